From an optimization exercise on the open Yosys and OpenROAD flow, aimed at small area and a short achievable clock period; shortcuts taken in it are not production practice. RTL that was checked went through simulation tests only; none was proved equivalent to the original. Runs are listed by start time; runs that overlapped did not see each other's results, and the first one shown may already differ from the original design. The series may have gaps, and a smaller design here may also do less where the tests do not look. Only the layout flow was run in run 3; the RTL was not checked for function there. Power figures rest on the tool's default switching activity, not on a simulated workload.

--- run.sh ---
#!/bin/bash
# synth_recipe.tcl (not shown) runs the flow's synth.tcl, then flattens the netlist and writes it again
# the make line also repeats each setting of config.mk as NAME=value (left out here)
make -C /OpenROAD-flow-scripts/flow DESIGN_CONFIG=/design/flow/config.mk WORK_HOME=/design/flow/orfs CLKGATE_MAP_FILE= SYNTH_SCRIPT=/design/flow/synth_recipe.tcl finish
--- config.mk ---
export PLATFORM = sky130hd
export DESIGN_NAME = rvExecTop
export DESIGN_NICKNAME = rvExecTop
export VERILOG_FILES = /design/flow/design.v
export SDC_FILE = /design/flow/constraint.sdc
export NUM_CORES = 4
export LEC_CHECK = 0
export CAP_MARGIN = 20
export CORE_MARGIN = 2
export CORE_UTILIZATION = 45
export SLEW_MARGIN = 20
--- constraint.sdc ---
create_clock -name core_clock -period 6.0 [get_ports {clk}]
set_input_delay 1.2000 -clock core_clock [delete_from_list [all_inputs] [get_ports {clk}]]
set_output_delay 1.2000 -clock core_clock [all_outputs]
set_load 0.01 [all_outputs]
--- design.v ---
`timescale 1ns/1ps
`default_nettype none
package rvExecPkg;
    localparam int Xlen     = 32;                  
    localparam int RegAddrW = 5;                   
    localparam logic [3:0] AluAdd   = 4'b0000;
    localparam logic [3:0] AluSub   = 4'b0001;
    localparam logic [3:0] AluPassB = 4'b0010;     
    localparam logic [3:0] AluAnd   = 4'b0011;
    localparam logic [3:0] AluXor   = 4'b0100;
    localparam logic [3:0] AluOr    = 4'b0101;
    localparam logic [3:0] AluSll   = 4'b0110;
    localparam logic [3:0] AluSrl   = 4'b0111;
    localparam logic [3:0] AluSra   = 4'b1000;
    localparam logic [3:0] AluSlt   = 4'b1001;
    localparam logic [3:0] AluSltu  = 4'b1010;
    localparam logic SrcARs1 = 1'b0;
    localparam logic SrcAPc  = 1'b1;
    localparam logic [1:0] SrcBRs2  = 2'd0;
    localparam logic [1:0] SrcBImm  = 2'd1;
    localparam logic [1:0] SrcBFour = 2'd2;        
    localparam logic [1:0] FwdNone = 2'd0;
    localparam logic [1:0] FwdWb   = 2'd1;
    localparam logic [1:0] FwdMem  = 2'd2;
endpackage
`default_nettype wire
`timescale 1ns/1ps
`default_nettype none
import rvExecPkg::*;
module alu (
    input  logic [8:0]                     opSel,    
    input  logic                           invB,     
    input  logic                           sra,
    input  logic [rvExecPkg::Xlen-1:0]     a,
    input  logic [rvExecPkg::Xlen-1:0]     b,
    output logic [rvExecPkg::Xlen-1:0]     result
);
    logic [Xlen+1:0] sumExt;
    logic [Xlen-1:0] sum;
    logic [Xlen-1:0] bx;
    logic [4:0]      shamt;
    logic [Xlen-1:0] shl;
    logic [Xlen:0]   shrIn;
    logic [Xlen:0]   shr;
    logic            lt;
    logic            ltu;
    assign bx     = b ^ {Xlen{invB}};
    assign sumExt = {1'b0, a, invB} + {1'b0, bx, invB};
    assign sum    = sumExt[Xlen:1];
    assign lt  = (a[Xlen-1] == b[Xlen-1]) ? sum[Xlen-1] : a[Xlen-1];
    assign ltu = (a[Xlen-1] == b[Xlen-1]) ? sum[Xlen-1] : b[Xlen-1];
    assign shamt = b[4:0];
    assign shl   = a << shamt;
    assign shrIn = {sra & a[Xlen-1], a};
    assign shr   = $unsigned($signed(shrIn) >>> shamt);
    always_comb begin
        result = ({Xlen{opSel[0]}} & sum)
               | ({Xlen{opSel[1]}} & b)
               | ({Xlen{opSel[2]}} & (a & b))
               | ({Xlen{opSel[3]}} & (a ^ b))
               | ({Xlen{opSel[4]}} & (a | b))
               | ({Xlen{opSel[5]}} & shl)
               | ({Xlen{opSel[6]}} & shr[Xlen-1:0]);
        result[0] = result[0] | (opSel[7] & lt) | (opSel[8] & ltu);
    end
endmodule
`default_nettype wire
`timescale 1ns/1ps
`default_nettype none
import rvExecPkg::*;
module regFile (
    input  logic                              clk,
    input  logic                              rst,
    input  logic [31:1]                       wrEn,        
    input  logic [rvExecPkg::Xlen-1:0]        wrData,
    output logic [31:1][rvExecPkg::Xlen-1:0]  regs
);
    logic [Xlen-1:0] wd;
    logic [31:1]     we;
    assign wd = rst ? {Xlen{1'b0}} : wrData;
    assign we = wrEn | {31{rst}};
    always_ff @(posedge clk) begin
        for (int i = 1; i < 32; i++) begin
            if (we[i]) regs[i] <= wd;
        end
    end
endmodule
module readPort (
    input  logic [rvExecPkg::RegAddrW-1:0]    addr,
    input  logic                              useAlt,      
    input  logic [rvExecPkg::Xlen-1:0]        altData,
    input  logic [31:1]                       memWe,       
    input  logic [rvExecPkg::Xlen-1:0]        memResult,
    input  logic [31:1][rvExecPkg::Xlen-1:0]  regs,
    output logic [rvExecPkg::Xlen-1:0]        data
);
    logic [3:0]  lo;
    logic [7:0]  hi;
    logic [31:1] sel;
    logic        selMem;
    always_comb begin
        for (int j = 0; j < 4; j++) lo[j] = (addr[1:0] == j[1:0]);
        for (int j = 0; j < 8; j++) hi[j] = (addr[4:2] == j[2:0]) && !useAlt;
        for (int i = 1; i < 32; i++) sel[i] = lo[i & 3] && hi[i >> 2] && !memWe[i];
        selMem = 1'b0;
        for (int i = 1; i < 32; i++) selMem = selMem | (lo[i & 3] && hi[i >> 2] && memWe[i]);
    end
    always_comb begin
        data = ({Xlen{useAlt}} & altData) | ({Xlen{selMem}} & memResult);
        for (int i = 1; i < 32; i++) data = data | ({Xlen{sel[i]}} & regs[i]);
    end
endmodule
`default_nettype wire
`timescale 1ns/1ps
`default_nettype none
import rvExecPkg::*;
module idExReg (
    input  logic                              clk,
    input  logic                              rst,
    input  logic                              valid,
    input  logic [3:0]                        aluCode,
    input  logic                              srcA,
    input  logic [1:0]                        srcB,
    input  logic [rvExecPkg::Xlen-1:0]        imm,
    input  logic [rvExecPkg::RegAddrW-1:0]    rs1Addr,
    input  logic [rvExecPkg::RegAddrW-1:0]    rs2Addr,
    input  logic [rvExecPkg::RegAddrW-1:0]    rdAddr,
    input  logic                              regWrite,
    input  logic [rvExecPkg::Xlen-1:0]        aData,
    input  logic [rvExecPkg::Xlen-1:0]        rs2Data,
    output logic                              validEx,
    output logic                              regWriteEx,
    output logic [rvExecPkg::RegAddrW-1:0]    rdAddrEx,
    output logic [rvExecPkg::Xlen-1:0]        aEx,
    output logic [rvExecPkg::Xlen-1:0]        rs2Ex,
    output logic [rvExecPkg::Xlen-1:0]        immEx,
    output logic                              aSelMem,
    output logic                              bSelImm,
    output logic                              bSelMem,
    output logic                              bSelReg,
    output logic                              sSelMem,
    output logic                              invB,
    output logic                              sraEx,
    output logic [8:0]                        opSel
);
    logic fwdA;
    logic fwdB;
    logic exWe;
    assign exWe = regWriteEx && (rdAddrEx != {RegAddrW{1'b0}});
    assign fwdA = exWe && (rdAddrEx == rs1Addr) && !srcA;
    assign fwdB = exWe && (rdAddrEx == rs2Addr);
    always_ff @(posedge clk) begin
        if (rst) begin
            validEx    <= 1'b0;
            regWriteEx <= 1'b0;
        end else begin
            validEx    <= valid;
            regWriteEx <= valid & regWrite;
        end
        rdAddrEx <= rdAddr;
        aEx      <= aData;
        rs2Ex    <= rs2Data;
        immEx    <= srcB[1] ? 32'd4 : imm;
        aSelMem  <= fwdA;
        bSelImm  <= (srcB != SrcBRs2);
        bSelMem  <= (srcB == SrcBRs2) && fwdB;
        bSelReg  <= (srcB == SrcBRs2) && !fwdB;
        sSelMem  <= fwdB;
        invB     <= (aluCode == AluSub) || (aluCode == AluSlt) || (aluCode == AluSltu);
        sraEx    <= (aluCode == AluSra);
        opSel[0] <= (aluCode == AluAdd) || (aluCode == AluSub);
        opSel[1] <= (aluCode == AluPassB);
        opSel[2] <= (aluCode == AluAnd);
        opSel[3] <= (aluCode == AluXor);
        opSel[4] <= (aluCode == AluOr);
        opSel[5] <= (aluCode == AluSll);
        opSel[6] <= (aluCode == AluSrl) || (aluCode == AluSra);
        opSel[7] <= (aluCode == AluSlt);
        opSel[8] <= (aluCode == AluSltu);
    end
endmodule
`default_nettype wire
`timescale 1ns/1ps
`default_nettype none
import rvExecPkg::*;
module exStage (
    input  logic [rvExecPkg::Xlen-1:0]        aEx,
    input  logic [rvExecPkg::Xlen-1:0]        rs2Ex,
    input  logic [rvExecPkg::Xlen-1:0]        immEx,
    input  logic                              aSelMem,
    input  logic                              bSelImm,
    input  logic                              bSelMem,
    input  logic                              bSelReg,
    input  logic                              sSelMem,
    input  logic                              invB,
    input  logic                              sraEx,
    input  logic [8:0]                        opSel,
    input  logic [rvExecPkg::Xlen-1:0]        memResult,
    output logic [rvExecPkg::Xlen-1:0]        aluResult,
    output logic [rvExecPkg::Xlen-1:0]        storeData
);
    logic [Xlen-1:0] opA;
    logic [Xlen-1:0] opB;
    assign opA = aSelMem ? memResult : aEx;
    assign opB = ({Xlen{bSelImm}} & immEx)
               | ({Xlen{bSelMem}} & memResult)
               | ({Xlen{bSelReg}} & rs2Ex);
    assign storeData = sSelMem ? memResult : rs2Ex;
    alu aluInst (
        .opSel  (opSel),
        .invB   (invB),
        .sra    (sraEx),
        .a      (opA),
        .b      (opB),
        .result (aluResult)
    );
endmodule
`default_nettype wire
`timescale 1ns/1ps
`default_nettype none
module retireStages (
    input  logic                              clk,
    input  logic                              rst,
    input  logic                              validEx,
    input  logic                              regWriteEx,
    input  logic [rvExecPkg::RegAddrW-1:0]    rdAddrEx,
    input  logic [rvExecPkg::Xlen-1:0]        aluResult,
    input  logic [rvExecPkg::Xlen-1:0]        storeData,
    output logic                              memValid,
    output logic                              memRegWrite,
    output logic [rvExecPkg::RegAddrW-1:0]    memRdAddr,
    output logic [rvExecPkg::Xlen-1:0]        memResult,
    output logic                              wbValid,
    output logic                              wbRegWrite,
    output logic [rvExecPkg::RegAddrW-1:0]    wbRdAddr,
    output logic [rvExecPkg::Xlen-1:0]        wbResult,
    output logic [rvExecPkg::Xlen-1:0]        memStoreData
);
    always_ff @(posedge clk) begin
        if (rst) begin
            memValid    <= 1'b0;
            memRegWrite <= 1'b0;
            wbValid     <= 1'b0;
            wbRegWrite  <= 1'b0;
        end else begin
            memValid    <= validEx;
            memRegWrite <= regWriteEx;
            wbValid     <= memValid;
            wbRegWrite  <= memRegWrite;
        end
        memRdAddr    <= rdAddrEx;
        memResult    <= aluResult;
        memStoreData <= storeData;
        wbRdAddr     <= memRdAddr;
        wbResult     <= memResult;
    end
endmodule
`default_nettype wire
`timescale 1ns/1ps
`default_nettype none
import rvExecPkg::*;
module rvExecTop (
    input  logic                              clk,
    input  logic                              rst,
    input  logic                              issueValid,
    input  logic [3:0]                        aluCode,
    input  logic                              srcA,
    input  logic [1:0]                        srcB,
    input  logic [rvExecPkg::Xlen-1:0]        imm,
    input  logic [rvExecPkg::Xlen-1:0]        pc,
    input  logic [rvExecPkg::RegAddrW-1:0]    rs1Addr,
    input  logic [rvExecPkg::RegAddrW-1:0]    rs2Addr,
    input  logic [rvExecPkg::RegAddrW-1:0]    rdAddr,
    input  logic                              regWrite,
    output logic                              memValid,
    output logic [rvExecPkg::RegAddrW-1:0]    memRdAddr,
    output logic                              memRegWrite,
    output logic [rvExecPkg::Xlen-1:0]        memResult,
    output logic [rvExecPkg::Xlen-1:0]        memStoreData,
    output logic                              wbValid,
    output logic [rvExecPkg::RegAddrW-1:0]    wbRdAddr,
    output logic                              wbRegWrite,
    output logic [rvExecPkg::Xlen-1:0]        wbData
);
    logic [31:1][Xlen-1:0] regs;
    logic [31:1]           memWe;
    logic [Xlen-1:0]       aData;
    logic [Xlen-1:0]       rs2Data;
    logic                  validEx;
    logic                  regWriteEx;
    logic [RegAddrW-1:0]   rdAddrEx;
    logic [Xlen-1:0]       aEx;
    logic [Xlen-1:0]       rs2Ex;
    logic [Xlen-1:0]       immEx;
    logic                  aSelMem;
    logic                  bSelImm;
    logic                  bSelMem;
    logic                  bSelReg;
    logic                  sSelMem;
    logic                  invB;
    logic                  sraEx;
    logic [8:0]            opSel;
    logic [Xlen-1:0]       aluResult;
    logic [Xlen-1:0]       storeData;
    always_comb begin
        for (int i = 1; i < 32; i++) memWe[i] = memRegWrite && (memRdAddr == i[RegAddrW-1:0]);
    end
    regFile regFileInst (
        .clk    (clk),
        .rst    (rst),
        .wrEn   (memWe),
        .wrData (memResult),
        .regs   (regs)
    );
    readPort readAInst (
        .addr      (rs1Addr),
        .useAlt    (srcA),
        .altData   (pc),
        .memWe     (memWe),
        .memResult (memResult),
        .regs      (regs),
        .data      (aData)
    );
    readPort readBInst (
        .addr      (rs2Addr),
        .useAlt    (1'b0),
        .altData   ({Xlen{1'b0}}),
        .memWe     (memWe),
        .memResult (memResult),
        .regs      (regs),
        .data      (rs2Data)
    );
    idExReg idExInst (
        .clk        (clk),
        .rst        (rst),
        .valid      (issueValid),
        .aluCode    (aluCode),
        .srcA       (srcA),
        .srcB       (srcB),
        .imm        (imm),
        .rs1Addr    (rs1Addr),
        .rs2Addr    (rs2Addr),
        .rdAddr     (rdAddr),
        .regWrite   (regWrite),
        .aData      (aData),
        .rs2Data    (rs2Data),
        .validEx    (validEx),
        .regWriteEx (regWriteEx),
        .rdAddrEx   (rdAddrEx),
        .aEx        (aEx),
        .rs2Ex      (rs2Ex),
        .immEx      (immEx),
        .aSelMem    (aSelMem),
        .bSelImm    (bSelImm),
        .bSelMem    (bSelMem),
        .bSelReg    (bSelReg),
        .sSelMem    (sSelMem),
        .invB       (invB),
        .sraEx      (sraEx),
        .opSel      (opSel)
    );
    exStage exInst (
        .aEx       (aEx),
        .rs2Ex     (rs2Ex),
        .immEx     (immEx),
        .aSelMem   (aSelMem),
        .bSelImm   (bSelImm),
        .bSelMem   (bSelMem),
        .bSelReg   (bSelReg),
        .sSelMem   (sSelMem),
        .invB      (invB),
        .sraEx     (sraEx),
        .opSel     (opSel),
        .memResult (memResult),
        .aluResult (aluResult),
        .storeData (storeData)
    );
    retireStages retireInst (
        .clk          (clk),
        .rst          (rst),
        .validEx      (validEx),
        .regWriteEx   (regWriteEx),
        .rdAddrEx     (rdAddrEx),
        .aluResult    (aluResult),
        .storeData    (storeData),
        .memValid     (memValid),
        .memRegWrite  (memRegWrite),
        .memRdAddr    (memRdAddr),
        .memResult    (memResult),
        .wbValid      (wbValid),
        .wbRegWrite   (wbRegWrite),
        .wbRdAddr     (wbRdAddr),
        .wbResult     (wbData),
        .memStoreData (memStoreData)
    );
endmodule
`default_nettype wire
==> qor.csv, run 1 <==
stage,metric,value,unit
outcome,outcome,finished clean,
synthesis,synth-xor-area-share,0.0105,
synthesis,yosysTopAreaCell,edfxtp_1,
pwr,p_per_area,364,mW/mm^2
global_route,grt_usage,0.440,
worst_setup_path,path_max_fanout,17,
pwr,power,23.7,mW
clocking,cts-buffers-inserted,133,
floorplan,dieArea,0.127,sq mm
clocking,cts_resized,0,
worst_hold_path,holdCritPathClass,reg -> reg,
worst_hold_path,hp-start,retireInst.memResult[6]$_DFF_P_,
synthesis,ys_dominant_reg_cell,edfxtp_1,
synthesis,synth_simple_gate_area_share,0.0737,
global_route,grt_max_degree,59,
clocking,cts_tree,built,
synthesis,syn_inst,4311,
sta,rsz0062_at_grt,no,
global_route,grt-ovfl-total,0,
cells_and_area,fill_cells,10500,
cells_and_area,final_common_cell,edfxtp_1,
worst_setup_path,r2r-end,retireInst.memResult[0]$_DFF_P_,
clocking,clock-sinks,1221,
clocking,post_cts_buffers,0,
clocking,clock_path_buffers,3,
cells_and_area,fin_nets,4704,
worst_setup_path,crit_slowest_cell,dfxtp_2,
synthesis,synth_compound_area_frac,0.221,
pwr,leakage,23.4,nW
worst_setup_path,cp-end-kind,flip-flop,
synthesis,synthMuxAreaShare,0.0303,
clocking,clk_pin_slew_worst_paths,0.06,ns
cells_and_area,syn_to_final_growth,16.6,%
placement,dpl.cell_count,6019,
synthesis,seq_area_frac_synth,0.614,
clocking,insertion_delay,0.80,ns
clocking,htreeDepth,4,
placement,place_ws,1.40,ns
synthesis,syn_area_per_cell,13.0,sq um
worst_setup_path,worstPathArrival,5.25,ns
floorplan,core_region_area,0.124,sq mm
global_route,antenna_found_initial,18,
sta,finalWorstSetupSlack,1.41,ns
synthesis,synthAdderAreaFrac,0.0214,
sta,finClkSkew,0.0502,ns
pwr,ir_drop,0.263,mV
synthesis,synth_edf_count,992,
synthesis,synth_comb_area_leader,compound AO/OA/AOI/OAI gates,
floorplan,ios,200,
worst_hold_path,hold_depth,0,
floorplan,die_h,357,um
global_route,grt_pass1_wl,384000,um
sta,post-route-period-util,0.765,
clocking,cts-root-buf,clkbuf_16,
cells_and_area,seqCellArea,0.0344,sq mm
cells_and_area,layout-drive-gt1-share,0.131,
detailed_routing,wl_per_cell,46.0,um
cells_and_area,final_cell_mix,"992 x edfxtp_1, 370 x a221oi_1, 355 x a22o_1, 301 x a22oi_1, 225 x dfxtp_1",
clocking,ctsHoldBuffers,0,
worst_setup_path,critPathKind,reg -> reg,
synthesis,ys_ff_latch,1221,
detailed_routing,first_iter_violations,11700,
worst_hold_path,holdPathEnd,retireInst.wbResult[6]$_DFF_P_,
sta,tightest_slew,1.36,ns
worst_setup_path,worstPathRequired,6.65,ns
cells_and_area,final_cell_area,0.0653,sq mm
cells_and_area,multi_input_area,0.0204,sq mm
synthesis,ys_warn_count,6,
detailed_routing,antenna_left,0,
sta,slew_headroom,0.0911,
worst_setup_path,rrSetupSlack,1.41,ns
sta,hold_viol,0,
synthesis,synth_cell_types,82,
placement,placed_area,0.0608,sq mm
detailed_routing,via_per_inst,7.87,
placement,place_hpwl,160000,um
sta,setup_viol,0,
floorplan,start_util,0.453,
floorplan,row_count,129,
cells_and_area,fin_cells,6273,
synthesis,synth_area,0.0560,sq mm
floorplan,fp.dieW,357,um
run,cap_viol_max_count,0,
detailed_routing,drt-total-wl,288000,um
worst_setup_path,slowest_delay,0.67,ns
worst_setup_path,startpoint_type,flip-flop,
worst_setup_path,timing.rr.start,idExInst.aSelMem$_DFF_P_,
synthesis,ys_async_sr_fraction,0,
detailed_routing,via_count,49400,
sta,fin_tns_setup,0,ns
placement,place_congestion,1.00,
synthesis,ys_top_cells_by_area,"edfxtp_1 53%, dfxtp_1 8.2%, a221oi_1 5.8%",
worst_setup_path,ff2ff_path_depth,13,
sta,period_minus_slack,4.59,ns
synthesis,synth_top_area_share,0.532,
global_route,grt_pass1_vias,46200,
sta,drv_slew,0,
worst_setup_path,path_cells,"buf_4, mux2i_2, inv_1, ha_1, nand4_1, nor3_2, o211ai_1, a2bb2oi_2, a21oi_2, nand3_1, a21oi_1, xnor2_1, o31ai_1",
sta,fmax,218,MHz
placement,port_buffers,199,
synthesis,syn_nets,4497,
detailed_routing,route.detailed.drc,0,
detailed_routing,drtPass1Iterations,11,
## synth_stat cells, types with 15 or more instances
library cell / instances
a211oi_1: 28
clkbuf_1: 232
a21oi_1: 112
ha_1: 96
nor2_1: 123
a222oi_1: 36
nand2b_1: 19
a2111o_1: 33
a22o_1: 355
xor2_1: 36
nor3_1: 98
o211ai_1: 49
a211o_1: 37
nor2b_1: 76
a221oi_1: 370
or2_2: 39
xnor2_1: 31
nand4_1: 167
buf_2: 59
mux2i_1: 101
nand3_1: 33
a31oi_1: 15
a22oi_1: 301
nand2_1: 214
mux2_2: 48
dfxtp_1: 229
buf_1: 29
o21ai_0: 96
o21ai_1: 21
inv_1: 67
edfxtp_1: 992
## logic make-up (layout without fill, tap and decap cells)
logic type               Yosys count  after routing
AO/OA/AOI/OAI                   1556           1556
XOR/XNOR                          67             67
adder cells (fa/ha/maj)           96             96
buffers and inverters            403            720
flip-flops                      1221           1221
multiplexers                     157            157
other                              0              8
AND/OR/NAND/NOR                  811            811
## routing by layer
metal,GRT usage,vias up,part of all wire,routed length [um]
met2,0.617,5669,0.40,115000
met3,0.202,1625,0.18,50700
li1,-,18300,-,-
met4,0.294,25,0.088,25500
met5,0.0193,-,0.0019,543
met1,0.540,23800,0.33,96600
## state kept, by name (all words and copies together) (netlist names), 5 cells and up
signal / count
regFileInst.regs: 992
idExInst.immEx: 32
retireInst.memStoreData: 32
retireInst.wbResult: 32
retireInst.memResult: 32
idExInst.rdAddrEx: 5
idExInst.aEx: 32
idExInst.opSel: 9
retireInst.wbRdAddr: 5
retireInst.memRdAddr: 5
idExInst.rs2Ex: 32
## power by group
group	total (mW)	switching, mW	internal [mW]
clock network	8.50	3.63	4.87
logic	3.91	2.61	1.30
registers	11.3	0.964	10.4
## worst max-delay path, delay by kind of cell, from the launching register on
| family | cells | cell delay (ns) |
|---|---|---|
| compound gates | 5 | 1.35 |
| mux | 1 | 0.41 |
| flops | 1 | 0.67 |
| xor+xnor | 1 | 0.15 |
| fa+ha+maj | 1 | 0.50 |
| simple gates | 3 | 0.71 |
| buf+inv | 2 | 0.66 |
## how the worst max path moves through the flow
stage	endpoint	slack, ns	depth (start not counted)	startpoint
2_1_floorplan	retireInst.memResult[16]$_DFF_P_	2.31	16	retireInst.memResult[1]$_DFF_P_
3_3_place_gp	idExInst.aEx[0]$_DFF_P_	1.33	9	rs1Addr[4]
3_5_place_dp	idExInst.aEx[9]$_DFF_P_	1.40	10	rs1Addr[4]
4_1_cts	retireInst.memResult[0]$_DFF_P_	1.45	13	idExInst.aSelMem$_DFF_P_
5_1_grt	retireInst.memResult[0]$_DFF_P_	1.14	13	idExInst.aSelMem$_DFF_P_
6_report	retireInst.memResult[0]$_DFF_P_	1.41	13	idExInst.aSelMem$_DFF_P_
## layout make-up
cell class | instances | area share
Sequential cell | 1221 | 0.526
Multi-Input combinational cell | 2687 | 0.312
Timing Repair Buffer | 404 | 0.0575
Clock buffer | 185 | 0.0574
Tap cell | 1637 | 0.0314
Clock inverter | 60 | 0.0115
Inverter | 71 | 0.00408
Antenna cell | 8 | 0.000306
## metrics by stage
step                 util  hold slack [ns]
detailed placement  0.492            0.408
global route        0.528            0.423
floorplan               -            0.382
CTS                 0.528            0.414
finish              0.528            0.412
global placement    0.491            0.400
==> run 2, diff against run 1 <==
==> flow/run.sh (new file) <==
#!/bin/bash
set -e
export BUFFER_PORTS_ARGS="-buffer_cell sky130_fd_sc_hd__buf_2"
bash standard.sh > standard.log 2>&1
==> standard.sh (new file) <==
#!/bin/bash
# synth_recipe.tcl (not shown) runs the flow's synth.tcl, then flattens the netlist and writes it again
# the make line also repeats each setting of config.mk as NAME=value (left out here)
make -C /OpenROAD-flow-scripts/flow DESIGN_CONFIG=/design/flow/config.mk WORK_HOME=/design/flow/orfs CLKGATE_MAP_FILE= SYNTH_SCRIPT=/design/flow/synth_recipe.tcl "${@:-finish}"
--- a/config.mk
+++ b/config.mk
@@ -8,4 +8,5 @@
 export CAP_MARGIN = 20
 export CORE_MARGIN = 2
 export CORE_UTILIZATION = 45
+export SETUP_SLACK_MARGIN = 2.5
 export SLEW_MARGIN = 20
removed: run.sh
==> run 2 against run 1 <==
Net effect:
- flip-flop and latch count is the same
- largest power group unchanged
- synthesized cell count is the same
- setup slack gained 0.96 ns
- cell area is essentially flat
- critical path type is now in -> reg
==> qor.csv, run 2 <==
stage,metric,value,unit,change
floorplan,core_region_area,0.124,sq mm,unchanged
floorplan,dieArea,0.127,sq mm,unchanged
cells_and_area,top_register,regFileInst.regs,,
synthesis,synth_top_cells_by_count,"992 x edfxtp_1, 370 x a221oi_1, 355 x a22o_1",,
detailed_routing,via_per_inst,7.80,,-0.90%
placement,place_congestion,1.01,,+1.2%
sta,fmax,275,MHz,+26%
cells_and_area,seqCellArea,0.0344,sq mm,+0.12%
worst_setup_path,worst-path-buf-inv,3,,+1
synthesis,seq_area_frac_synth,0.614,,unchanged
detailed_routing,route.detailed.drc,0,,unchanged
detailed_routing,first_iter_violations,12300,,+5.2%
synthesis,syn_area_per_cell,13.0,sq um,unchanged
worst_setup_path,path_cells,"buf_2, buf_6, nor2b_1, nand3_1, nor3_2, buf_4, a22o_1, a221oi_1, nand4_1, a211o_1",,
cells_and_area,multi_input_area,0.0208,sq mm,+2.4%
worst_hold_path,hold_depth,0,,unchanged
clocking,cts-buffers-inserted,130,,-2.3%
clocking,clock-sinks,1221,,unchanged
clocking,insertion_delay,0.78,ns,-0.02 ns
sta,tightest_slew,1.39,ns,+0.0231 ns
floorplan,die_h,357,um,unchanged
cells_and_area,final_cell_area,0.0653,sq mm,about the same
synthesis,synth_edf_count,992,,unchanged
sta,hold_viol,0,,unchanged
worst_setup_path,startpoint_type,input pin,,
global_route,grt_pass1_vias,46300,,+0.23%
synthesis,synth_cell_types,82,,unchanged
worst_setup_path,r2r-end,idExInst.rs2Ex[27]$_DFF_P_,,
cells_and_area,layout-drive-gt1-share,0.205,,+0.0733
synthesis,syn_inst,4311,,unchanged
worst_setup_path,worstPathArrival,4.30,ns,-0.95 ns
worst_setup_path,rrSetupSlack,2.49,ns,+1.08 ns
synthesis,ys_top_cells_by_area,"edfxtp_1 53%, dfxtp_1 8.2%, a221oi_1 5.8%",,
worst_setup_path,path_delay_family,buffers and inverters,,
detailed_routing,antenna_left,0,,unchanged
clocking,clock_path_buffers,3,,unchanged
detailed_routing,wl_per_cell,45.2,um,-1.7%
global_route,grt_usage,0.437,,-0.00322
worst_setup_path,worstPathRequired,6.66,ns,about the same
floorplan,row_count,129,,unchanged
synthesis,synth_top_area_share,0.532,,unchanged
placement,placed_area,0.0597,sq mm,-1.7%
global_route,grt_pass1_wl,380000,um,-0.91%
worst_hold_path,holdCritPathClass,reg -> reg,,
clocking,ctsHoldBuffers,0,,unchanged
floorplan,start_util,0.453,,unchanged
synthesis,ys_dominant_reg_cell,edfxtp_1,,
floorplan,ios,200,,unchanged
worst_hold_path,hp-start,idExInst.rdAddrEx[4]$_DFF_P_,,
sta,setup_viol,0,,unchanged
synthesis,ys_warn_count,6,,unchanged
worst_setup_path,crit_slowest_cell,buf_6,,
sta,fin_tns_setup,0,ns,unchanged
sta,slew_headroom,0.0707,,-0.0204
sta,finClkSkew,0.0292,ns,-0.0211 ns
cells_and_area,fill_cells,10500,,unchanged
detailed_routing,drtPass1Iterations,11,,unchanged
synthesis,yosysMostFrequentCell,edfxtp_1,,
sta,post-route-period-util,0.605,,-0.160
synthesis,synth_area,0.0560,sq mm,unchanged
global_route,grt_max_degree,98,,+66%
worst_setup_path,cp-end-kind,flip-flop,,
pwr,ir_drop,0.273,mV,+3.7%
sta,rsz0062_at_grt,yes,,
outcome,outcome,finished clean,,
placement,port_buffers,199,,unchanged
detailed_routing,via_count,49300,,-0.13%
clocking,cts_tree,built,,
worst_setup_path,critPathKind,in -> reg,,
synthesis,ys_ff_latch,1221,,unchanged
detailed_routing,drt-total-wl,286000,um,-0.91%
cells_and_area,syn_to_final_growth,16.6,%,about the same
global_route,grt-ovfl-total,0,,unchanged
synthesis,ys_async_sr_fraction,0,,unchanged
clocking,htreeDepth,4,,unchanged
worst_setup_path,critPathLaunch,srcA,,
cells_and_area,fin_nets,4759,,+1.2%
clocking,cts-root-buf,clkbuf_16,,
floorplan,fp.dieW,357,um,unchanged
run,cap_viol_max_count,0,,unchanged
sta,drv_slew,0,,unchanged
pwr,p_per_area,363,mW/mm^2,about the same
worst_setup_path,path_max_fanout,35,,+18
cells_and_area,final_common_cell,edfxtp_1,,
cells_and_area,largest_reg_flops,992,,unchanged
worst_setup_path,slowest_delay,0.58,ns,-0.09 ns
worst_setup_path,timing.rr.start,retireInst.memRegWrite$_SDFF_PP0_,,
worst_setup_path,ff2ff_path_depth,9,,-4
global_route,antenna_found_initial,10,,-8
cells_and_area,utilization,0.529,,about the same
worst_hold_path,holdPathEnd,retireInst.memRdAddr[4]$_DFF_P_,,
synthesis,yosysTopAreaCell,edfxtp_1,,
sta,period_minus_slack,3.63,ns,-0.959 ns
pwr,leakage,23.9,nW,+2.3%
placement,place_hpwl,161000,um,+0.14%
clocking,clk_pin_slew_worst_paths,0.06,ns,about the same
cells_and_area,final_cell_mix,"992 x edfxtp_1, 370 x a221oi_1, 355 x a22o_1, 299 x a22oi_1, 233 x buf_4",,
synthesis,syn_nets,4497,,unchanged
==> run 2: cell counts after synthesis <==
Identical to the previous run, type by type.
==> run 2: routing by layer <==
metal / GRT usage / wire (um) / up-vias
li1: - / - / 18400
met1: 0.528 / 93900 / 23700
met2: 0.611 / 115000 / 5594
met3: 0.219 / 52100 / 1590
met4: 0.285 / 24500 / 11
met5: 0.0230 / 310 / -
==> run 2: power by group <==
part           switching (mW)  internal, mW
Sequential              0.936          10.4
Clock                    3.53          4.97
Combinational            2.68          1.25
Total                    7.15          16.6
==> run 2: cell type report <==
type | instances | share of cell area
Sequential cell | 1221 | 0.527
Antenna cell | 4 | 0.000153
Timing Repair Buffer | 462 | 0.0501
Clock buffer | 166 | 0.0551
Clock inverter | 74 | 0.0133
Tap cell | 1637 | 0.0313
Inverter | 71 | 0.00425
Multi-Input combinational cell | 2687 | 0.319
==> run 2: stage by stage <==
stage	worst slack, ns	instances	power [mW]	hold slack [ns]
after detailed placement	1.50	6022	14.9	0.410
after global placement	1.44	6020	14.9	0.401
after global routing	2.42	6318	24.2	0.429
final	2.37	6322	23.7	0.419
after floorplan	2.47	4311	12.9	0.382
after CTS	2.45	6296	23.4	0.416
==> run 2: worst max-delay path by stage <==
stage	end	slack, ns	cells after the start
after global placement	idExInst.rs2Ex[27]$_DFF_P_	1.44	10
final	idExInst.aEx[29]$_DFF_P_	2.37	10
after detailed placement	retireInst.memResult[28]$_DFF_P_	1.50	15
after CTS	retireInst.memResult[28]$_DFF_P_	2.45	12
after floorplan	retireInst.memResult[16]$_DFF_P_	2.47	16
after global routing	retireInst.memResult[27]$_DFF_P_	2.42	13
==> run 2: repair_timing <==
item,CTS,global route
setup buffers,34,20
endpoints found under the setup margin,45,77
pin swaps,20,33
gates cloned,0,2
gates resized for setup,76,80
endpoints found under the hold margin,0,0
==> run 2: logic make-up after synthesis <==
logic type / synth area share
XOR/XNOR: 0.0105
AND/OR/NAND/NOR: 0.0737
flip-flops: 0.614
buffers and inverters: 0.0298
multiplexers: 0.0303
adder cells (fa/ha/maj): 0.0214
AO/OA/AOI/OAI: 0.221
==> run 3, diff against run 2 <==
--- a/design.v
+++ b/design.v
@@ -35,33 +35,63 @@
     input  logic [rvExecPkg::Xlen-1:0]     b,
     output logic [rvExecPkg::Xlen-1:0]     result
 );
-    logic [Xlen+1:0] sumExt;
-    logic [Xlen-1:0] sum;
     logic [Xlen-1:0] bx;
+    logic [Xlen-1:0] p;
+    logic [Xlen-1:0] g;
+    logic [Xlen-1:0] gl [0:5];
+    logic [Xlen-1:0] pl [0:5];
+    logic [Xlen-1:0] cin;         
     logic [4:0]      shamt;
-    logic [Xlen-1:0] shl;
-    logic [Xlen:0]   shrIn;
+    logic [Xlen-1:0] shIn;
     logic [Xlen:0]   shr;
-    logic            lt;
-    logic            ltu;
-    assign bx     = b ^ {Xlen{invB}};
-    assign sumExt = {1'b0, a, invB} + {1'b0, bx, invB};
-    assign sum    = sumExt[Xlen:1];
-    assign lt  = (a[Xlen-1] == b[Xlen-1]) ? sum[Xlen-1] : a[Xlen-1];
-    assign ltu = (a[Xlen-1] == b[Xlen-1]) ? sum[Xlen-1] : b[Xlen-1];
+    logic [Xlen-1:0] shOut;
+    logic [Xlen-1:0] other;       
+    logic [Xlen-1:0] res0;        
+    logic [Xlen-1:0] res1;        
+    assign bx = b ^ {Xlen{invB}};
+    assign p  = a ^ bx;
+    assign g  = a & bx;
+    always_comb begin
+        gl[0] = g;
+        pl[0] = p;
+        gl[0][0] = g[0] | (p[0] & invB);
+        for (int l = 0; l < 5; l++) begin
+            for (int i = 0; i < Xlen; i++) begin
+                if (i >= (1 << l)) begin
+                    gl[l+1][i] = gl[l][i] | (pl[l][i] & gl[l][i - (1 << l)]);
+                    pl[l+1][i] = pl[l][i] & pl[l][i - (1 << l)];
+                end else begin
+                    gl[l+1][i] = gl[l][i];
+                    pl[l+1][i] = pl[l][i];
+                end
+            end
+        end
+        cin = {gl[5][Xlen-2:0], invB};
+    end
+    always_comb begin
+        for (int i = 0; i < Xlen; i++) shIn[i] = opSel[5] ? a[Xlen-1-i] : a[i];
+    end
     assign shamt = b[4:0];
-    assign shl   = a << shamt;
-    assign shrIn = {sra & a[Xlen-1], a};
-    assign shr   = $unsigned($signed(shrIn) >>> shamt);
+    assign shr   = $unsigned($signed({sra & a[Xlen-1], shIn}) >>> shamt);
+    always_comb begin
+        for (int i = 0; i < Xlen; i++) shOut[i] = opSel[5] ? shr[Xlen-1-i] : shr[i];
+    end
     always_comb begin
-        result = ({Xlen{opSel[0]}} & sum)
-               | ({Xlen{opSel[1]}} & b)
-               | ({Xlen{opSel[2]}} & (a & b))
-               | ({Xlen{opSel[3]}} & (a ^ b))
-               | ({Xlen{opSel[4]}} & (a | b))
-               | ({Xlen{opSel[5]}} & shl)
-               | ({Xlen{opSel[6]}} & shr[Xlen-1:0]);
-        result[0] = result[0] | (opSel[7] & lt) | (opSel[8] & ltu);
+        other = ({Xlen{opSel[1]}} & b)
+              | ({Xlen{opSel[2]}} & (a & b))
+              | ({Xlen{opSel[3]}} & (a ^ b))
+              | ({Xlen{opSel[4]}} & (a | b))
+              | ({Xlen{opSel[5] | opSel[6]}} & shOut);
+        res0 = other | ({Xlen{opSel[0]}} & p);
+        res1 = other | ({Xlen{opSel[0]}} & ~p);
+        res0[0] = other[0] | (opSel[0] & (p[0] ^ invB))
+                | (opSel[7] & (p[Xlen-1] ? 1'b1 : a[Xlen-1]))
+                | (opSel[8] & (p[Xlen-1] ? 1'b1 : b[Xlen-1]));
+        res1[0] = other[0] | (opSel[0] & (p[0] ^ invB))
+                | (opSel[7] & (p[Xlen-1] ? 1'b0 : a[Xlen-1]))
+                | (opSel[8] & (p[Xlen-1] ? 1'b0 : b[Xlen-1]));
+        for (int i = 1; i < Xlen; i++) result[i] = cin[i] ? res1[i] : res0[i];
+        result[0] = cin[Xlen-1] ? res1[0] : res0[0];
     end
 endmodule
 `default_nettype wire
==> run 3 against run 2 <==
Net effect:
- synthesized cell count decreased by 4.7%
- register-to-register slack got worse by 0.11 ns
- critical path depth rose by 4
- global-route usage grew 0.22 points
- flip-flop and latch count stayed put
- clock skew rose by 0.011 ns
- final cell count decreased by 3.1%
- count of clock-buffer cells in the layout decreased by 16
- critical endpoint is now retireInst.memResult[26]$_DFF_P_
- largest cell class unchanged
==> qor.csv, run 3 <==
stage,metric,value,unit,change
synthesis,synth_area,0.0554,sq mm,-1.1%
placement,place_ws,1.29,ns,-0.201 ns
sta,fin_tns_setup,0,ns,unchanged
detailed_routing,via_per_inst,7.95,,+1.9%
clocking,cts-root-buf,clkbuf_16,,
detailed_routing,first_iter_violations,11900,,-3.2%
detailed_routing,drt-total-wl,285000,um,-0.27%
outcome,outcome,finished clean,,
sta,slew_headroom,0.103,,+0.0324
placement,dpl.cell_count,5839,,-3.0%
clocking,cts_tree,built,,
worst_setup_path,r2r-end,retireInst.memResult[26]$_DFF_P_,,
pwr,leakage,23.6,nW,-1.4%
cells_and_area,fin_nets,4572,,-3.9%
global_route,grt_usage,0.439,,+0.00217
global_route,grt-ovfl-total,0,,unchanged
sta,period_minus_slack,3.62,ns,-0.00752 ns
sta,finClkSkew,0.0397,ns,+0.0105 ns
global_route,grt_pass1_vias,45400,,-1.9%
global_route,grt_max_degree,51,,-48%
worst_setup_path,worstPathRequired,6.65,ns,about the same
worst_setup_path,critPathKind,reg -> reg,,
floorplan,dieArea,0.126,sq mm,-1.1%
detailed_routing,wl_per_cell,46.5,um,+2.9%
cells_and_area,final_cell_mix,"992 x edfxtp_1, 374 x a221oi_1, 356 x a22o_1, 298 x a22oi_1, 224 x buf_4",,
synthesis,synth_top_area_share,0.538,,+0.00614
worst_setup_path,startpoint_type,flip-flop,,
placement,place_congestion,1.00,,-1.1%
sta,finalWorstSetupSlack,2.38,ns,+0.00752 ns
placement,place_hpwl,162000,um,+0.99%
synthesis,synth_cell_types,74,,-9.8%
synthesis,syn_inst,4110,,-4.7%
cells_and_area,top_register,regFileInst.regs,,
synthesis,ys_async_sr_fraction,0,,unchanged
floorplan,core_region_area,0.122,sq mm,-1.4%
clocking,clock-sinks,1221,,unchanged
synthesis,ys_top_cells_by_area,"edfxtp_1 54%, dfxtp_1 8.3%, a221oi_1 6.0%",,
clocking,cts-buffers-inserted,121,,-6.9%
worst_setup_path,cp-end-kind,flip-flop,,
clocking,htreeDepth,3,,-1
floorplan,ios,200,,unchanged
cells_and_area,final_cell_area,0.0647,sq mm,-0.96%
floorplan,die_h,355,um,-0.57%
worst_setup_path,timing.rr.start,idExInst.bSelMem$_DFF_P_,,
sta,tightest_slew,1.35,ns,-0.0411 ns
placement,placed_area,0.0593,sq mm,-0.67%
floorplan,row_count,128,,-0.78%
worst_setup_path,ff2ff_path_depth,14,,+5
worst_hold_path,hp-start,idExInst.rdAddrEx[0]$_DFF_P_,,
global_route,antenna_found_initial,21,,+11
placement,port_buffers,199,,unchanged
sta,rsz0062_at_grt,yes,,
pwr,p_per_area,358,mW/mm^2,-1.5%
cells_and_area,fin_cells,6129,,-3.1%
sta,fmax,276,MHz,+0.21%
floorplan,start_util,0.454,,+0.00129
clocking,insertion_delay,0.80,ns,+0.02 ns
worst_hold_path,hold_depth,0,,unchanged
worst_hold_path,holdPathEnd,retireInst.memRdAddr[0]$_DFF_P_,,
cells_and_area,fill_cells,10200,,-3.5%
floorplan,fp.dieW,355,um,-0.57%
cells_and_area,largest_reg_flops,992,,unchanged
worst_setup_path,worstPathArrival,4.28,ns,-0.02 ns
sta,drv_slew,0,,unchanged
cells_and_area,final_common_cell,edfxtp_1,,
detailed_routing,route.detailed.drc,0,,unchanged
synthesis,syn_area_per_cell,13.5,sq um,+3.7%
worst_setup_path,rrSetupSlack,2.38,ns,-0.11 ns
cells_and_area,syn_to_final_growth,16.9,%,
synthesis,ys_ff_latch,1221,,unchanged
clocking,clock_path_buffers,3,,unchanged
worst_hold_path,holdCritPathClass,reg -> reg,,
sta,setup_viol,0,,unchanged
synthesis,yosysTopAreaCell,edfxtp_1,,
detailed_routing,antenna_left,0,,unchanged
synthesis,synth_edf_count,992,,unchanged
pwr,power,23.2,mW,-2.4%
synthesis,seq_area_frac_synth,0.621,,+0.00708
run,cap_viol_max_count,0,,unchanged
synthesis,synth_top_cells_by_count,"992 x edfxtp_1, 377 x a221oi_1, 356 x a22o_1",,
synthesis,ys_warn_count,8,,+2
synthesis,yosysMostFrequentCell,edfxtp_1,,
global_route,grt_pass1_wl,380000,um,-0.23%
cells_and_area,layout-drive-gt1-share,0.213,,+0.00856
clocking,clk_pin_slew_worst_paths,0.06,ns,about the same
synthesis,syn_nets,4296,,-4.5%
synthesis,ys_dominant_reg_cell,edfxtp_1,,
clocking,ctsHoldBuffers,0,,unchanged
pwr,ir_drop,0.250,mV,-8.3%
detailed_routing,via_count,48700,,-1.2%
sta,hold_viol,0,,unchanged
worst_setup_path,path_max_fanout,6,,-83%
detailed_routing,drtPass1Iterations,10,,-1
sta,post-route-period-util,0.604,,-0.00125
-- run 3: cell count changes after synthesis, sizes merged, moves of 32 or more --
cell / delta
a21oi: -50
o211ai: -32
nand2: -56
o21ai: -40
buf: -66
clkbuf: +41
-- run 3: repair_timing --
action,CTS,global route
gates resized for setup,87,74
pin swaps,18,20
setup endpoints to repair,95,71
gates cloned,4,2
setup buffers,24,19
-- run 3: power breakdown --
group	switching [mW]	internal [mW]
Combinational	2.63	1.26
Sequential	0.898	10.4
Clock	3.58	4.43
Total	7.11	16.1
-- run 3: cell families (layout without fill, tap and decap cells) --
kind of cell / count (synthesis) / after routing / synth area share
simple gates: 724 / 724 / 0.0687
buf+inv: 386 / 769 / 0.0265
fa+ha+maj: 96 / 96 / 0.0217
mux: 180 / 180 / 0.0407
other cells: 0 / 11 / 0
flops: 1221 / 1221 / 0.621
compound gates: 1438 / 1438 / 0.212
xor+xnor: 65 / 65 / 0.0103
-- run 3: cell type report --
class	count	area, sq um	share of cell area
Multi-Input combinational cell	2503	20400	0.315
Inverter	79	300	0.00464
Timing Repair Buffer	460	3460	0.0534
Antenna cell	11	27.5	0.000425
Tap cell	1625	2030	0.0314
Clock inverter	80	856	0.0132
Clock buffer	150	3280	0.0507
Sequential cell	1221	34400	0.532
-- run 3: worst max-delay path: stages, from the launching register on --
cell      delay (ns)
dfxtp_4         0.37
buf_12          0.15
a222oi_1        0.34
buf_4           0.19
xnor2_2         0.06
ha_1            0.34
and4_4          0.26
nand2_4         0.09
a2111o_2        0.52
nand3_4         0.15
a41oi_4         0.16
o41a_1          0.44
buf_4           0.15
xor2_1          0.14
o221ai_1        0.12
-- run 3: worst max-delay path by stage --
stage	from	endpoint	slack, ns	cells after the start
6_report	idExInst.bSelMem$_DFF_P_	retireInst.memResult[26]$_DFF_P_	2.38	14
5_1_grt	idExInst.bSelMem$_DFF_P_	retireInst.memResult[26]$_DFF_P_	2.31	15
4_1_cts	idExInst.bSelMem$_DFF_P_	retireInst.memResult[28]$_DFF_P_	2.50	14
3_5_place_dp	idExInst.bSelMem$_DFF_P_	retireInst.memResult[0]$_DFF_P_	1.29	12
3_3_place_gp	idExInst.bSelMem$_DFF_P_	retireInst.memResult[0]$_DFF_P_	1.41	12
2_1_floorplan	idExInst.aSelMem$_DFF_P_	retireInst.memResult[30]$_DFF_P_	2.42	15
-- run 3: stage by stage --
stage                     utilization  hold slack, ns
after CTS                       0.527           0.413
final                           0.531           0.418
after global placement          0.487           0.411
after detailed placement        0.487           0.409
after global routing            0.531           0.439
after floorplan                     -           0.380
-- run 3: layer usage --
layer | track usage | part of all wire | vias to the layer above
met3 | 0.210 | 0.18 | 1729
met5 | 0.0121 | 0.0013 | -
met1 | 0.522 | 0.32 | 23600
met2 | 0.619 | 0.40 | 5601
li1 | - | - | 17800
met4 | 0.317 | 0.095 | 30
==> run 4, diff against run 3 <==
--- a/design.v
+++ b/design.v
@@ -32,23 +32,21 @@
     input  logic                           invB,     
     input  logic                           sra,
     input  logic [rvExecPkg::Xlen-1:0]     a,
-    input  logic [rvExecPkg::Xlen-1:0]     b,
+    input  logic [rvExecPkg::Xlen-1:0]     bx,       
+    input  logic [4:0]                     shamt,    
+    input  logic [rvExecPkg::Xlen-1:0]     shIn,     
     output logic [rvExecPkg::Xlen-1:0]     result
 );
-    logic [Xlen-1:0] bx;
     logic [Xlen-1:0] p;
     logic [Xlen-1:0] g;
     logic [Xlen-1:0] gl [0:5];
     logic [Xlen-1:0] pl [0:5];
     logic [Xlen-1:0] cin;         
-    logic [4:0]      shamt;
-    logic [Xlen-1:0] shIn;
     logic [Xlen:0]   shr;
     logic [Xlen-1:0] shOut;
     logic [Xlen-1:0] other;       
     logic [Xlen-1:0] res0;        
     logic [Xlen-1:0] res1;        
-    assign bx = b ^ {Xlen{invB}};
     assign p  = a ^ bx;
     assign g  = a & bx;
     always_comb begin
@@ -68,28 +66,24 @@
         end
         cin = {gl[5][Xlen-2:0], invB};
     end
-    always_comb begin
-        for (int i = 0; i < Xlen; i++) shIn[i] = opSel[5] ? a[Xlen-1-i] : a[i];
-    end
-    assign shamt = b[4:0];
-    assign shr   = $unsigned($signed({sra & a[Xlen-1], shIn}) >>> shamt);
+    assign shr   = $unsigned($signed({sra & shIn[Xlen-1], shIn}) >>> shamt);
     always_comb begin
         for (int i = 0; i < Xlen; i++) shOut[i] = opSel[5] ? shr[Xlen-1-i] : shr[i];
     end
     always_comb begin
-        other = ({Xlen{opSel[1]}} & b)
-              | ({Xlen{opSel[2]}} & (a & b))
-              | ({Xlen{opSel[3]}} & (a ^ b))
-              | ({Xlen{opSel[4]}} & (a | b))
+        other = ({Xlen{opSel[1]}} & bx)
+              | ({Xlen{opSel[2]}} & (a & bx))
+              | ({Xlen{opSel[3]}} & (a ^ bx))
+              | ({Xlen{opSel[4]}} & (a | bx))
               | ({Xlen{opSel[5] | opSel[6]}} & shOut);
         res0 = other | ({Xlen{opSel[0]}} & p);
         res1 = other | ({Xlen{opSel[0]}} & ~p);
         res0[0] = other[0] | (opSel[0] & (p[0] ^ invB))
                 | (opSel[7] & (p[Xlen-1] ? 1'b1 : a[Xlen-1]))
-                | (opSel[8] & (p[Xlen-1] ? 1'b1 : b[Xlen-1]));
+                | (opSel[8] & (p[Xlen-1] ? 1'b1 : ~bx[Xlen-1]));
         res1[0] = other[0] | (opSel[0] & (p[0] ^ invB))
                 | (opSel[7] & (p[Xlen-1] ? 1'b0 : a[Xlen-1]))
-                | (opSel[8] & (p[Xlen-1] ? 1'b0 : b[Xlen-1]));
+                | (opSel[8] & (p[Xlen-1] ? 1'b0 : ~bx[Xlen-1]));
         for (int i = 1; i < Xlen; i++) result[i] = cin[i] ? res1[i] : res0[i];
         result[0] = cin[Xlen-1] ? res1[0] : res0[0];
     end
@@ -164,18 +158,35 @@
     output logic [rvExecPkg::Xlen-1:0]        aEx,
     output logic [rvExecPkg::Xlen-1:0]        rs2Ex,
     output logic [rvExecPkg::Xlen-1:0]        immEx,
-    output logic                              aSelMem,
-    output logic                              bSelImm,
-    output logic                              bSelMem,
-    output logic                              bSelReg,
+    output logic [1:0]                        aSelMem,      
+    output logic [1:0]                        shSelMem,
+    output logic [1:0]                        shSelMemRev,
+    output logic [1:0]                        shSelA,
+    output logic [1:0]                        shSelARev,
+    output logic [1:0]                        bSelImm,      
+    output logic [1:0]                        bSelMemP,     
+    output logic [1:0]                        bSelMemN,     
+    output logic [1:0]                        bSelReg,      
     output logic                              sSelMem,
-    output logic                              invB,
+    output logic [1:0]                        invB,      
+    output logic [4:0]                        shamtEx,
     output logic                              sraEx,
     output logic [8:0]                        opSel
 );
     logic fwdA;
     logic fwdB;
     logic exWe;
+    logic invOp;
+    assign invOp = (aluCode == AluSub) || (aluCode == AluSlt) || (aluCode == AluSltu);
+    logic fwdA2;
+    logic fwdB2;
+    logic invOp2;
+    logic exWe2;
+    assign invOp2 = !aluCode[2] && ((!aluCode[3] && !aluCode[1] && aluCode[0]) ||
+                                    (aluCode[3] && (aluCode[1] ^ aluCode[0])));
+    assign exWe2  = regWriteEx && (|rdAddrEx);
+    assign fwdA2  = exWe2 && !srcA && (&(rdAddrEx ~^ rs1Addr));
+    assign fwdB2  = exWe2 && (&(rdAddrEx ~^ rs2Addr));
     assign exWe = regWriteEx && (rdAddrEx != {RegAddrW{1'b0}});
     assign fwdA = exWe && (rdAddrEx == rs1Addr) && !srcA;
     assign fwdB = exWe && (rdAddrEx == rs2Addr);
@@ -189,14 +200,30 @@
         end
         rdAddrEx <= rdAddr;
         aEx      <= aData;
-        rs2Ex    <= rs2Data;
-        immEx    <= srcB[1] ? 32'd4 : imm;
-        aSelMem  <= fwdA;
-        bSelImm  <= (srcB != SrcBRs2);
-        bSelMem  <= (srcB == SrcBRs2) && fwdB;
-        bSelReg  <= (srcB == SrcBRs2) && !fwdB;
+        rs2Ex    <= rs2Data ^ {Xlen{invOp}};      
+        immEx    <= (srcB[1] ? 32'd4 : imm) ^ {Xlen{invOp}};
+        aSelMem[0] <= fwdA;
+        bSelImm[0] <= (srcB != SrcBRs2);
+        bSelMemP[0] <= (srcB == SrcBRs2) && fwdB && !invOp;
+        bSelMemN[0] <= (srcB == SrcBRs2) && fwdB && invOp;
+        bSelReg[0] <= (srcB == SrcBRs2) && !fwdB;
+        aSelMem[1] <= fwdA2;
+        shSelMem[0]    <= fwdA && (aluCode != AluSll);
+        shSelMemRev[0] <= fwdA && (aluCode == AluSll);
+        shSelA[0]      <= !fwdA && (aluCode != AluSll);
+        shSelARev[0]   <= !fwdA && (aluCode == AluSll);
+        shSelMem[1]    <= valid && fwdA2 && (aluCode != AluSll);
+        shSelMemRev[1] <= valid && fwdA2 && (aluCode == AluSll);
+        shSelA[1]      <= valid && !fwdA2 && (aluCode != AluSll);
+        shSelARev[1]   <= valid && !fwdA2 && (aluCode == AluSll);
+        bSelImm[1] <= valid && (srcB[0] | srcB[1]);
+        bSelMemP[1] <= valid && !srcB[0] && !srcB[1] && fwdB2 && !invOp2;
+        bSelMemN[1] <= valid && !srcB[0] && !srcB[1] && fwdB2 && invOp2;
+        bSelReg[1] <= valid && !(srcB[0] | srcB[1] | fwdB2);
         sSelMem  <= fwdB;
-        invB     <= (aluCode == AluSub) || (aluCode == AluSlt) || (aluCode == AluSltu);
+        invB[0]  <= invOp;
+        invB[1]  <= invOp2;
+        shamtEx  <= (srcB == SrcBRs2) ? rs2Data[4:0] : (srcB[1] ? 5'd4 : imm[4:0]);
         sraEx    <= (aluCode == AluSra);
         opSel[0] <= (aluCode == AluAdd) || (aluCode == AluSub);
         opSel[1] <= (aluCode == AluPassB);
@@ -217,12 +244,18 @@
     input  logic [rvExecPkg::Xlen-1:0]        aEx,
     input  logic [rvExecPkg::Xlen-1:0]        rs2Ex,
     input  logic [rvExecPkg::Xlen-1:0]        immEx,
-    input  logic                              aSelMem,
-    input  logic                              bSelImm,
-    input  logic                              bSelMem,
-    input  logic                              bSelReg,
+    input  logic [1:0]                        aSelMem,
+    input  logic [1:0]                        shSelMem,     
+    input  logic [1:0]                        shSelMemRev,  
+    input  logic [1:0]                        shSelA,       
+    input  logic [1:0]                        shSelARev,    
+    input  logic [1:0]                        bSelImm,
+    input  logic [1:0]                        bSelMemP,
+    input  logic [1:0]                        bSelMemN,
+    input  logic [1:0]                        bSelReg,
     input  logic                              sSelMem,
-    input  logic                              invB,
+    input  logic [1:0]                        invB,
+    input  logic [4:0]                        shamtEx,
     input  logic                              sraEx,
     input  logic [8:0]                        opSel,
     input  logic [rvExecPkg::Xlen-1:0]        memResult,
@@ -231,17 +264,36 @@
 );
     logic [Xlen-1:0] opA;
     logic [Xlen-1:0] opB;
-    assign opA = aSelMem ? memResult : aEx;
-    assign opB = ({Xlen{bSelImm}} & immEx)
-               | ({Xlen{bSelMem}} & memResult)
-               | ({Xlen{bSelReg}} & rs2Ex);
-    assign storeData = sSelMem ? memResult : rs2Ex;
+    logic [4:0]      shamt;
+    logic [Xlen-1:0] shIn;
+    localparam int H = Xlen / 2;
+    always_comb begin
+        for (int i = 0; i < Xlen; i++) begin
+            opA[i] = aSelMem[i / H] ? memResult[i] : aEx[i];
+            opB[i] = (bSelImm[i / H] & immEx[i])
+                   | (bSelMemP[i / H] & memResult[i])
+                   | (bSelMemN[i / H] & ~memResult[i])
+                   | (bSelReg[i / H] & rs2Ex[i]);
+        end
+    end
+    always_comb begin
+        for (int i = 0; i < Xlen; i++) begin
+            shIn[i] = (shSelMem[i / H]    & memResult[i])
+                    | (shSelMemRev[i / H] & memResult[Xlen-1-i])
+                    | (shSelA[i / H]      & aEx[i])
+                    | (shSelARev[i / H]   & aEx[Xlen-1-i]);
+        end
+    end
+    assign shamt = bSelMemP[0] ? memResult[4:0] : shamtEx;    
+    assign storeData = sSelMem ? memResult : (rs2Ex ^ {Xlen{invB[0]}});
     alu aluInst (
         .opSel  (opSel),
-        .invB   (invB),
+        .invB   (invB[0]),
         .sra    (sraEx),
         .a      (opA),
-        .b      (opB),
+        .bx     (opB),
+        .shamt  (shamt),
+        .shIn   (shIn),
         .result (aluResult)
     );
 endmodule
@@ -322,12 +374,18 @@
     logic [Xlen-1:0]       aEx;
     logic [Xlen-1:0]       rs2Ex;
     logic [Xlen-1:0]       immEx;
-    logic                  aSelMem;
-    logic                  bSelImm;
-    logic                  bSelMem;
-    logic                  bSelReg;
+    logic [1:0]            aSelMem;
+    logic [1:0]            shSelMem;
+    logic [1:0]            shSelMemRev;
+    logic [1:0]            shSelA;
+    logic [1:0]            shSelARev;
+    logic [1:0]            bSelImm;
+    logic [1:0]            bSelMemP;
+    logic [1:0]            bSelMemN;
+    logic [1:0]            bSelReg;
     logic                  sSelMem;
-    logic                  invB;
+    logic [1:0]            invB;
+    logic [4:0]            shamtEx;
     logic                  sraEx;
     logic [8:0]            opSel;
     logic [Xlen-1:0]       aluResult;
@@ -381,11 +439,17 @@
         .rs2Ex      (rs2Ex),
         .immEx      (immEx),
         .aSelMem    (aSelMem),
+        .shSelMem   (shSelMem),
+        .shSelMemRev(shSelMemRev),
+        .shSelA     (shSelA),
+        .shSelARev  (shSelARev),
         .bSelImm    (bSelImm),
-        .bSelMem    (bSelMem),
+        .bSelMemP   (bSelMemP),
+        .bSelMemN   (bSelMemN),
         .bSelReg    (bSelReg),
         .sSelMem    (sSelMem),
         .invB       (invB),
+        .shamtEx    (shamtEx),
         .sraEx      (sraEx),
         .opSel      (opSel)
     );
@@ -394,11 +458,17 @@
         .rs2Ex     (rs2Ex),
         .immEx     (immEx),
         .aSelMem   (aSelMem),
+        .shSelMem  (shSelMem),
+        .shSelMemRev(shSelMemRev),
+        .shSelA    (shSelA),
+        .shSelARev (shSelARev),
         .bSelImm   (bSelImm),
-        .bSelMem   (bSelMem),
+        .bSelMemP  (bSelMemP),
+        .bSelMemN  (bSelMemN),
         .bSelReg   (bSelReg),
         .sSelMem   (sSelMem),
         .invB      (invB),
+        .shamtEx   (shamtEx),
         .sraEx     (sraEx),
         .opSel     (opSel),
         .memResult (memResult),
--- a/config.mk
+++ b/config.mk
@@ -8,5 +8,5 @@
 export CAP_MARGIN = 20
 export CORE_MARGIN = 2
 export CORE_UTILIZATION = 45
-export SETUP_SLACK_MARGIN = 2.5
+export SETUP_SLACK_MARGIN = 2.8
 export SLEW_MARGIN = 20
==> run 4 against run 3 <==
Net effect:
- still clean
- cell area grew 4.9%
- die area grew 3.4%
- count of clock-buffer cells in the layout grew 11
- synthesized area grew 3.4%
- register-to-register slack gained 0.30 ns
- global-route usage shrank 1.7 points
- total power grew 4.4%
- largest cell class unchanged
==> qor.csv, run 4 <==
stage,metric,value,unit,change
worst_setup_path,worstPathRequired,6.59,ns,-0.06 ns
synthesis,ys_dominant_reg_cell,edfxtp_1,,
cells_and_area,fill_cells,10700,,+5.5%
sta,post-route-period-util,0.554,,-0.0501
clocking,htreeDepth,4,,+1
synthesis,yosysTopAreaCell,edfxtp_1,,
run,cap_viol_max_count,0,,unchanged
worst_hold_path,holdCritPathClass,reg -> reg,,
synthesis,synth_top_cells_by_count,"992 x edfxtp_1, 853 x a22oi_1, 311 x nand2_1",,
synthesis,syn_inst,4675,,+14%
synthesis,yosysMostFrequentCell,edfxtp_1,,
synthesis,syn_nets,4836,,+13%
placement,port_buffers,199,,unchanged
worst_setup_path,cp-end-kind,flip-flop,,
global_route,grt_pass1_vias,47100,,+3.7%
worst_setup_path,r2r-end,idExInst.aEx[18]$_DFF_P_,,
pwr,power,24.2,mW,+4.4%
floorplan,core_region_area,0.126,sq mm,+3.3%
detailed_routing,drt-total-wl,284000,um,-0.46%
worst_setup_path,worstPathArrival,3.92,ns,-0.36 ns
placement,place_ws,1.13,ns,-0.162 ns
synthesis,ys_top_cells_by_area,"edfxtp_1 52%, a22oi_1 11%, dfxtp_1 8.7%",,
sta,setup_viol,0,,unchanged
synthesis,synth_area,0.0573,sq mm,+3.4%
placement,place_congestion,1.04,,+4.1%
pwr,leakage,24.3,nW,+3.2%
cells_and_area,final_common_cell,edfxtp_1,,
pwr,ir_drop,0.250,mV,about the same
pwr,switching_share,0.305,,-0.00243
global_route,antenna_found_initial,12,,-43%
clocking,insertion_delay,0.82,ns,+0.02 ns
floorplan,die_h,361,um,+1.7%
global_route,grt-ovfl-total,0,,unchanged
sta,fmax,301,MHz,+9.0%
sta,drv_slew,0,,unchanged
detailed_routing,via_per_inst,7.56,,-5.0%
sta,finClkSkew,0.0549,ns,+0.0152 ns
worst_setup_path,rrSetupSlack,2.68,ns,+0.30 ns
synthesis,ys_ff_latch,1240,,+1.6%
synthesis,syn_area_per_cell,12.3,sq um,-9.1%
worst_setup_path,timing.rr.start,retireInst.memRdAddr[3]$_DFF_P_,,
sta,tightest_slew,1.33,ns,-0.0168 ns
sta,fin_tns_setup,0,ns,unchanged
pwr,p_switching,7.36,mW,+3.5%
global_route,grt_pass1_wl,381000,um,+0.50%
worst_hold_path,hold_depth,0,,unchanged
pwr,p_int,16.8,mW,+4.7%
floorplan,fp.dieW,361,um,+1.7%
synthesis,synth_cell_types,89,,+20%
detailed_routing,via_count,50900,,+4.4%
worst_setup_path,path_max_fanout,32,,+26
clocking,cts_tree,built,,
sta,period_minus_slack,3.32,ns,-0.301 ns
sta,finalWorstSetupSlack,2.68,ns,+0.301 ns
clocking,cts-root-buf,clkbuf_16,,
floorplan,row_count,130,,+1.6%
synthesis,ys_warn_count,9,,+1
worst_setup_path,critPathLaunch,retireInst.memRdAddr[3]$_DFF_P_,,
cells_and_area,syn_to_final_growth,18.5,%,
cells_and_area,utilization,0.539,,+0.00820
worst_setup_path,critPathKind,reg -> reg,,
synthesis,synth_edf_count,992,,unchanged
worst_setup_path,startpoint_type,flip-flop,,
worst_setup_path,ff2ff_path_depth,9,,-5
detailed_routing,route.detailed.drc,0,,unchanged
global_route,grt_max_degree,65,,+27%
sta,hold_viol,0,,unchanged
floorplan,start_util,0.455,,+0.000621
pwr,power_frac_clock,0.362,,+0.016
cells_and_area,layout-drive-gt1-share,0.212,,-0.00100
cells_and_area,seqCellArea,0.0348,sq mm,+1.3%
detailed_routing,wl_per_cell,42.1,um,-9.4%
floorplan,ios,200,,unchanged
clocking,clock-sinks,1240,,+1.6%
synthesis,synth_top_area_share,0.520,,-0.0179
cells_and_area,largest_reg_flops,992,,unchanged
synthesis,seq_area_frac_synth,0.607,,-0.0140
global_route,grt_usage,0.422,,-0.0170
pwr,p_comb_frac,0.159,,-0.009
pwr,p_per_area,356,mW/mm^2,-0.51%
placement,place_hpwl,174000,um,+7.2%
floorplan,dieArea,0.130,sq mm,+3.4%
sta,slew_headroom,0.114,,+0.0112
detailed_routing,drtPass1Iterations,13,,+3
detailed_routing,antenna_left,0,,unchanged
clocking,clk_pin_slew_worst_paths,0.06,ns,about the same
pwr,p_seq_frac,0.479,,-0.007
cells_and_area,fin_nets,5125,,+12%
outcome,outcome,finished clean,,
cells_and_area,multi_input_area,0.0217,sq mm,+6.5%
worst_hold_path,holdPathEnd,retireInst.wbResult[16]$_DFF_P_,,
detailed_routing,first_iter_violations,12200,,+2.4%
worst_hold_path,hp-start,retireInst.memResult[16]$_DFF_P_,,
synthesis,ys_async_sr_fraction,0,,unchanged
cells_and_area,final_cell_mix,"992 x edfxtp_1, 851 x a22oi_1, 306 x nand2_1, 276 x buf_4, 205 x dfxtp_1",,
sta,rsz0062_at_grt,yes,,
clocking,clock_path_buffers,3,,unchanged
cells_and_area,top_register,regFileInst.regs,,
clocking,cts-buffers-inserted,133,,+9.9%
==> run 4: cell count changes after synthesis, moves of 49 or more <==
| cell | previous run | this run |
|---|---|---|
| mux2i_1 | 96 | 47 |
| nor2b_1 | 78 | 25 |
| a22o_1 | 356 | 56 |
| a221oi_1 | 377 | 67 |
| xnor2_1 | 36 | 112 |
| o21ai_0 | 79 | 161 |
| buf_2 | 7 | 116 |
| a222oi_1 | 36 | 97 |
| nand2_1 | 158 | 311 |
| nand3_1 | 22 | 134 |
| a22oi_1 | 302 | 853 |
==> run 4: kinds of logic after synthesis <==
kind of cell | Yosys count | synth area share
XOR/XNOR | 124 | 0.0190
flip-flops | 1240 | 0.607
AO/OA/AOI/OAI | 1624 | 0.211
adder cells (fa/ha/maj) | 71 | 0.0156
buffers and inverters | 500 | 0.0360
AND/OR/NAND/NOR | 1013 | 0.0913
multiplexers | 103 | 0.0201
==> run 4: timing repair <==
action                     CTS  global route
gates resized for setup    125           116
setup buffers               51            56
pin swaps                   22            38
hold buffers                 0             0
setup endpoints to repair  289           101
gates cloned                 1             0
==> run 4: worst max-delay path, cell delays in order (launching register included) <==
cell	delay, ns
dfxtp_4	0.48
nand4b_1	0.29
nor2_4	0.32
nor3_4	0.07
buf_4	0.38
a22o_1	0.31
a221oi_1	0.26
nand3_1	0.13
nor4_1	0.45
o21ai_1	0.32
==> run 4: worst max path at each step <==
stage	endpoint	slack (ns)	cells after the start
finish	idExInst.aEx[18]$_DFF_P_	2.68	9
global route	retireInst.memResult[0]$_DFF_P_	2.65	13
CTS	idExInst.rs2Ex[8]$_DFF_P_	2.74	10
detailed placement	idExInst.rs2Ex[8]$_DFF_P_	1.13	11
global placement	idExInst.rs2Ex[8]$_DFF_P_	1.19	11
floorplan	retireInst.memResult[0]$_DFF_P_	2.77	12
==> run 4: cell type report <==
type	instances	area share
Clock buffer	161	0.0519
Sequential cell	1240	0.513
Multi-Input combinational cell	2936	0.319
Timing Repair Buffer	542	0.0617
Tap cell	1650	0.0304
Antenna cell	10	0.000369
Clock inverter	85	0.0169
Inverter	111	0.00619
==> run 4: per-stage QoR <==
stage	cell area, sq um	instances	hold WS (ns)
2_1_floorplan	57300	4675	0.382
3_3_place_gp	61300	6365	0.358
3_5_place_dp	61400	6370	0.363
4_1_cts	66900	6668	0.373
5_1_grt	67900	6725	0.395
6_report	67900	6735	0.384
==> run 4: per-layer routing <==
layer	part of all wire	routed length, um	vias to the layer above	GRT usage
li1	-	-	19400	-
met3	0.17	46900	1691	0.172
met2	0.41	116000	5635	0.609
met1	0.32	91900	24200	0.508
met4	0.099	28100	18	0.304
met5	0.0016	449	-	0.0111
==> run 4: power groups by stage <==
stage	sequential [mW]	clock (mW)	combinational [mW]
finish	11.6	8.75	3.85
global route	11.6	9.11	3.96
CTS	11.5	8.76	3.53
detailed placement	11.6	0	3.43
global placement	11.6	0	3.42
floorplan	11.2	0	1.89
==> run 5, diff against run 4 <==
--- a/config.mk
+++ b/config.mk
@@ -8,5 +8,7 @@
 export CAP_MARGIN = 20
 export CORE_MARGIN = 2
 export CORE_UTILIZATION = 45
+export CTS_CLUSTER_DIAMETER = 100
+export CTS_CLUSTER_SIZE = 20
 export SETUP_SLACK_MARGIN = 2.8
 export SLEW_MARGIN = 20
==> run 5 against run 4 <==
Net effect:
- still clean
- sequential share of layout area rose by 1.8 points
- combinational power barely moved
- final cell count fell by 1.6%
- hold slack improved by 0.0042 ns
- maximum frequency rose by 0.30%
- synthesized area did not move
- via count fell by 0.93%
==> qor.csv, run 5 <==
stage,metric,value,unit,change
global_route,grt_pass1_vias,46600,,-0.95%
global_route,grt-ovfl-total,0,,unchanged
synthesis,syn_area_per_cell,12.3,sq um,unchanged
worst_hold_path,hp-start,retireInst.memResult[16]$_DFF_P_,,
sta,finalWorstSetupSlack,2.69,ns,+0.00982 ns
detailed_routing,via_count,50400,,-0.93%
floorplan,die_h,361,um,unchanged
floorplan,fp.dieW,361,um,unchanged
detailed_routing,drt-total-wl,282000,um,-0.68%
global_route,antenna_found_initial,8,,-4
sta,tightest_slew,1.29,ns,-0.0424 ns
synthesis,synth_cell_types,89,,unchanged
clocking,insertion_delay,0.73,ns,-0.09 ns
clocking,cts-buffers-inserted,74,,-44%
pwr,leakage,23.2,nW,-4.6%
sta,setup_viol,0,,unchanged
worst_setup_path,worstPathArrival,3.89,ns,-0.03 ns
placement,place_hpwl,174000,um,unchanged
sta,drv_slew,0,,unchanged
detailed_routing,first_iter_violations,12700,,+3.8%
clocking,clk_pin_slew_worst_paths,0.09,ns,+0.03 ns
cells_and_area,largest_reg_flops,992,,unchanged
clocking,ctsHoldBuffers,0,,unchanged
synthesis,ys_dominant_reg_cell,edfxtp_1,,
outcome,outcome,finished clean,,
floorplan,start_util,0.455,,unchanged
detailed_routing,wl_per_cell,42.5,um,+0.93%
worst_setup_path,ff2ff_path_depth,8,,-1
sta,slew_headroom,0.143,,+0.0282
worst_hold_path,holdPathEnd,retireInst.wbResult[16]$_DFF_P_,,
synthesis,synth_edf_count,992,,unchanged
cells_and_area,seqCellArea,0.0348,sq mm,about the same
worst_setup_path,worstPathRequired,6.57,ns,-0.02 ns
sta,fmax,302,MHz,+0.30%
cells_and_area,utilization,0.521,,-0.0178
pwr,ir_drop,0.254,mV,+1.5%
clocking,cts-root-buf,clkbuf_16,,
placement,placed_area,0.0614,sq mm,unchanged
synthesis,ys_ff_latch,1240,,unchanged
worst_hold_path,holdCritPathClass,reg -> reg,,
placement,place_congestion,1.04,,unchanged
detailed_routing,drtPass1Iterations,15,,+2
cells_and_area,final_common_cell,edfxtp_1,,
synthesis,yosysTopAreaCell,edfxtp_1,,
cells_and_area,layout-drive-gt1-share,0.195,,-0.0174
cells_and_area,fill_cells,11000,,+2.2%
worst_setup_path,rrSetupSlack,2.72,ns,+0.04 ns
worst_setup_path,critPathKind,in -> reg,,
clocking,clock-sinks,1240,,unchanged
synthesis,ys_top_cells_by_area,"edfxtp_1 52%, a22oi_1 11%, dfxtp_1 8.7%",,
detailed_routing,antenna_left,0,,unchanged
sta,period_minus_slack,3.31,ns,-0.00982 ns
worst_setup_path,timing.rr.start,retireInst.memRdAddr[2]$_DFF_P_,,
synthesis,synth_area,0.0573,sq mm,unchanged
synthesis,syn_nets,4836,,unchanged
detailed_routing,route.detailed.drc,0,,unchanged
cells_and_area,top_register,regFileInst.regs,,
worst_setup_path,path_max_fanout,21,,-34%
sta,rsz0062_at_grt,yes,,
global_route,grt_pass1_wl,380000,um,-0.49%
worst_hold_path,hold_depth,0,,unchanged
cells_and_area,fin_nets,5070,,-1.1%
pwr,p_per_area,318,mW/mm^2,-11%
run,cap_viol_max_count,0,,unchanged
cells_and_area,final_cell_mix,"992 x edfxtp_1, 850 x a22oi_1, 303 x nand2_1, 277 x buf_4, 203 x dfxtp_1",,
floorplan,core_region_area,0.126,sq mm,unchanged
sta,finClkSkew,0.0512,ns,-0.00370 ns
floorplan,row_count,130,,unchanged
floorplan,dieArea,0.130,sq mm,unchanged
cells_and_area,syn_to_final_growth,14.6,%,
clocking,clock_path_buffers,3,,unchanged
global_route,grt_usage,0.419,,-0.00305
synthesis,syn_inst,4675,,unchanged
sta,post-route-period-util,0.552,,-0.00164
synthesis,ys_warn_count,9,,unchanged
global_route,grt_max_degree,65,,unchanged
cells_and_area,final_cell_area,0.0656,sq mm,-3.3%
synthesis,yosysMostFrequentCell,edfxtp_1,,
placement,place_ws,1.13,ns,unchanged
cells_and_area,multi_input_area,0.0217,sq mm,+0.37%
sta,fin_tns_setup,0,ns,unchanged
floorplan,ios,200,,unchanged
placement,port_buffers,199,,unchanged
worst_setup_path,r2r-end,idExInst.aEx[4]$_DFF_P_,,
synthesis,seq_area_frac_synth,0.607,,unchanged
synthesis,synth_top_cells_by_count,"992 x edfxtp_1, 853 x a22oi_1, 311 x nand2_1",,
synthesis,ys_async_sr_fraction,0,,unchanged
placement,dpl.cell_count,6370,,unchanged
sta,hold_viol,0,,unchanged
worst_setup_path,startpoint_type,input pin,,
clocking,htreeDepth,3,,-1
worst_setup_path,cp-end-kind,flip-flop,,
detailed_routing,via_per_inst,7.61,,+0.67%
cells_and_area,fin_cells,6628,,-1.6%
synthesis,synth_top_area_share,0.520,,unchanged
clocking,cts_tree,built,,
==> run 5: cell counts after synthesis <==
No cell type changed its count.
==> run 5: where the power goes <==
part           total (mW)  internal (mW)  switching [mW]  leakage (nW)
clock network        5.47           2.49            2.98          1.08
logic                3.84           1.25            2.59          9.84
registers            11.6           10.5            1.03          12.3
==> run 5: layout make-up <==
type | count | area share
flip-flops and latches | 1240 | 0.531
multi-input cells | 2936 | 0.331
repair buffers | 546 | 0.0651
clock buffers | 123 | 0.0320
well taps | 1650 | 0.0314
inverters | 111 | 0.00640
clock inverters | 13 | 0.00255
diodes | 9 | 0.000343
==> run 5: cell families after synthesis <==
family	count (synthesis)	share of synthesized area
compound gates	1624	0.211
simple gates	1013	0.0913
fa+ha+maj	71	0.0156
xor+xnor	124	0.0190
flops	1240	0.607
mux	103	0.0201
buf+inv	500	0.0360
==> run 5: metal layers <==
layer	wire, um	GRT usage
met1	92000	0.503
met2	116000	0.609
met3	46500	0.172
met4	27100	0.296
met5	138	0
==> run 5: worst max path at each step <==
stage / start / end / depth (start not counted)
2_1_floorplan: idExInst.aSelMem[1]$_DFF_P_ / retireInst.memResult[0]$_DFF_P_ / 12
3_3_place_gp: rs2Addr[2] / idExInst.rs2Ex[8]$_DFF_P_ / 11
3_5_place_dp: rs2Addr[2] / idExInst.rs2Ex[8]$_DFF_P_ / 11
4_1_cts: rs1Addr[4] / idExInst.aEx[18]$_DFF_P_ / 10
5_1_grt: idExInst.aSelMem[1]$_DFF_P_ / retireInst.memResult[0]$_DFF_P_ / 10
6_report: rs2Addr[4] / idExInst.rs2Ex[8]$_DFF_P_ / 12
==> run 5: per-stage QoR <==
stage	total power, mW	hold WS (ns)
floorplan	13.1	0.382
global placement	15.1	0.358
detailed placement	15.1	0.363
CTS	20.5	0.378
global route	21.3	0.400
finish	20.9	0.388
==> run 5: repair_timing <==
item / CTS / global route
endpoints found under the setup margin: 289 / 85
setup buffers: 56 / 56
pin swaps: 25 / 41
gates cloned: 1 / 0
gates resized for setup: 127 / 141
==> run 5: critical path: stages <==
cell,delay [ns]
buf_6,0.17
nand3b_1,0.17
buf_4,0.20
a211oi_4,0.08
buf_4,0.25
buf_6,0.23
a22oi_1,0.21
nand2_1,0.08
nor3_1,0.19
nand4_1,0.56
a21oi_2,0.42
xnor2_1,0.10
==> run 6, diff against run 5 <==
--- a/config.mk
+++ b/config.mk
@@ -10,5 +10,5 @@
 export CORE_UTILIZATION = 45
 export CTS_CLUSTER_DIAMETER = 100
 export CTS_CLUSTER_SIZE = 20
-export SETUP_SLACK_MARGIN = 2.8
+export SETUP_SLACK_MARGIN = 3.0
 export SLEW_MARGIN = 20
==> run 6 against run 5 <==
Net effect:
- first-iteration DRC count decreased by 8.0%
- non-clock buffer count grew 101
- die area unchanged
- sequential share of layout area decreased by 1.2 points
- still clean on timing, DRC and antenna
- final cell count up 1.5%
- clock power barely moved
- highest routed layer unchanged
- synthesized area is the same
- register-to-register slack improved by 0.14 ns
- count of clock-buffer cells in the layout rose by 2
- flip-flop and latch count did not move
- cell area up 2.5%
==> qor.csv, run 6 <==
stage,metric,value,unit,change
synthesis,synth_compound_area_frac,0.211,,unchanged
floorplan,die_h,361,um,unchanged
pwr,ir_drop,0.257,mV,+1.3%
global_route,grt_pass1_vias,47500,,+1.8%
floorplan,dieArea,0.130,sq mm,unchanged
worst_setup_path,worst-path-buf-inv,3,,-1
floorplan,ios,200,,unchanged
sta,drv_slew,0,,unchanged
detailed_routing,via_count,51300,,+1.8%
detailed_routing,drtPass1Iterations,22,,+7
floorplan,row_count,130,,unchanged
global_route,grt_pass1_wl,399000,um,+5.2%
synthesis,yosysTopAreaCell,edfxtp_1,,
sta,fin_tns_setup,0,ns,unchanged
detailed_routing,drt-total-wl,301000,um,+6.9%
floorplan,core_region_area,0.126,sq mm,unchanged
cells_and_area,fin_cells,6727,,+1.5%
detailed_routing,wl_per_cell,44.8,um,+5.3%
worst_setup_path,path_delay_family,compound AO/OA/AOI/OAI gates,,
cells_and_area,top_register,regFileInst.regs,,
worst_setup_path,cp-end-kind,flip-flop,,
cells_and_area,largest_reg_flops,992,,unchanged
sta,setup_viol,0,,unchanged
clocking,cts-root-buf,clkbuf_16,,
worst_hold_path,holdCritPathClass,reg -> reg,,
sta,slew_headroom,0.205,,+0.0624
global_route,antenna_found_initial,14,,+6
worst_setup_path,crit_slowest_cell,a211o_1,,
synthesis,ys_async_sr_fraction,0,,unchanged
detailed_routing,route.detailed.drc,0,,unchanged
synthesis,synth_comb_area_leader,compound AO/OA/AOI/OAI gates,,
placement,dpl.cell_count,6372,,+0.031%
synthesis,syn_inst,4675,,unchanged
worst_setup_path,startpoint_type,flip-flop,,
pwr,leakage,23.9,nW,+3.1%
worst_setup_path,path_max_fanout,8,,-62%
outcome,outcome,finished clean,,
synthesis,synthMuxAreaShare,0.0201,,unchanged
clocking,htreeDepth,3,,unchanged
sta,whs,0.358,ns,-0.0303 ns
cells_and_area,syn_to_final_growth,17.5,%,
clocking,insertion_delay,0.74,ns,about the same
detailed_routing,first_iter_violations,11600,,-8.0%
synthesis,synth_area,0.0573,sq mm,unchanged
placement,place_congestion,1.03,,-1.1%
floorplan,fp.dieW,361,um,unchanged
synthesis,syn_area_per_cell,12.3,sq um,unchanged
synthesis,syn_nets,4836,,unchanged
clocking,clock-sinks,1240,,unchanged
pwr,p_per_area,316,mW/mm^2,-0.45%
run,cap_viol_max_count,0,,unchanged
detailed_routing,via_per_inst,7.63,,+0.29%
cells_and_area,final_cell_area,0.0673,sq mm,+2.5%
pwr,power,21.3,mW,+2.1%
placement,placed_area,0.0616,sq mm,+0.37%
synthesis,synth_top_cells_by_count,"992 x edfxtp_1, 853 x a22oi_1, 311 x nand2_1",,
cells_and_area,multi_input_area,0.0223,sq mm,+2.4%
synthesis,synthAdderAreaFrac,0.0156,,unchanged
worst_setup_path,worstPathArrival,3.77,ns,-0.12 ns
clocking,cts_tree,built,,
sta,tightest_slew,1.19,ns,-0.0936 ns
synthesis,synth_simple_gate_area_share,0.0913,,unchanged
worst_setup_path,worstPathRequired,6.63,ns,+0.06 ns
clocking,cts-buffers-inserted,74,,unchanged
clocking,ctsHoldBuffers,0,,unchanged
cells_and_area,final_cell_mix,"992 x edfxtp_1, 850 x a22oi_1, 345 x buf_4, 303 x nand2_1, 190 x buf_2",,
global_route,grt_max_degree,48,,-26%
placement,place_hpwl,186000,um,+6.9%
synthesis,synth-xor-area-share,0.0190,,unchanged
sta,finClkSkew,0.0595,ns,+0.00824 ns
synthesis,synth_top_area_share,0.520,,unchanged
sta,fmax,318,MHz,+5.4%
synthesis,ys_warn_count,9,,unchanged
sta,rsz0062_at_grt,yes,,
worst_setup_path,critPathKind,reg -> reg,,
clocking,clk_pin_slew_worst_paths,0.10,ns,about the same
detailed_routing,antenna_left,0,,unchanged
synthesis,yosysMostFrequentCell,edfxtp_1,,
worst_setup_path,path_cells,"clkinvlp_4, buf_12, o211ai_1, ha_1, a21oi_2, o21ai_2, a221oi_2, buf_4, nand2b_4, a211o_1, nand3_1, a21oi_1, or3_1",,
global_route,grt_usage,0.445,,+0.0257
synthesis,synth_cell_types,89,,unchanged
sta,period_minus_slack,3.14,ns,-0.170 ns
clocking,clock_path_buffers,3,,unchanged
placement,port_buffers,199,,unchanged
global_route,grt-ovfl-total,0,,unchanged
cells_and_area,fin_nets,5172,,+2.0%
synthesis,seq_area_frac_synth,0.607,,unchanged
cells_and_area,seqCellArea,0.0349,sq mm,+0.13%
synthesis,ys_top_cells_by_area,"edfxtp_1 52%, a22oi_1 11%, dfxtp_1 8.7%",,
synthesis,ys_ff_latch,1240,,unchanged
cells_and_area,fill_cells,10600,,-3.3%
sta,hold_viol,0,,unchanged
cells_and_area,layout-drive-gt1-share,0.224,,+0.0291
synthesis,ys_dominant_reg_cell,edfxtp_1,,
cells_and_area,final_common_cell,edfxtp_1,,
worst_setup_path,slowest_delay,0.37,ns,-0.19 ns
synthesis,synth_edf_count,992,,unchanged
sta,post-route-period-util,0.524,,-0.0283
floorplan,start_util,0.455,,unchanged
run 6: cell counts after synthesis:
No cell type changed its count.
run 6: through the flow:
step	utilization	worst slack (ns)
floorplan	-	2.96
global placement	0.489	1.57
detailed placement	0.490	1.54
CTS	0.523	2.87
global route	0.534	2.75
finish	0.535	2.86
run 6: cells by family (layout without fill, tap and decap cells):
kind of cell	count (synthesis)	count (layout)
compound gates	1624	1624
flops	1240	1240
simple gates	1013	1013
buf+inv	500	893
xor+xnor	124	124
mux	103	105
fa+ha+maj	71	71
other cells	0	7
run 6: path summary, 6_finish.rpt:
check / cells past startpoint / to / slack (ns) / from
min reg2reg: 0 / retireInst.wbResult[13]$_DFF_P_ / 0.36 / retireInst.memResult[13]$_DFF_P_
min: 0 / retireInst.wbResult[13]$_DFF_P_ / 0.36 / retireInst.memResult[13]$_DFF_P_
max reg2reg: 13 / retireInst.memResult[24]$_DFF_P_ / 2.86 / idExInst.bSelMemN[0]$_DFF_P_
max: 13 / retireInst.memResult[24]$_DFF_P_ / 2.86 / idExInst.bSelMemN[0]$_DFF_P_
run 6: metal layers:
| metal | up-vias | wire [um] | GRT usage |
|---|---|---|---|
| met3 | 1579 | 48500 | 0.182 |
| met1 | 24800 | 97500 | 0.525 |
| met5 | - | 279 | 0.00629 |
| li1 | 19400 | - | - |
| met4 | 13 | 30000 | 0.330 |
| met2 | 5497 | 125000 | 0.649 |
run 6: layout make-up:
class | count | area share
Sequential cell | 1240 | 0.518
Tap cell | 1650 | 0.0307
Timing Repair Buffer | 647 | 0.0801
Multi-Input combinational cell | 2937 | 0.331
Clock buffer | 125 | 0.0308
Antenna cell | 7 | 0.000260
Inverter | 111 | 0.00625
Clock inverter | 10 | 0.00266
run 6: power by group:
part	switching [mW]	total, mW	internal [mW]
sequential	1.14	11.7	10.5
combinational	2.71	4.13	1.42
clock	3.02	5.48	2.46
run 6: what timing repair did:
item / in CTS / in global routing
gates cloned: 3 / 4
gates resized for setup: 232 / 140
pin swaps: 61 / 74
setup endpoints to repair: 634 / 199
setup buffers: 122 / 84
==> run 7, diff against run 6 <==
--- a/config.mk
+++ b/config.mk
@@ -7,8 +7,8 @@
 export LEC_CHECK = 0
 export CAP_MARGIN = 20
 export CORE_MARGIN = 2
-export CORE_UTILIZATION = 45
+export CORE_UTILIZATION = 50
 export CTS_CLUSTER_DIAMETER = 100
 export CTS_CLUSTER_SIZE = 20
-export SETUP_SLACK_MARGIN = 3.0
+export SETUP_SLACK_MARGIN = 2.8
 export SLEW_MARGIN = 20
==> run 7 against run 6 <==
Net effect:
- global-route usage increased by 4.4 points
- final cell count decreased by 3.7%
- combinational power decreased by 5.3%
- utilization increased by 3.8 points
- highest routed layer unchanged
- sequential share of layout area increased by 1.6 points
- sequential power about the same
- count of clock-buffer cells in the layout decreased by 4
- register-to-register slack got worse by 0.17 ns
- wire length decreased by 2.7%
- synthesized area unchanged
- clock skew decreased by 0.015 ns
==> qor.csv, run 7 <==
stage,metric,value,unit,change
floorplan,core_region_area,0.114,sq mm,-9.4%
detailed_routing,via_per_inst,7.85,,+2.9%
cells_and_area,final_cell_area,0.0653,sq mm,-3.0%
worst_setup_path,ff2ff_path_depth,13,,unchanged
sta,post-route-period-util,0.552,,+0.0280
clocking,insertion_delay,0.70,ns,-0.04 ns
sta,setup_viol,0,,unchanged
detailed_routing,drt-total-wl,293000,um,-2.7%
floorplan,row_count,124,,-4.6%
clocking,clock-sinks,1240,,unchanged
worst_setup_path,timing.rr.start,retireInst.memResult[10]$_DFF_P_,,
worst_setup_path,worstPathArrival,3.90,ns,+0.13 ns
worst_hold_path,holdCritPathClass,reg -> reg,,
synthesis,syn_nets,4836,,unchanged
synthesis,synth_top_area_share,0.520,,unchanged
cells_and_area,fin_cells,6477,,-3.7%
detailed_routing,via_count,50800,,-0.97%
global_route,grt_pass1_vias,46900,,-1.2%
floorplan,die_h,342,um,-5.1%
cells_and_area,largest_reg_flops,992,,unchanged
worst_setup_path,rrSetupSlack,2.69,ns,-0.17 ns
detailed_routing,wl_per_cell,45.3,um,+1.1%
sta,finalWorstSetupSlack,2.69,ns,-0.168 ns
detailed_routing,antenna_left,0,,unchanged
worst_setup_path,worstPathRequired,6.59,ns,-0.04 ns
cells_and_area,fin_nets,5066,,-2.0%
sta,slew_headroom,0.133,,-0.0721
placement,place_ws,1.56,ns,+0.0213 ns
synthesis,ys_ff_latch,1240,,unchanged
outcome,outcome,finished clean,,
detailed_routing,drtPass1Iterations,10,,-55%
sta,tightest_slew,1.30,ns,+0.108 ns
worst_setup_path,path_cells,"clkbuf_4, or3b_4, a211oi_4, buf_6, a222oi_1, and3_1, nand4_1, a21oi_2, a211oi_1",,
global_route,grt_pass1_wl,392000,um,-1.7%
synthesis,synth_top_cells_by_count,"992 x edfxtp_1, 853 x a22oi_1, 311 x nand2_1",,
global_route,grt_max_degree,48,,unchanged
floorplan,ios,200,,unchanged
worst_setup_path,critPathLaunch,rs2Addr[4],,
global_route,antenna_found_initial,11,,-3
cells_and_area,final_common_cell,edfxtp_1,,
worst_setup_path,crit_cells,9,,-4
synthesis,syn_inst,4675,,unchanged
worst_setup_path,path_delay_family,compound AO/OA/AOI/OAI gates,,
detailed_routing,first_iter_violations,11000,,-5.3%
sta,period_minus_slack,3.31,ns,+0.168 ns
synthesis,ys_top_cells_by_area,"edfxtp_1 52%, a22oi_1 11%, dfxtp_1 8.7%",,
clocking,htreeDepth,3,,unchanged
clocking,cts-buffers-inserted,74,,unchanged
worst_setup_path,path_max_fanout,21,,+13
pwr,ir_drop,0.278,mV,+8.0%
clocking,cts_tree,built,,
synthesis,ys_dominant_reg_cell,edfxtp_1,,
worst_hold_path,hold_depth,0,,unchanged
worst_setup_path,cp-end-kind,flip-flop,,
synthesis,seq_area_frac_synth,0.607,,unchanged
worst_setup_path,startpoint_type,input pin,,
synthesis,ys_async_sr_fraction,0,,unchanged
placement,dpl.cell_count,6244,,-2.0%
detailed_routing,route.detailed.drc,0,,unchanged
clocking,clock_path_buffers,3,,unchanged
synthesis,yosysTopAreaCell,edfxtp_1,,
clocking,cts-root-buf,clkbuf_16,,
floorplan,dieArea,0.117,sq mm,-9.9%
synthesis,synth_area,0.0573,sq mm,unchanged
placement,placed_area,0.0613,sq mm,-0.60%
synthesis,synth_cell_types,89,,unchanged
global_route,grt_usage,0.489,,+0.0443
pwr,power,21.1,mW,-1.1%
worst_setup_path,critPathKind,in -> reg,,
sta,drv_slew,0,,unchanged
cells_and_area,top_register,regFileInst.regs,,
sta,finClkSkew,0.0449,ns,-0.0146 ns
worst_hold_path,hp-start,idExInst.rdAddrEx[4]$_DFF_P_,,
cells_and_area,syn_to_final_growth,13.9,%,
clocking,ctsHoldBuffers,0,,unchanged
synthesis,synth_edf_count,992,,unchanged
pwr,leakage,23.2,nW,-3.2%
floorplan,start_util,0.502,,+0.0473
floorplan,fp.dieW,342,um,-5.1%
synthesis,ys_warn_count,9,,unchanged
clocking,clk_pin_slew_worst_paths,0.09,ns,about the same
placement,place_hpwl,179000,um,-3.6%
cells_and_area,utilization,0.572,,+0.0376
synthesis,yosysMostFrequentCell,edfxtp_1,,
sta,fmax,302,MHz,-5.1%
cells_and_area,layout-drive-gt1-share,0.195,,-0.0289
worst_setup_path,crit_slowest_cell,a211oi_4,,
sta,fin_tns_setup,0,ns,unchanged
run,cap_viol_max_count,0,,unchanged
pwr,p_per_area,323,mW/mm^2,+2.0%
worst_setup_path,worst-path-buf-inv,2,,-1
sta,rsz0062_at_grt,yes,,
placement,port_buffers,199,,unchanged
placement,place_congestion,1.04,,+0.76%
sta,whs,0.408,ns,+0.0503 ns
worst_setup_path,slowest_delay,0.62,ns,+0.25 ns
synthesis,syn_area_per_cell,12.3,sq um,unchanged
cells_and_area,final_cell_mix,"992 x edfxtp_1, 852 x a22oi_1, 303 x nand2_1, 283 x buf_4, 202 x dfxtp_1",,
global_route,grt-ovfl-total,0,,unchanged
sta,hold_viol,0,,unchanged
run 7: final cells by class:
class | instances | area, sq um
clock inverters | 10 | 153
inverters | 111 | 420
multi-input cells | 2935 | 21800
clock buffers | 121 | 2070
fillers | 9503 | 48800
flip-flops and latches | 1240 | 34800
repair buffers | 543 | 4100
well taps | 1512 | 1890
diodes | 5 | 12.5
run 7: cells by family (layout without fill, tap and decap cells):
family,Yosys count,in the layout,synth area share
AO/OA/AOI/OAI,1624,1624,0.211
flip-flops,1240,1240,0.607
AND/OR/NAND/NOR,1013,1013,0.0913
buffers and inverters,500,785,0.0360
XOR/XNOR,124,124,0.0190
multiplexers,103,103,0.0201
adder cells (fa/ha/maj),71,71,0.0156
other,0,5,0
run 7: final timing paths:
path,end
setup / recovery,idExInst.shamtEx[4]$_DFF_P_
setup reg to reg,retireInst.memResult[24]$_DFF_P_
hold / removal,retireInst.memRdAddr[4]$_DFF_P_
hold reg to reg,retireInst.memRdAddr[4]$_DFF_P_
run 7: what timing repair did:
item / in CTS / in global routing
gates cloned: 0 / 0
endpoints found under the hold margin: 0 / 0
setup buffers: 73 / 24
resized for setup: 168 / 104
endpoints found under the setup margin: 388 / 116
pin swaps: 41 / 43
run 7: metal layers:
layer / vias up / routed length (um) / GRT usage / share of wire
met4: 10 / 29100 / 0.370 / 0.099
met1: 24400 / 94200 / 0.579 / 0.32
met5: - / 173 / 0.00163 / 0.00059
met3: 1662 / 49000 / 0.211 / 0.17
li1: 19200 / - / - / -
met2: 5512 / 121000 / 0.702 / 0.41
run 7: worst reg2reg max path: stages, from the launching register on:
cell	delay [ns]
dfxtp_4	0.41
buf_4	0.22
mux2_2	0.32
ha_1	0.38
a21oi_2	0.17
o21ai_2	0.09
a221oi_2	0.26
buf_6	0.20
nand2b_4	0.08
buf_6	0.13
a211o_4	0.36
or3_4	0.39
a21oi_2	0.12
or3_1	0.13
run 7: report_power, final:
group	switching [mW]	internal [mW]	leakage (nW)
logic	2.63	1.28	9.80
clock network	3.00	2.49	1.06
registers	1.12	10.5	12.3

-- static timing again, ports no longer ideal --
In the flow no input, the clock included, has a driving cell. The finished layouts below were timed again as built, in two steps. Step 1 assumes that a clkbuf_16 drives the clock port and a buf_2 every other input. Step 2 adds t to the input delays and takes it off the output delays; t is the mean of the earliest and latest rising clock arrival at the registers after step 1. Input paths then give back, and output paths get back, about the clock's delay inside the block. a / b / c = ideal ports / drivers / drivers and shift; a / b = the first two.
| run | t, ns | setup slack, ns | worst setup path after step 2 |
|---|---|---|---|
| run 1 | 0.851 | 1.409 / 1.409 / 1.137 | input to register |
| run 2 | 0.853 | 2.369 / 2.428 / 1.576 | input to register |
| run 3 | 0.857 | 2.376 / 2.376 / 1.663 | input to register |
| run 4 | 0.877 | 2.677 / 2.677 / 1.834 | input to register |
| run 5 | 0.786 | 2.686 / 2.717 / 1.947 | input to register |
| run 6 | 0.788 | 2.857 / 2.857 / 2.210 | input to register |
| run 7 | 0.760 | 2.689 / 2.689 / 1.982 | input to register |
After both steps setup and hold are still met in every run listed. The setup slack of run 4, which loses most, moves by 0.000 ns with the drivers and by -0.843 ns with both steps.
